Source: an optimization exercise on an open RTL-to-GDS flow (aim: small area). Production flows keep margins and buffers that such runs may drop. Function was checked by simulation only, so behaviour that the tests miss may differ from the original. Order is by start time. A run may have started before the one above it ended, and the first run may already hold edits. Not every run is shown, and edits may drop behaviour that the tests do not exercise.

### run.sh
#!/bin/bash
# synth_recipe.tcl (not shown) runs the flow's synth.tcl, then flattens the netlist and writes it again
# the make line also repeats each setting of config.mk as NAME=value (left out here)
make -C /OpenROAD-flow-scripts/flow DESIGN_CONFIG=/design/flow/config.mk WORK_HOME=/design/flow/orfs CLKGATE_MAP_FILE= SYNTH_SCRIPT=/design/flow/synth_recipe.tcl finish
### config.mk
export PLATFORM = sky130hd
export DESIGN_NAME = lsrs_unit
export DESIGN_NICKNAME = lsrs_unit
export VERILOG_FILES = /design/flow/design.v
export SDC_FILE = /design/flow/constraint.sdc
export NUM_CORES = 4
export LEC_CHECK = 0
export CAP_MARGIN = 20
export CORE_MARGIN = 2
export CORE_UTILIZATION = 40
export SLEW_MARGIN = 20
### constraint.sdc
create_clock -name core_clock -period 7.0 [get_ports {clk}]
set_input_delay 1.4000 -clock core_clock [delete_from_list [all_inputs] [get_ports {clk}]]
set_output_delay 1.4000 -clock core_clock [all_outputs]
set_load 0.01 [all_outputs]
### design.v
package lsrs_pkg;
	localparam int DATA_W   = 32;
	localparam int TAG_W    = 4;  
	localparam int IMM_W    = 12;
	localparam int N_LOAD   = 4;
	localparam int N_STORE  = 4;
	localparam int AQ_DEPTH = 8;
	localparam int N_MAX    = (N_LOAD > N_STORE) ? N_LOAD : N_STORE;
	localparam int SLOT_W   = $clog2(N_MAX);
	localparam int AQ_PTR_W = $clog2(AQ_DEPTH);
	typedef logic [TAG_W-1:0] tag_t;
	typedef logic [DATA_W-1:0] data_t;
	typedef struct packed {
		tag_t  tag;
		data_t value;
	} operand_t;
	typedef struct packed {
		tag_t                   tag;
		operand_t               base;
		operand_t               data;  
		logic [IMM_W-1:0]       imm;
		logic                   is_store;
	} iq_req_t;
	typedef struct packed {
		logic  valid;
		tag_t  tag;
		data_t data;
	} cdb_t;
	typedef struct packed {
		logic              valid;
		logic              is_store;
		logic [SLOT_W-1:0] slot;
		data_t             addr;
	} aq_write_t;
	typedef struct packed {
		logic [N_LOAD-1:0]  addr_valid;
		data_t [N_LOAD-1:0] addr;
	} ld_view_t;
	typedef struct packed {
		logic [N_STORE-1:0]  addr_valid;
		data_t [N_STORE-1:0] addr;
	} st_view_t;
	typedef struct packed {
		tag_t  tag;
		logic  is_store;
		data_t addr;
		data_t wdata;
	} mu_req_t;
endpackage
module lsrs_addr_queue (
	input  logic                        clk,
	input  logic                        rst_n,
	input  logic                        i_push,
	input  lsrs_pkg::operand_t          i_push_base,
	input  logic [lsrs_pkg::IMM_W-1:0]  i_push_imm,
	input  logic                        i_push_is_store,
	input  logic [lsrs_pkg::SLOT_W-1:0] i_push_slot,
	input  lsrs_pkg::cdb_t              i_cdb,
	output logic                        o_full,
	output lsrs_pkg::aq_write_t         o_write
);
	lsrs_pkg::tag_t [lsrs_pkg::AQ_DEPTH-1:0] base_tag;
	lsrs_pkg::data_t [lsrs_pkg::AQ_DEPTH-1:0] base_value;
	logic [lsrs_pkg::AQ_DEPTH-1:0][lsrs_pkg::IMM_W-1:0] imm;
	logic [lsrs_pkg::AQ_DEPTH-1:0] is_store;
	logic [lsrs_pkg::AQ_DEPTH-1:0][lsrs_pkg::SLOT_W-1:0] slot;
	logic [lsrs_pkg::AQ_PTR_W-1:0] head;
	logic [lsrs_pkg::AQ_PTR_W-1:0] tail;
	logic [lsrs_pkg::AQ_PTR_W:0] count;
	lsrs_pkg::operand_t push_base;
	lsrs_pkg::data_t imm_ext;
	lsrs_pkg::operand_t head_base;
	logic pop;
	always_comb begin
		push_base = i_push_base;
		if (i_cdb.valid && i_push_base.tag != '0 && i_push_base.tag == i_cdb.tag) begin
			push_base.tag = '0;
			push_base.value = i_cdb.data;
		end
	end
	assign head_base.tag = base_tag[head];
	assign head_base.value = base_value[head];
	assign pop = (count != '0) && (head_base.tag == '0);  
	assign imm_ext = lsrs_pkg::data_t'(signed'(imm[head]));
	assign o_full = (count == lsrs_pkg::AQ_DEPTH);
	always_comb begin
		o_write.valid = pop;
		o_write.is_store = is_store[head];
		o_write.slot = slot[head];
		o_write.addr = head_base.value + imm_ext;
	end
	always_ff @(posedge clk or negedge rst_n) begin
		if (!rst_n) begin
			head <= '0;
			tail <= '0;
			count <= '0;
		end else begin
			if (i_push) begin
				tail <= tail + 1'b1;  
			end
			if (pop) begin
				head <= head + 1'b1;
			end
			case ({i_push, pop})
				2'b10: count <= count + 1'b1;
				2'b01: count <= count - 1'b1;
				default: ;
			endcase
		end
	end
	always_ff @(posedge clk) begin
		for (int k = 0; k < lsrs_pkg::AQ_DEPTH; k++) begin
			if (i_push && tail == lsrs_pkg::AQ_PTR_W'(k)) begin
				base_tag[k] <= push_base.tag;
				base_value[k] <= push_base.value;
				imm[k] <= i_push_imm;
				is_store[k] <= i_push_is_store;
				slot[k] <= i_push_slot;
			end else if (i_cdb.valid && base_tag[k] != '0 && base_tag[k] == i_cdb.tag) begin
				base_tag[k] <= '0;  
				base_value[k] <= i_cdb.data;
			end
		end
	end
endmodule
module lsrs_load_station (
	input  logic                                       clk,
	input  logic                                       rst_n,
	input  logic                                       i_alloc,
	input  lsrs_pkg::tag_t                             i_alloc_tag,
	input  lsrs_pkg::aq_write_t                        i_write,
	input  lsrs_pkg::st_view_t                         i_st_view,
	input  logic [lsrs_pkg::N_LOAD-1:0]                i_grant_ld,
	input  logic [lsrs_pkg::N_STORE-1:0]               i_grant_st,
	output logic [lsrs_pkg::SLOT_W-1:0]                o_free_slot,
	output logic                                       o_full,
	output logic [lsrs_pkg::N_LOAD-1:0]                o_ready,
	output lsrs_pkg::tag_t [lsrs_pkg::N_LOAD-1:0]      o_tag,
	output lsrs_pkg::data_t [lsrs_pkg::N_LOAD-1:0]     o_addr,
	output lsrs_pkg::ld_view_t                         o_view
);
	logic [lsrs_pkg::N_LOAD-1:0] valid;
	logic [lsrs_pkg::N_LOAD-1:0] addr_valid;
	logic [lsrs_pkg::N_LOAD-1:0][lsrs_pkg::N_STORE-1:0] st_dep;
	logic [lsrs_pkg::N_STORE-1:0] st_match;
	logic wr_en;
	always_comb begin
		o_free_slot = '0;
		for (int i = lsrs_pkg::N_LOAD-1; i >= 0; i--) begin
			if (!valid[i]) begin
				o_free_slot = lsrs_pkg::SLOT_W'(i);
			end
		end
	end
	always_comb begin
		for (int j = 0; j < lsrs_pkg::N_STORE; j++) begin
			st_match[j] = i_st_view.addr_valid[j] && (i_st_view.addr[j] == i_write.addr)
				&& !i_grant_st[j];
		end
	end
	assign wr_en = i_write.valid && !i_write.is_store;
	assign o_full = &valid;
	always_comb begin
		for (int i = 0; i < lsrs_pkg::N_LOAD; i++) begin
			o_ready[i] = valid[i] && addr_valid[i] && (st_dep[i] == '0);
		end
	end
	always_ff @(posedge clk or negedge rst_n) begin
		if (!rst_n) begin
			valid <= '0;
			addr_valid <= '0;
			st_dep <= '0;
		end else begin
			for (int i = 0; i < lsrs_pkg::N_LOAD; i++) begin
				if (i_alloc && o_free_slot == lsrs_pkg::SLOT_W'(i)) begin
					valid[i] <= 1'b1;
					addr_valid[i] <= 1'b0;
					st_dep[i] <= '0;
				end else if (i_grant_ld[i]) begin
					valid[i] <= 1'b0;  
					addr_valid[i] <= 1'b0;
				end else if (wr_en && i_write.slot == lsrs_pkg::SLOT_W'(i)) begin
					addr_valid[i] <= 1'b1;
					st_dep[i] <= st_match;
				end else begin
					st_dep[i] <= st_dep[i] & ~i_grant_st;
				end
			end
		end
	end
	always_ff @(posedge clk) begin
		for (int i = 0; i < lsrs_pkg::N_LOAD; i++) begin
			if (i_alloc && o_free_slot == lsrs_pkg::SLOT_W'(i)) begin
				o_tag[i] <= i_alloc_tag;
			end
			if (wr_en && i_write.slot == lsrs_pkg::SLOT_W'(i)) begin
				o_addr[i] <= i_write.addr;
			end
		end
	end
	assign o_view.addr_valid = addr_valid;
	assign o_view.addr = o_addr;
endmodule
module lsrs_store_station (
	input  logic                                       clk,
	input  logic                                       rst_n,
	input  logic                                       i_alloc,
	input  lsrs_pkg::tag_t                             i_alloc_tag,
	input  lsrs_pkg::operand_t                         i_alloc_data,
	input  lsrs_pkg::cdb_t                             i_cdb,
	input  lsrs_pkg::aq_write_t                        i_write,
	input  lsrs_pkg::ld_view_t                         i_ld_view,
	input  logic [lsrs_pkg::N_LOAD-1:0]                i_grant_ld,
	input  logic [lsrs_pkg::N_STORE-1:0]               i_grant_st,
	output logic [lsrs_pkg::SLOT_W-1:0]                o_free_slot,
	output logic                                       o_full,
	output logic [lsrs_pkg::N_STORE-1:0]               o_ready,
	output lsrs_pkg::tag_t [lsrs_pkg::N_STORE-1:0]     o_tag,
	output lsrs_pkg::data_t [lsrs_pkg::N_STORE-1:0]    o_addr,
	output lsrs_pkg::data_t [lsrs_pkg::N_STORE-1:0]    o_wdata,
	output lsrs_pkg::st_view_t                         o_view
);
	logic [lsrs_pkg::N_STORE-1:0] valid;
	logic [lsrs_pkg::N_STORE-1:0] addr_valid;
	lsrs_pkg::tag_t [lsrs_pkg::N_STORE-1:0] data_tag;
	logic [lsrs_pkg::N_STORE-1:0][lsrs_pkg::N_LOAD-1:0] ld_dep;
	logic [lsrs_pkg::N_STORE-1:0][lsrs_pkg::N_STORE-1:0] st_dep;
	logic [lsrs_pkg::N_LOAD-1:0] ld_match;
	logic [lsrs_pkg::N_STORE-1:0] st_match;
	logic [lsrs_pkg::N_STORE-1:0] alloc_vec;
	logic [lsrs_pkg::N_STORE-1:0] wr_vec;
	logic [lsrs_pkg::N_STORE-1:0] cdb_hit;
	lsrs_pkg::operand_t alloc_data;
	always_comb begin
		o_free_slot = '0;
		for (int i = lsrs_pkg::N_STORE-1; i >= 0; i--) begin
			if (!valid[i]) begin
				o_free_slot = lsrs_pkg::SLOT_W'(i);
			end
		end
	end
	always_comb begin
		alloc_data = i_alloc_data;
		if (i_cdb.valid && i_alloc_data.tag != '0 && i_alloc_data.tag == i_cdb.tag) begin
			alloc_data.tag = '0;
			alloc_data.value = i_cdb.data;
		end
		for (int i = 0; i < lsrs_pkg::N_STORE; i++) begin
			alloc_vec[i] = i_alloc && (o_free_slot == lsrs_pkg::SLOT_W'(i));
			wr_vec[i] = i_write.valid && i_write.is_store
				&& (i_write.slot == lsrs_pkg::SLOT_W'(i));
			cdb_hit[i] = i_cdb.valid && data_tag[i] != '0 && data_tag[i] == i_cdb.tag;
			st_match[i] = addr_valid[i] && (o_addr[i] == i_write.addr) && !i_grant_st[i];
			o_ready[i] = valid[i] && addr_valid[i] && (ld_dep[i] == '0)
				&& (st_dep[i] == '0) && (data_tag[i] == '0);
		end
		for (int j = 0; j < lsrs_pkg::N_LOAD; j++) begin
			ld_match[j] = i_ld_view.addr_valid[j] && (i_ld_view.addr[j] == i_write.addr)
				&& !i_grant_ld[j];
		end
	end
	assign o_full = &valid;
	always_ff @(posedge clk or negedge rst_n) begin
		if (!rst_n) begin
			valid <= '0;
			addr_valid <= '0;
			data_tag <= '0;
			ld_dep <= '0;
			st_dep <= '0;
		end else begin
			for (int i = 0; i < lsrs_pkg::N_STORE; i++) begin
				if (alloc_vec[i]) begin
					valid[i] <= 1'b1;
					addr_valid[i] <= 1'b0;
					ld_dep[i] <= '0;
					st_dep[i] <= '0;
				end else if (i_grant_st[i]) begin
					valid[i] <= 1'b0;
					addr_valid[i] <= 1'b0;
				end else if (wr_vec[i]) begin
					addr_valid[i] <= 1'b1;  
					ld_dep[i] <= ld_match;
					st_dep[i] <= st_match;
				end else begin
					ld_dep[i] <= ld_dep[i] & ~i_grant_ld;
					st_dep[i] <= st_dep[i] & ~i_grant_st;
				end
				if (alloc_vec[i]) begin
					data_tag[i] <= alloc_data.tag;
				end else if (cdb_hit[i]) begin
					data_tag[i] <= '0;
				end
			end
		end
	end
	always_ff @(posedge clk) begin
		for (int i = 0; i < lsrs_pkg::N_STORE; i++) begin
			if (alloc_vec[i]) begin
				o_tag[i] <= i_alloc_tag;
				o_wdata[i] <= alloc_data.value;
			end else if (cdb_hit[i]) begin
				o_wdata[i] <= i_cdb.data;
			end
			if (wr_vec[i]) begin
				o_addr[i] <= i_write.addr;
			end
		end
	end
	assign o_view.addr_valid = addr_valid;
	assign o_view.addr = o_addr;
endmodule
module lsrs_mem_issue (
	input  logic                                       clk,
	input  logic                                       rst_n,
	input  logic [lsrs_pkg::N_LOAD-1:0]                i_ld_ready,
	input  lsrs_pkg::tag_t [lsrs_pkg::N_LOAD-1:0]      i_ld_tag,
	input  lsrs_pkg::data_t [lsrs_pkg::N_LOAD-1:0]     i_ld_addr,
	input  logic [lsrs_pkg::N_STORE-1:0]               i_st_ready,
	input  lsrs_pkg::tag_t [lsrs_pkg::N_STORE-1:0]     i_st_tag,
	input  lsrs_pkg::data_t [lsrs_pkg::N_STORE-1:0]    i_st_addr,
	input  lsrs_pkg::data_t [lsrs_pkg::N_STORE-1:0]    i_st_wdata,
	input  logic                                       i_mu_ready,
	output logic [lsrs_pkg::N_LOAD-1:0]                o_grant_ld,
	output logic [lsrs_pkg::N_STORE-1:0]               o_grant_st,
	output logic                                       o_mu_valid,
	output lsrs_pkg::mu_req_t                          o_mu
);
	logic [lsrs_pkg::SLOT_W-1:0] ld_ptr;
	logic [lsrs_pkg::SLOT_W-1:0] st_ptr;
	logic [lsrs_pkg::SLOT_W-1:0] ld_pick;
	logic [lsrs_pkg::SLOT_W-1:0] st_pick;
	logic [lsrs_pkg::SLOT_W-1:0] sel_idx;
	logic [lsrs_pkg::SLOT_W-1:0] lock_idx;
	logic sel_st;
	logic lock_valid;
	logic lock_st;
	logic hs;
	function automatic logic [lsrs_pkg::SLOT_W-1:0] rr_pick(
		input logic [lsrs_pkg::N_MAX-1:0] req,
		input logic [lsrs_pkg::SLOT_W-1:0] ptr,
		input int n
	);
		int idx;
		logic found;
		rr_pick = ptr;
		found = 1'b0;
		for (int k = 0; k < n; k++) begin
			idx = (int'(ptr) + k) % n;
			if (!found && req[idx]) begin
				rr_pick = lsrs_pkg::SLOT_W'(idx);
				found = 1'b1;
			end
		end
	endfunction
	assign ld_pick = rr_pick(lsrs_pkg::N_MAX'(i_ld_ready), ld_ptr, lsrs_pkg::N_LOAD);
	assign st_pick = rr_pick(lsrs_pkg::N_MAX'(i_st_ready), st_ptr, lsrs_pkg::N_STORE);
	always_comb begin
		if (lock_valid) begin
			sel_st = lock_st;
			sel_idx = lock_idx;
		end else if (|i_ld_ready) begin
			sel_st = 1'b0;  
			sel_idx = ld_pick;
		end else begin
			sel_st = 1'b1;
			sel_idx = st_pick;
		end
		o_mu_valid = lock_valid || (|i_ld_ready) || (|i_st_ready);
		o_mu.is_store = sel_st;
		o_mu.tag = sel_st ? i_st_tag[sel_idx] : i_ld_tag[sel_idx];
		o_mu.addr = sel_st ? i_st_addr[sel_idx] : i_ld_addr[sel_idx];
		o_mu.wdata = sel_st ? i_st_wdata[sel_idx] : '0;
	end
	assign hs = o_mu_valid && i_mu_ready;
	assign o_grant_ld = (hs && !sel_st) ? lsrs_pkg::N_LOAD'(1) << sel_idx : '0;
	assign o_grant_st = (hs && sel_st) ? lsrs_pkg::N_STORE'(1) << sel_idx : '0;
	always_ff @(posedge clk or negedge rst_n) begin
		if (!rst_n) begin
			ld_ptr <= '0;
			st_ptr <= '0;
			lock_valid <= 1'b0;
			lock_st <= 1'b0;
			lock_idx <= '0;
		end else begin
			lock_valid <= o_mu_valid && !i_mu_ready;
			lock_st <= sel_st;
			lock_idx <= sel_idx;
			if (hs && !sel_st) begin
				ld_ptr <= lsrs_pkg::SLOT_W'((int'(sel_idx) + 1) % lsrs_pkg::N_LOAD);
			end
			if (hs && sel_st) begin
				st_ptr <= lsrs_pkg::SLOT_W'((int'(sel_idx) + 1) % lsrs_pkg::N_STORE);
			end
		end
	end
endmodule
module lsrs_top (
	input  logic                clk,
	input  logic                rst_n,
	input  logic                i_iq_valid,
	input  lsrs_pkg::iq_req_t   i_iq,
	input  lsrs_pkg::cdb_t      i_cdb,
	input  logic                i_mu_ready,
	output logic                o_iq_ready,
	output logic                o_mu_valid,
	output lsrs_pkg::mu_req_t   o_mu
);
	logic aq_full;
	logic ld_full;
	logic st_full;
	logic push;
	lsrs_pkg::aq_write_t aq_write;
	lsrs_pkg::ld_view_t ld_view;
	lsrs_pkg::st_view_t st_view;
	logic [lsrs_pkg::SLOT_W-1:0] ld_free;
	logic [lsrs_pkg::SLOT_W-1:0] st_free;
	logic [lsrs_pkg::N_LOAD-1:0] ld_ready;
	logic [lsrs_pkg::N_LOAD-1:0] grant_ld;
	lsrs_pkg::tag_t [lsrs_pkg::N_LOAD-1:0] ld_tag;
	lsrs_pkg::data_t [lsrs_pkg::N_LOAD-1:0] ld_addr;
	logic [lsrs_pkg::N_STORE-1:0] st_ready;
	logic [lsrs_pkg::N_STORE-1:0] grant_st;
	lsrs_pkg::tag_t [lsrs_pkg::N_STORE-1:0] st_tag;
	lsrs_pkg::data_t [lsrs_pkg::N_STORE-1:0] st_addr;
	lsrs_pkg::data_t [lsrs_pkg::N_STORE-1:0] st_wdata;
	assign o_iq_ready = !aq_full && (i_iq.is_store ? !st_full : !ld_full);
	assign push = i_iq_valid && o_iq_ready;
	lsrs_addr_queue addr_queue_inst (
		.clk(clk), .rst_n(rst_n),
		.i_push(push), .i_push_base(i_iq.base), .i_push_imm(i_iq.imm),
		.i_push_is_store(i_iq.is_store), .i_push_slot(i_iq.is_store ? st_free : ld_free),
		.i_cdb(i_cdb), .o_full(aq_full), .o_write(aq_write)
	);
	lsrs_load_station load_station_inst (
		.clk(clk), .rst_n(rst_n),
		.i_alloc(push && !i_iq.is_store), .i_alloc_tag(i_iq.tag),
		.i_write(aq_write), .i_st_view(st_view),
		.i_grant_ld(grant_ld), .i_grant_st(grant_st),
		.o_free_slot(ld_free), .o_full(ld_full), .o_ready(ld_ready),
		.o_tag(ld_tag), .o_addr(ld_addr), .o_view(ld_view)
	);
	lsrs_store_station store_station_inst (
		.clk(clk), .rst_n(rst_n),
		.i_alloc(push && i_iq.is_store), .i_alloc_tag(i_iq.tag), .i_alloc_data(i_iq.data),
		.i_cdb(i_cdb), .i_write(aq_write), .i_ld_view(ld_view),
		.i_grant_ld(grant_ld), .i_grant_st(grant_st),
		.o_free_slot(st_free), .o_full(st_full), .o_ready(st_ready),
		.o_tag(st_tag), .o_addr(st_addr), .o_wdata(st_wdata), .o_view(st_view)
	);
	lsrs_mem_issue mem_issue_inst (
		.clk(clk), .rst_n(rst_n),
		.i_ld_ready(ld_ready), .i_ld_tag(ld_tag), .i_ld_addr(ld_addr),
		.i_st_ready(st_ready), .i_st_tag(st_tag), .i_st_addr(st_addr),
		.i_st_wdata(st_wdata), .i_mu_ready(i_mu_ready),
		.o_grant_ld(grant_ld), .o_grant_st(grant_st),
		.o_mu_valid(o_mu_valid), .o_mu(o_mu)
	);
endmodule
module lsrs_unit (
	input  logic        clk,
	input  logic        rst_n,
	input  logic        i_iq_valid,
	input  logic [3:0]  i_iq_tag,
	input  logic [3:0]  i_iq_base_tag,
	input  logic [31:0] i_iq_base_value,
	input  logic [3:0]  i_iq_data_tag,
	input  logic [31:0] i_iq_data_value,
	input  logic [11:0] i_iq_imm,
	input  logic        i_iq_is_store,
	input  logic        i_cdb_valid,
	input  logic [3:0]  i_cdb_tag,
	input  logic [31:0] i_cdb_data,
	input  logic        i_mu_ready,
	output logic        o_iq_ready,
	output logic        o_mu_valid,
	output logic [3:0]  o_mu_tag,
	output logic        o_mu_is_store,
	output logic [31:0] o_mu_addr,
	output logic [31:0] o_mu_wdata
);
	lsrs_pkg::iq_req_t iq;
	lsrs_pkg::cdb_t cdb;
	lsrs_pkg::mu_req_t mu;
	assign iq.tag = i_iq_tag;
	assign iq.base.tag = i_iq_base_tag;
	assign iq.base.value = i_iq_base_value;
	assign iq.data.tag = i_iq_data_tag;
	assign iq.data.value = i_iq_data_value;
	assign iq.imm = i_iq_imm;
	assign iq.is_store = i_iq_is_store;
	assign cdb.valid = i_cdb_valid;
	assign cdb.tag = i_cdb_tag;
	assign cdb.data = i_cdb_data;
	lsrs_top core (
		.clk(clk), .rst_n(rst_n), .i_iq_valid(i_iq_valid), .i_iq(iq), .i_cdb(cdb),
		.i_mu_ready(i_mu_ready), .o_iq_ready(o_iq_ready), .o_mu_valid(o_mu_valid), .o_mu(mu)
	);
	assign o_mu_tag = mu.tag;
	assign o_mu_is_store = mu.is_store;
	assign o_mu_addr = mu.addr;
	assign o_mu_wdata = mu.wdata;
endmodule
==> flow_summary.json, run 1 <==
{
  "synth_ff_type": "edfxtp_1",
  "drt_wl_total_um": 155000,
  "io_buffers": 200,
  "path_max_fanout": 27,
  "numCtsBuffers": 100,
  "multi_input_area_um2": 20700,
  "nets": 4348,
  "utilization_pct": 46.5,
  "hp-class": "reg2reg",
  "clock_skew_ns": 0.0421,
  "cts_resized": 0,
  "root_buffer": "clkbuf_16",
  "grt_pass1_wl_um": 228000,
  "fp.dieW_um": 354,
  "synth-edff-count": 824,
  "fin_tns_setup_ns": 0,
  "cpPeakStageDelay_ns": 0.84,
  "ant_nets": 0,
  "yosys-top-cells-area": "edfxtp_1 51%, mux2_2 9.0%, mux4_2 5.8%",
  "vias_per_cell": 5.87,
  "clk_pin_slew_ns": 0.06,
  "antenna_found_initial": 10,
  "dieHeight_um": 354,
  "status": "no timing/DRC/antenna violations",
  "n_fill_cell": 11000,
  "cts_tree": "built",
  "fin_crit_sh_pct": 93.6,
  "synthesis.area_um2": 49000,
  "synth_seq_cells": 922,
  "gp_congestion": 0.996,
  "critPathKind": "reg2reg",
  "clock_sinks": 922,
  "start_util_pct": 40.2,
  "ys_async_sr_fraction_pct": 10.6,
  "finalHoldViolCount": 0,
  "dp_hpwl_um": 106000,
  "ys_types": 103,
  "synth_top_area_share_pct": 50.5,
  "crit_chain": "mux4_2 > nand2_1 > nand2_1 > ha_1 > nand2_1 > o21ai_0 > o31ai_1 > a31oi_1 > buf_4 > xor2_1 > o21ai_0 > o2111ai_1 > nor4_1 > nand4_1 > o21ai_0",
  "final-seq-area_um2": 27200,
  "syn_inst": 3991,
  "grt_max_degree": 77,
  "whs_ns": 0.516,
  "grt_pass1_vias": 33700,
  "ios": 201,
  "crit_slowest_cell": "ha_1",
  "std_cell_rows": 128,
  "cp-start-kind": "register",
  "finalSetupViolations": 0,
  "final_cell_mix": "824 x edfxtp_1, 643 x nand2_1, 391 x mux2_2",
  "dieArea_um2": 125000,
  "cts-htree-levels": 3,
  "post-route-min-period_ns": 6.55,
  "syn_area_per_cell_um2": 12.3,
  "cp.required_ns": 7.59,
  "drive_gt1_share_pct": 21.0,
  "tightest_slew_ns": 1.17,
  "grt_setup_unrepaired": "no",
  "slew_violations": 0,
  "dp_cells": 5694,
  "drt-pass1-iter-count": 7,
  "endpoint_kind": "register",
  "grt_remaining_overflow": 0,
  "hold_buffers": 0,
  "yosysTopAreaCell": "edfxtp_1",
  "cts_max_path_buffers": 3,
  "max_slew_margin_pct": 21.7,
  "seq_area_frac_synth_pct": 55.5,
  "crit_buf_inv": 1,
  "final-instance-count-excl-fill": 5879,
  "cp.arrival_ns": 7.14,
  "track_usage_pct": 24.2,
  "area_delta_synth_final_pct": 15.7,
  "post_cts_buffers": 0,
  "cp_top_family": "compound AO/OA/AOI/OAI gates",
  "first_iter_violations": 3918,
  "clock_latency_ns": 0.71,
  "fmax_mhz": 153,
  "syn_nets": 4168,
  "drc": 0,
  "core_um2": 122000,
  "yosys_warnings": 4,
  "final_common_cell": "edfxtp_1",
  "antenna_cells": 0,
  "vias": 34500,
  "wl_per_cell_um": 26.4,
  "cap_viol_max_count": 0
}
## layer usage
metal / vias up / GRT usage (%) / routed length, µm
li1: 15400 / - / -
met1: 17300 / 34.1 / 65900
met2: 1521 / 38.3 / 71100
met3: 304 / 3.99 / 12400
met4: 16 / 8.03 / 5430
met5: - / 0 / 103
## state kept, by name, summed over array words and instances (netlist names), 4 cells and up
signal	count
core.store_station_inst.o_tag	16
core.load_station_inst.o_addr	128
core.store_station_inst.ld_dep	16
core.store_station_inst.o_wdata	128
core.store_station_inst.addr_valid	4
core.load_station_inst.addr_valid	4
core.load_station_inst.valid	4
core.addr_queue_inst.imm	96
core.addr_queue_inst.base_value	256
core.addr_queue_inst.count	4
core.load_station_inst.o_tag	16
core.load_station_inst.st_dep	16
core.store_station_inst.valid	4
core.store_station_inst.st_dep	16
core.addr_queue_inst.base_tag	32
core.addr_queue_inst.is_store	8
core.store_station_inst.o_addr	128
core.addr_queue_inst.slot	16
core.store_station_inst.data_tag	16
## cell usage after synthesis, drive strengths merged, types with 7 or more instances
| cell type | count |
|---|---|
| nor4 | 35 |
| nor2b | 12 |
| a211oi | 21 |
| nand4b | 7 |
| a311oi | 7 |
| o2111ai | 20 |
| xnor3 | 17 |
| nand2 | 650 |
| or4 | 9 |
| nand2b | 14 |
| a221oi | 10 |
| nor2 | 140 |
| and4 | 13 |
| dfrtp | 98 |
| o211ai | 62 |
| a21o | 11 |
| edfxtp | 824 |
| o21ai | 218 |
| nor3b | 11 |
| o21a | 14 |
| and2 | 46 |
| o22ai | 7 |
| nor4b | 9 |
| or2 | 15 |
| buf | 88 |
| inv | 72 |
| a211o | 12 |
| o21bai | 7 |
| xnor2 | 187 |
| a21oi | 163 |
| clkbuf | 169 |
| nor3 | 79 |
| ha | 45 |
| a32o | 13 |
| nand4 | 54 |
| a31oi | 9 |
| or3 | 12 |
| a2111oi | 10 |
| mux4 | 126 |
| mux2i | 8 |
| and3 | 19 |
| xor2 | 69 |
| nand3 | 110 |
| mux2 | 391 |
## cells by family (layout without fill, tap and decap cells)
| group | count (synthesis) | count (layout) | synth area share (%) |
|---|---|---|---|
| flip-flops | 922 | 922 | 55.5 |
| adder cells (fa/ha/maj) | 47 | 47 | 1.23 |
| multiplexers | 525 | 525 | 14.9 |
| buffers and inverters | 331 | 594 | 2.62 |
| XOR/XNOR | 273 | 273 | 5.42 |
| AND/OR/NAND/NOR | 1247 | 1247 | 11.7 |
| AO/OA/AOI/OAI | 646 | 646 | 8.56 |
## tightest hold or removal path, stage by stage, from the launching register on
cell and delay (ns):
dfrtp_1 0.35, nand3_1 0.06, o21ai_0 0.07
## layout make-up
| cell class | instances | share of cell area, % |
|---|---|---|
| clock buffers | 118 | 4.72 |
| clock inverters | 67 | 1.17 |
| inverters | 74 | 0.499 |
| multi-input cells | 2738 | 36.6 |
| flip-flops and latches | 922 | 48.0 |
| well taps | 1625 | 3.59 |
| repair buffers | 335 | 5.43 |
## worst paths after layout
path	slack, ns	startpoint	end	cells after the start
min	0.52	core.load_station_inst.st_dep[10]	core.load_station_inst.st_dep[10]	2
min reg2reg	0.52	core.load_station_inst.st_dep[10]	core.load_station_inst.st_dep[10]	2
max	0.45	core.addr_queue_inst.head[0]	core.store_station_inst.ld_dep[13]	15
max reg2reg	0.45	core.addr_queue_inst.head[0]	core.store_station_inst.ld_dep[13]	15
min in group asynchronous	0.76	rst_n	core.load_station_inst.valid[3]	1
max in group asynchronous	5.04	rst_n	core.addr_queue_inst.head[1]	2
## stage by stage
step	worst slack, ns	cell area, µm²
5_1_grt	0.160	56700
3_3_place_gp	0.589	53300
4_1_cts	0.490	56700
2_1_floorplan	0.574	49000
6_report	0.450	56700
3_5_place_dp	0.587	53300
Power of run 1 is left out: the tool's default activity adds up to more than one toggle a clock period on the data nets, which glitch-free logic cannot reach.
==> run 2, diff against run 1 <==
--- a/config.mk
+++ b/config.mk
@@ -7,2 +7,3 @@
 export LEC_CHECK = 0
+export ABC_AREA = 1
 export CAP_MARGIN = 20
==> run 2 against run 1 <==
Effect of this change:
- still clean on timing, DRC and antenna
- sequential cell count is the same
- critical path type unchanged
- critical endpoint is now core.load_station_inst.st_dep[1]
- cell count rose by 38%
- largest cell class unchanged
- via count rose by 27%
- synthesized area increased by 4.5%
- clock-buffer cell count grew 14
- worst setup slack gained 0.48 ns
- maximum frequency is 7.9% higher
==> flow_summary.json, run 2 <==
{
  "status": "no timing/DRC/antenna violations",
  "core_um2": 127000,
  "ant_nets": 0,
  "area_delta_synth_final_pct": 14.2,
  "drive_gt1_share_pct": 7.00,
  "dieHeight_um": 362,
  "drc": 0,
  "fin_crit_sh_pct": 86.7,
  "cts_max_path_buffers": 3,
  "tightest_slew_ns": 1.14,
  "cp.arrival_ns": 6.69,
  "clk_pin_slew_ns": 0.06,
  "synthesis.area_um2": 51200,
  "std_cell_rows": 131,
  "drt-pass1-iter-count": 6,
  "grt_pass1_wl_um": 257000,
  "dp_hpwl_um": 115000,
  "regMostFlops": "core.addr_queue_inst.base_value",
  "grt_pass1_vias": 41000,
  "track_usage_pct": 25.8,
  "cts-htree-levels": 3,
  "fp.dieW_um": 362,
  "dp_cells": 7950,
  "path_max_fanout": 71,
  "synth-edff-count": 824,
  "seq_area_frac_synth_pct": 53.1,
  "largest_reg_flops": 256,
  "synth_top_area_share_pct": 48.3,
  "final-seq-area_um2": 27200,
  "yosys-top-cells-area": "edfxtp_1 48%, nand2_1 14%, nor2_1 6.3%",
  "hold_depth": 2,
  "wl_per_cell_um": 21.1,
  "vias_per_cell": 5.37,
  "r2r_start": "core.addr_queue_inst.head[0]",
  "grt_max_degree": 218,
  "start_util_pct": 40.2,
  "numCtsBuffers": 102,
  "clock_skew_ns": 0.0357,
  "yosysTopAreaCell": "edfxtp_1",
  "finalSetupViolations": 0,
  "fmax_mhz": 165,
  "syn_nets": 6454,
  "vias": 43700,
  "final-instance-count-excl-fill": 8134,
  "max_slew_margin_pct": 23.8,
  "endpoint_kind": "register",
  "hold_end": "core.load_station_inst.st_dep[2]",
  "syn_inst": 6277,
  "cap_viol_max_count": 0,
  "ys_types": 57,
  "final_common_cell": "nand2_1",
  "finalHoldViolCount": 0,
  "n_fill_cell": 12300,
  "post-route-min-period_ns": 6.07,
  "post_cts_buffers": 0,
  "synth_ff_type": "edfxtp_1",
  "cts_resized": 0,
  "dieArea_um2": 131000,
  "first_iter_violations": 4198,
  "drt_wl_total_um": 172000,
  "r2r_slack_ns": 0.93,
  "final_cell_mix": "1,948 x nand2_1, 852 x nor2_1, 824 x edfxtp_1",
  "multi_input_area_um2": 20900,
  "worstHoldStart": "core.load_station_inst.st_dep[2]",
  "timing.rr.end": "core.load_station_inst.st_dep[1]",
  "cp-start-kind": "register",
  "hold_buffers": 0,
  "clock_sinks": 922,
  "slew_violations": 0,
  "synth_seq_cells": 922,
  "cp.required_ns": 7.62,
  "yosys_warnings": 4,
  "clock_latency_ns": 0.72,
  "synth_common_cells": "1,956 x nand2_1, 856 x nor2_1, 824 x edfxtp_1, 605 x o21ai_0, 479 x inv_1",
  "nets": 6572,
  "grt_setup_unrepaired": "no",
  "antenna_found_initial": 2,
  "gp_congestion": 0.940,
  "r2r_cells": 24,
  "io_buffers": 200,
  "ios": 201,
  "cts_tree": "built",
  "fin_tns_setup_ns": 0,
  "synth.most_common_cell": "nand2_1",
  "ys_async_sr_fraction_pct": 10.6,
  "root_buffer": "clkbuf_16",
  "grt_remaining_overflow": 0,
  "critPathKind": "reg2reg",
  "syn_area_per_cell_um2": 8.15,
  "hp-class": "reg2reg"
}
[run 2: through the flow]
stage / hold slack (ns) / instance area, µm² / setup WS (ns) / utilization, %
final: 0.505 / 58400 / 0.930 / 46.0
after CTS: 0.507 / 58400 / 0.893 / 45.9
after global placement: 0.487 / 55100 / 1.13 / 43.4
after global routing: 0.529 / 58400 / 0.582 / 46.0
after floorplan: 0.469 / 51200 / 0.486 / -
after detailed placement: 0.490 / 55100 / 1.04 / 43.4
[run 2: logic make-up after synthesis]
family / share of synthesized area [%]
xor+xnor: 1.65
simple gates: 26.7
fa+ha+maj: 1.18
buf+inv: 6.45
compound gates: 10.9
flops: 53.1
[run 2: how the worst max path moves through the flow]
stage	startpoint	to	slack, ns	cells past startpoint
detailed placement	core.addr_queue_inst.head[0]	core.load_station_inst.st_dep[13]	1.04	24
floorplan	i_cdb_tag[3]	core.addr_queue_inst.base_tag[4]	0.49	5
CTS	core.mem_issue_inst.st_ptr[0]	o_mu_addr[3]	0.89	16
finish	core.addr_queue_inst.head[0]	core.load_station_inst.st_dep[1]	0.93	24
global route	core.mem_issue_inst.st_ptr[0]	o_mu_addr[4]	0.58	16
global placement	core.addr_queue_inst.head[0]	core.load_station_inst.st_dep[9]	1.13	24
[run 2: metal layers]
layer	vias to the layer above	wire length [µm]	track usage, %	part of all wire, %
met2	1712	81500	43.2	48
met3	300	12300	3.78	7.2
met1	20700	71300	34.0	42
li1	21000	-	-	-
met4	2	6420	9.03	3.7
met5	-	14	0	0.0082
[run 2: final cells by class]
class | instances | share of cell area [%]
Clock buffer | 132 | 4.79
Timing Repair Buffer | 327 | 5.34
Sequential cell | 922 | 46.5
Inverter | 502 | 3.23
Clock inverter | 48 | 0.777
Multi-Input combinational cell | 4540 | 35.8
Antenna cell | 1 | 0.00428
Tap cell | 1662 | 3.56
[run 2: critical path, stage by stage (launching register included)]
cell,delay [ns]
dfrtp_4,0.81
inv_4,0.42
buf_4,0.35
o21ai_0,0.17
o22ai_1,0.08
nor2_1,0.09
a31oi_1,0.07
ha_1,0.28
fa_1,0.96
inv_1,0.40
a21oi_1,0.23
nand3_1,0.09
nor2_1,0.16
nand2_1,0.07
inv_1,0.05
nand3_1,0.09
nor2_1,0.11
nand2_1,0.11
nor2_1,0.25
nand3_1,0.28
nor2_1,0.21
nand3_2,0.36
nand2_1,0.16
nand2_1,0.06
nand2_1,0.06
Power of run 2 is left out for the same reason.
==> run 3, diff against run 2 <==
==> design.v (replaced) <==
module lsrs_unit (
	input  logic        clk,
	input  logic        rst_n,
	input  logic        i_iq_valid,
	input  logic [3:0]  i_iq_tag,
	input  logic [3:0]  i_iq_base_tag,
	input  logic [31:0] i_iq_base_value,
	input  logic [3:0]  i_iq_data_tag,
	input  logic [31:0] i_iq_data_value,
	input  logic [11:0] i_iq_imm,
	input  logic        i_iq_is_store,
	input  logic        i_cdb_valid,
	input  logic [3:0]  i_cdb_tag,
	input  logic [31:0] i_cdb_data,
	input  logic        i_mu_ready,
	output logic        o_iq_ready,
	output logic        o_mu_valid,
	output logic [3:0]  o_mu_tag,
	output logic        o_mu_is_store,
	output logic [31:0] o_mu_addr,
	output logic [31:0] o_mu_wdata
);
	logic [7:0]        valid;    
	logic [7:0]        res;      
	logic [7:0]        bpend;    
	logic [7:0][31:0]  areg;     
	logic [7:0][11:0]  imm;
	logic [7:0][3:0]   tag;
	logic [3:0]        dpend;    
	logic [3:0][31:0]  wdata;    
	logic [3:0][3:0]   ld_sdep;  
	logic [3:0][3:0]   st_ldep;  
	logic [3:0][3:0]   st_sdep;  
	logic [7:0][2:0]   q;
	logic [2:0]        head;
	logic [2:0]        tail;
	logic [1:0]        ld_ptr;
	logic [1:0]        st_ptr;
	logic              lock_valid;
	logic              lock_st;
	logic [1:0]        lock_idx;
	logic       ld_full, st_full;
	logic [1:0] ld_free, st_free;
	logic       push;
	logic [7:0] alloc;
	logic       b_hit, d_hit;
	logic [31:0] b_val, d_val;
	assign ld_full = &valid[3:0];
	assign st_full = &valid[7:4];
	always_comb begin
		ld_free = 2'd0;
		st_free = 2'd0;
		for (int i = 3; i >= 0; i--) begin
			if (!valid[i]) ld_free = 2'(i);
			if (!valid[4+i]) st_free = 2'(i);
		end
	end
	assign o_iq_ready = i_iq_is_store ? !st_full : !ld_full;
	assign push = i_iq_valid && o_iq_ready;
	always_comb begin
		for (int i = 0; i < 4; i++) begin
			alloc[i]   = push && !i_iq_is_store && (ld_free == 2'(i));
			alloc[4+i] = push && i_iq_is_store && (st_free == 2'(i));
		end
	end
	assign b_hit = i_cdb_valid && (i_iq_base_tag != 4'd0) && (i_iq_base_tag == i_cdb_tag);
	assign d_hit = i_cdb_valid && (i_iq_data_tag != 4'd0) && (i_iq_data_tag == i_cdb_tag);
	assign b_val[31:4] = b_hit ? i_cdb_data[31:4] : i_iq_base_value[31:4];
	assign b_val[3:0]  = b_hit ? i_cdb_data[3:0]
		: (i_iq_base_tag != 4'd0) ? i_iq_base_tag : i_iq_base_value[3:0];
	assign d_val[31:4] = d_hit ? i_cdb_data[31:4] : i_iq_data_value[31:4];
	assign d_val[3:0]  = d_hit ? i_cdb_data[3:0]
		: (i_iq_data_tag != 4'd0) ? i_iq_data_tag : i_iq_data_value[3:0];
	logic       any_unres;
	logic [2:0] hslot;
	logic [7:0] hsel;
	logic       pop;
	logic [7:0] popv;
	logic [31:0] h_areg;
	logic [11:0] h_imm;
	logic [31:0] addr;
	logic [7:0] eq;
	assign any_unres = |(valid & ~res);
	assign hslot = q[head];
	always_comb begin
		for (int i = 0; i < 8; i++) hsel[i] = (hslot == 3'(i));
	end
	assign pop = any_unres && !(|(hsel & bpend));
	assign popv = pop ? hsel : 8'd0;
	m_head u_head(.hsel(hsel), .areg(areg), .imm(imm), .addr(addr));
	m_cmp u_cmp(.areg(areg), .addr(addr), .eq(eq));
	logic [7:0] b_snoop;
	logic [3:0] d_snoop;
	always_comb begin
		for (int i = 0; i < 8; i++)
			b_snoop[i] = i_cdb_valid && valid[i] && bpend[i] && (areg[i][3:0] == i_cdb_tag);
		for (int i = 0; i < 4; i++)
			d_snoop[i] = i_cdb_valid && valid[4+i] && dpend[i] && (wdata[i][3:0] == i_cdb_tag);
	end
	logic [3:0] ld_rdy, st_rdy;
	logic [1:0] ld_pick, st_pick;
	logic       sel_st;
	logic [1:0] sel_idx;
	logic [7:0] osel;
	logic       hs;
	logic [3:0] grant_ld, grant_st;
	always_comb begin
		for (int i = 0; i < 4; i++) begin
			ld_rdy[i] = valid[i] && res[i] && (ld_sdep[i] == 4'd0);
			st_rdy[i] = valid[4+i] && res[4+i] && (st_ldep[i] == 4'd0) && (st_sdep[i] == 4'd0)
				&& !dpend[i];
		end
	end
	function automatic logic [1:0] rr_pick(input logic [3:0] req, input logic [1:0] ptr);
		logic found;
		rr_pick = ptr;
		found = 1'b0;
		for (int k = 0; k < 4; k++) begin
			if (!found && req[2'(ptr + 2'(k))]) begin
				rr_pick = 2'(ptr + 2'(k));
				found = 1'b1;
			end
		end
	endfunction
	assign ld_pick = rr_pick(ld_rdy, ld_ptr);
	assign st_pick = rr_pick(st_rdy, st_ptr);
	always_comb begin
		if (lock_valid) begin
			sel_st = lock_st;
			sel_idx = lock_idx;
		end else if (|ld_rdy) begin
			sel_st = 1'b0;
			sel_idx = ld_pick;
		end else begin
			sel_st = 1'b1;
			sel_idx = st_pick;
		end
		for (int i = 0; i < 8; i++) osel[i] = ({sel_st, sel_idx} == 3'(i));
	end
	assign o_mu_valid = lock_valid || (|ld_rdy) || (|st_rdy);
	assign o_mu_is_store = sel_st;
	assign hs = o_mu_valid && i_mu_ready;
	assign grant_ld = hs ? osel[3:0] : 4'd0;
	assign grant_st = hs ? osel[7:4] : 4'd0;
	m_out u_out(.osel(osel), .areg(areg), .tag(tag), .wdata(wdata), .o_mu_addr(o_mu_addr), .o_mu_tag(o_mu_tag), .o_mu_wdata(o_mu_wdata));
	always_ff @(posedge clk or negedge rst_n) begin
		if (!rst_n) begin
			valid <= '0;
			head <= '0;
			tail <= '0;
			ld_ptr <= '0;
			st_ptr <= '0;
			lock_valid <= 1'b0;
		end else begin
			valid <= (valid | alloc) & ~{grant_st, grant_ld};
			if (push) tail <= tail + 3'd1;
			if (pop) head <= head + 3'd1;
			lock_valid <= o_mu_valid && !i_mu_ready;
			if (hs && !sel_st) ld_ptr <= sel_idx + 2'd1;
			if (hs && sel_st) st_ptr <= sel_idx + 2'd1;
		end
	end
	always_ff @(posedge clk) begin
		lock_st <= sel_st;
		lock_idx <= sel_idx;
		if (push) q[tail] <= {i_iq_is_store, i_iq_is_store ? st_free : ld_free};
		for (int i = 0; i < 8; i++) begin
			if (alloc[i]) begin
				res[i] <= 1'b0;
				bpend[i] <= (i_iq_base_tag != 4'd0) && !b_hit;
				imm[i] <= i_iq_imm;
				tag[i] <= i_iq_tag;
			end else if (popv[i]) begin
				res[i] <= 1'b1;
			end else if (b_snoop[i]) begin
				bpend[i] <= 1'b0;
			end
			areg[i] <= ({32{alloc[i]}} & b_val) | ({32{popv[i]}} & addr)
				| ({32{b_snoop[i] & ~alloc[i]}} & i_cdb_data)
				| ({32{~(alloc[i] | popv[i] | b_snoop[i])}} & areg[i]);
		end
		for (int i = 0; i < 4; i++) begin
			if (alloc[4+i]) begin
				dpend[i] <= (i_iq_data_tag != 4'd0) && !d_hit;
			end else if (d_snoop[i]) begin
				dpend[i] <= 1'b0;
			end
			wdata[i] <= ({32{alloc[4+i]}} & d_val) | ({32{d_snoop[i] & ~alloc[4+i]}} & i_cdb_data)
				| ({32{~(alloc[4+i] | d_snoop[i])}} & wdata[i]);
		end
		for (int k = 0; k < 4; k++) begin
			if (popv[k]) begin
				ld_sdep[k] <= eq[7:4] & res[7:4] & valid[7:4] & ~grant_st;
			end else begin
				ld_sdep[k] <= ld_sdep[k] & ~grant_st;
			end
			if (popv[4+k]) begin
				st_ldep[k] <= eq[3:0] & res[3:0] & valid[3:0] & ~grant_ld;
				st_sdep[k] <= eq[7:4] & res[7:4] & valid[7:4] & ~grant_st;
				st_sdep[k][k] <= 1'b0;  
			end else begin
				st_ldep[k] <= st_ldep[k] & ~grant_ld;
				st_sdep[k] <= st_sdep[k] & ~grant_st;
				st_sdep[k][k] <= 1'b0;
			end
		end
	end
endmodule
module m_head(input logic [7:0] hsel, input logic [7:0][31:0] areg, input logic [7:0][11:0] imm, output logic [31:0] addr);
	logic [31:0] h_areg; logic [11:0] h_imm;
	always_comb begin
		h_areg = '0;
		h_imm = '0;
		for (int i = 0; i < 8; i++) begin
			h_areg = h_areg | ({32{hsel[i]}} & areg[i]);
			h_imm = h_imm | ({12{hsel[i]}} & imm[i]);
		end
	end
	logic [12:0] lo;
	logic inc, dec, all1, all0;
	assign lo = {1'b0, h_areg[11:0]} + {1'b0, h_imm};
	assign inc = lo[12] & ~h_imm[11];
	assign dec = ~lo[12] & h_imm[11];
	always_comb begin
		all1 = 1'b1;
		all0 = 1'b1;
		addr[11:0] = lo[11:0];
		for (int i = 12; i < 32; i++) begin
			addr[i] = h_areg[i] ^ ((inc & all1) | (dec & all0));
			all1 = all1 & h_areg[i];
			all0 = all0 & ~h_areg[i];
		end
	end
endmodule
module m_cmp(input logic [7:0][31:0] areg, input logic [31:0] addr, output logic [7:0] eq);
	always_comb begin
		for (int i = 0; i < 8; i++) eq[i] = (areg[i] == addr);
	end
endmodule
module m_out(input logic [7:0] osel, input logic [7:0][31:0] areg, input logic [7:0][3:0] tag, input logic [3:0][31:0] wdata,
	output logic [31:0] o_mu_addr, output logic [3:0] o_mu_tag, output logic [31:0] o_mu_wdata);
	always_comb begin
		o_mu_addr = '0;
		o_mu_tag = '0;
		for (int i = 0; i < 8; i++) begin
			o_mu_addr = o_mu_addr | ({32{osel[i]}} & areg[i]);
			o_mu_tag = o_mu_tag | ({4{osel[i]}} & tag[i]);
		end
		o_mu_wdata = '0;
		for (int i = 0; i < 4; i++) o_mu_wdata = o_mu_wdata | ({32{osel[4+i]}} & wdata[i]);
	end
endmodule
--- a/config.mk
+++ b/config.mk
@@ -7,3 +7,2 @@
 export LEC_CHECK = 0
-export ABC_AREA = 1
 export CAP_MARGIN = 20
@@ -12 +11,3 @@
 export SLEW_MARGIN = 20
+export SYNTH_HIERARCHICAL = 1
+export SYNTH_MINIMUM_KEEP_SIZE = 0
==> run 3 against run 2 <==
Effect of this change:
- critical path depth up 7
- synthesized area down 33%
- utilization up 2.6 points
- hold slack worse by 0.035 ns
- design area down 30%
- still clean
- critical endpoint is now st_ldep[6]
==> flow_summary.json, run 3 <==
{
  "ys_async_sr_fraction_pct": 3.05,
  "grt_max_degree": 52,
  "synth_ff_type": "dfxtp_1",
  "regMostFlops": "areg",
  "tightest_slew_ns": 1.22,
  "vias_per_cell": 6.74,
  "std_cell_rows": 107,
  "wl_per_cell_um": 32.3,
  "track_usage_pct": 34.4,
  "cp.required_ns": 7.59,
  "cp.arrival_ns": 7.34,
  "synth_seq_cells": 622,
  "grt_pass1_wl_um": 220000,
  "utilization_pct": 48.5,
  "start_util_pct": 40.2,
  "cp-start-kind": "register",
  "slew_violations": 0,
  "antenna_found_initial": 15,
  "cts-htree-levels": 3,
  "cpPeakStageDelay_ns": 0.56,
  "ant_nets": 0,
  "core_um2": 84900,
  "endpoint_kind": "register",
  "dieArea_um2": 87600,
  "synth_common_cells": "439 x dfxtp_1, 345 x a22oi_1, 300 x xor2_1, 202 x inv_1, 200 x a221o_1",
  "post-route-min-period_ns": 6.75,
  "ys_types": 81,
  "fmax_mhz": 148,
  "area_delta_synth_final_pct": 20.8,
  "critPathMostFrequentCell": "buf_4",
  "ios": 201,
  "yosysTopAreaCell": "dfxtp_1",
  "n_fill_cell": 7982,
  "grt_pass1_vias": 30800,
  "timing.rr.end": "st_ldep[6]",
  "synth.most_common_cell": "dfxtp_1",
  "clock_sinks": 622,
  "io_buffers": 200,
  "final_cell_mix": "439 x dfxtp_1, 340 x a22oi_1, 298 x xor2_1",
  "synth-edff-count": 164,
  "clock_skew_ns": 0.0312,
  "syn_area_per_cell_um2": 10.0,
  "vias": 32300,
  "cap_viol_max_count": 0,
  "cts_max_path_buffers": 3,
  "drt-pass1-iter-count": 10,
  "root_buffer": "clkbuf_16",
  "clk_pin_slew_ns": 0.06,
  "first_iter_violations": 5373,
  "dieHeight_um": 296,
  "grt_remaining_overflow": 0,
  "largest_reg_flops": 256,
  "gp_congestion": 1.03,
  "hp-class": "reg2reg",
  "dp_hpwl_um": 103000,
  "hold_buffers": 0,
  "r2r_start": "head[0]",
  "clock_latency_ns": 0.66,
  "yosys_warnings": 10,
  "cts_tree": "built",
  "synth_top_area_share_pct": 25.8,
  "final_common_cell": "dfxtp_1",
  "syn_inst": 3400,
  "drc": 0,
  "status": "no timing/DRC/antenna violations",
  "r2r_cells": 31,
  "finalHoldViolCount": 0,
  "yosys-top-cells-area": "dfxtp_1 26%, edfxtp_1 14%, xor2_1 7.7%",
  "r2r_slack_ns": 0.25,
  "crit_slowest_cell": "or4_4",
  "critPathKind": "reg2reg",
  "drt_wl_total_um": 155000,
  "reg_top3": "areg x256, wdata x128, imm x96",
  "seq_area_frac_synth_pct": 41.6,
  "syn_nets": 3553,
  "synthesis.area_um2": 34100,
  "fin_crit_sh_pct": 96.4,
  "nets": 3737,
  "cp-endpoint": "st_ldep[6]",
  "max_slew_margin_pct": 18.2,
  "finalSetupViolations": 0,
  "numCtsBuffers": 72,
  "startpoint": "head[0]",
  "drive_gt1_share_pct": 18.0,
  "path_max_fanout": 14,
  "fp.dieW_um": 296
}
## run 3: cell count changes in the layout (fill, tap and decap cells not counted), sizes merged, moves of 296 or more
cell	delta
nand3	-368
edfxtp	-660
dfxtp	+439
a22oi	+402
o21ai	-508
nor2	-715
nand2	-1913
inv	-296
## run 3: how the worst min path moves through the flow
stage,from,endpoint,slack [ns],depth (start not counted)
after CTS,wdata[127],wdata[127],0.47,2
after floorplan,wdata[127],wdata[127],0.43,2
after detailed placement,wdata[127],wdata[127],0.45,2
after global routing,wdata[73],wdata[73],0.51,2
after global placement,wdata[127],wdata[127],0.45,2
final,wdata[63],wdata[63],0.47,2
## run 3: worst max-delay path: cells and delay by family (launching register included)
family                     cells  cell delay [ns]
AOI/OAI and AO/OA              5             0.70
xor gates and xnor gates       2             0.36
adders and majority gates      2             0.37
buffers and inverters          7             1.17
DFF                            1             0.43
muxes                          3             0.92
and+or+nand+nor               12             2.73
## run 3: timing repair
action,CTS,global route
setup buffers,1,15
setup endpoints to repair,44,45
resized for setup,42,55
pin swaps,21,56
## run 3: modules after synthesis (local to each module, per instance)
module	copies in the design	area, µm²	flip-flops and latches
m_cmp	1	3040	0
m_head	1	3010	0
m_out	1	2470	0
lsrs_unit	1	25600	622
## run 3: kinds of logic after synthesis
logic type                 count (synthesis)  share of synthesized area (%)
AOI/OAI and AO/OA                       1145                           28.6
and+or+nand+nor                          592                           9.32
DFF                                      622                           41.6
xor gates and xnor gates                 344                           8.83
adders and majority gates                 23                          0.866
muxes                                     84                           2.84
buffers and inverters                    590                           7.99
## run 3: through the flow
stage               TNS (ns)  hold WS, ns  setup slack [ns]  instances  cell area (µm²)
floorplan                  0        0.434           0.00278       3400            34100
global placement      -15.82        0.447            -0.461       4636            38100
detailed placement    -18.79        0.452            -0.495       4638            38200
CTS                        0        0.468           0.00722       4768            40800
global route         -0.0204        0.511          -0.00853       4790            41200
finish                     0        0.470             0.253       4792            41200
## run 3: area by class of cell
class	instances	area (µm²)	share of cell area, %
Antenna cell	9	22.5	0.0547
Multi-Input combinational cell	2188	17900	43.5
Timing Repair Buffer	497	4470	10.8
Tap cell	1144	1430	3.47
Clock inverter	26	360	0.875
Sequential cell	622	14200	34.4
Clock buffer	103	2040	4.95
Inverter	203	762	1.85
## run 3: routing by layer
| layer | up-vias | global-route usage (%) | share of wire [%] |
|---|---|---|---|
| li1 | 13600 | - | - |
| met1 | 15700 | 43.9 | 39 |
| met2 | 2382 | 51.8 | 43 |
| met3 | 597 | 11.2 | 12 |
| met4 | 10 | 17.7 | 5.9 |
| met5 | - | 0.887 | 0.043 |
Power of run 3 is left out for the same reason.
==> run 4, diff against run 3 <==
--- a/design.v
+++ b/design.v
@@ -33,5 +33,3 @@
 	logic [3:0][3:0]   st_sdep;  
-	logic [7:0][2:0]   q;
-	logic [2:0]        head;
-	logic [2:0]        tail;
+	logic [7:0][2:0]   rank;
 	logic [1:0]        ld_ptr;
@@ -73,4 +71,2 @@
 		: (i_iq_data_tag != 4'd0) ? i_iq_data_tag : i_iq_data_value[3:0];
-	logic       any_unres;
-	logic [2:0] hslot;
 	logic [7:0] hsel;
@@ -82,8 +78,13 @@
 	logic [7:0] eq;
-	assign any_unres = |(valid & ~res);
-	assign hslot = q[head];
-	always_comb begin
-		for (int i = 0; i < 8; i++) hsel[i] = (hslot == 3'(i));
-	end
-	assign pop = any_unres && !(|(hsel & bpend));
+	logic [7:0] unres;
+	logic [3:0] n_unres;
+	logic [2:0] new_rank;
+	assign unres = valid & ~res;
+	always_comb begin
+		n_unres = '0;
+		for (int i = 0; i < 8; i++) n_unres = n_unres + 4'(unres[i]);
+		for (int i = 0; i < 8; i++) hsel[i] = unres[i] && (rank[i] == 3'd0);
+	end
+	assign pop = |(hsel & ~bpend);
+	assign new_rank = 3'(n_unres) - 3'(pop);
 	assign popv = pop ? hsel : 8'd0;
@@ -148,4 +149,2 @@
 			valid <= '0;
-			head <= '0;
-			tail <= '0;
 			ld_ptr <= '0;
@@ -155,4 +154,2 @@
 			valid <= (valid | alloc) & ~{grant_st, grant_ld};
-			if (push) tail <= tail + 3'd1;
-			if (pop) head <= head + 3'd1;
 			lock_valid <= o_mu_valid && !i_mu_ready;
@@ -165,3 +162,6 @@
 		lock_idx <= sel_idx;
-		if (push) q[tail] <= {i_iq_is_store, i_iq_is_store ? st_free : ld_free};
+		for (int i = 0; i < 8; i++) begin
+			if (alloc[i]) rank[i] <= new_rank;
+			else if (pop) rank[i] <= rank[i] - 3'd1;
+		end
 		for (int i = 0; i < 8; i++) begin
==> run 4 against run 3 <==
Effect of this change:
- hold slack got worse by 0.0014 ns
- still clean on timing, DRC and antenna
- critical path type unchanged
- worst setup slack gained 0.046 ns
- register-to-register slack improved by 0.05 ns
- critical path depth is 1 higher
- non-clock buffer count down 63
==> flow_summary.json, run 4 <==
{
  "status": "no timing/DRC/antenna violations",
  "hp-class": "reg2reg",
  "cts_tree": "built",
  "dieArea_um2": 86800,
  "dieHeight_um": 295,
  "regMostFlops": "areg",
  "grt_pass1_vias": 29900,
  "dp_hpwl_um": 101000,
  "clock_latency_ns": 0.65,
  "synth_common_cells": "439 x dfxtp_1, 347 x a22oi_1, 307 x xor2_1, 260 x a22o_1, 257 x a221o_1",
  "fp.dieW_um": 295,
  "ys_types": 68,
  "clock_sinks": 616,
  "yosysTopAreaCell": "dfxtp_1",
  "placed_cell_area_um2": 37400,
  "reg_top3": "areg x256, wdata x128, imm x96",
  "numCtsBuffers": 71,
  "utilization_pct": 48.1,
  "yosys-top-cells-area": "dfxtp_1 26%, edfxtp_1 15%, xor2_1 8.0%",
  "vias_per_cell": 6.84,
  "cts-htree-levels": 3,
  "r2r_cells": 32,
  "synth.most_common_cell": "dfxtp_1",
  "ys_async_sr_fraction_pct": 2.11,
  "root_buffer": "clkbuf_16",
  "grt_max_degree": 43,
  "yosys_warnings": 10,
  "critPathKind": "reg2reg",
  "track_usage_pct": 33.8,
  "path_max_fanout": 7,
  "io_buffers": 200,
  "drive_gt1_share_pct": 14.6,
  "fmax_mhz": 149,
  "nets": 3656,
  "cp.required_ns": 7.57,
  "cp.arrival_ns": 7.27,
  "hold_depth": 2,
  "cap_viol_max_count": 0,
  "antenna_found_initial": 16,
  "syn_inst": 3362,
  "slew_violations": 0,
  "finalSetupViolations": 0,
  "r2r_start": "rank[0]",
  "first_iter_violations": 5235,
  "clock_skew_ns": 0.0234,
  "final_cell_mix": "439 x dfxtp_1, 346 x a22oi_1, 306 x xor2_1",
  "ios": 201,
  "worstHoldStart": "wdata[127]",
  "wl_per_cell_um": 32.5,
  "std_cell_rows": 106,
  "tightest_slew_ns": 1.26,
  "grt_remaining_overflow": 0,
  "critPathMostFrequentCell": "a21oi_2",
  "synth_top_area_share_pct": 26.0,
  "n_fill_cell": 7637,
  "vias": 32000,
  "stdcell_area_um2": 40200,
  "synth_ff_type": "dfxtp_1",
  "start_util_pct": 40.4,
  "synth_seq_cells": 616,
  "final_common_cell": "dfxtp_1",
  "area_delta_synth_final_pct": 19.1,
  "post-route-min-period_ns": 6.70,
  "ant_nets": 0,
  "fin_crit_sh_pct": 95.7,
  "clk_pin_slew_ns": 0.06,
  "endpoint_kind": "register",
  "cts_max_path_buffers": 3,
  "syn_nets": 3534,
  "synth-edff-count": 164,
  "cpPeakStageDelay_ns": 0.57,
  "seq_area_frac_synth_pct": 41.6,
  "synthesis.area_um2": 33800,
  "syn_area_per_cell_um2": 10.0,
  "max_slew_margin_pct": 16.1,
  "finalHoldViolCount": 0,
  "core_um2": 83700,
  "startpoint": "rank[0]",
  "grt_pass1_wl_um": 216000,
  "largest_reg_flops": 256,
  "r2r_slack_ns": 0.30,
  "gp_congestion": 1.12,
  "cp-start-kind": "register",
  "drt_wl_total_um": 152000,
  "drt-pass1-iter-count": 8,
  "drc": 0,
  "crit_slowest_cell": "or4_4"
}
## run 4: cell types whose count changed after synthesis, moves of 12 or more
cell and change:
a22o_1 +79, a221o_1 +57, a222oi_1 -56, o21ai_0 -53
inv_1 -39, a21oi_1 +25, mux2i_1 -21, mux2_2 -15
ha_1 +14, or2_2 -12
## run 4: timing repair
item / CTS / global route
pin swaps: 8 / 10
setup buffers: 1 / 1
hold buffers: 0 / 0
gates resized for setup: 24 / 36
setup endpoints to repair: 44 / 44
## run 4: area by class of cell
type                       instances  area [µm²]  area share [%]
antenna                            2        5.00          0.0124
timing repair buffer             434        3910            9.70
inverter                         167         627            1.56
clock buffer                      99        2070            5.15
sequential                       616       14000            34.9
clock inverter                    32         364           0.905
multi-input combinational       2194       17800            44.3
tap                             1134        1420            3.53
## run 4: path summary, 6_finish.rpt
kind	to
worst max-delay path	ld_sdep[15]
worst min-delay path	wdata[127]
worst max register to register	ld_sdep[15]
worst min register to register	wdata[127]
max in group asynchronous	ld_ptr[1]
min in group asynchronous	valid[5]
## run 4: kinds of logic after synthesis
group	after synthesis	synth area share, %
XOR/XNOR	349	9.05
AND/OR/NAND/NOR	574	9.08
buffers and inverters	552	7.38
adder cells (fa/ha/maj)	42	1.69
AO/OA/AOI/OAI	1194	30.2
multiplexers	35	1.04
flip-flops	616	41.6
## run 4: worst max-delay path: cells and delay by family, from the launching register on
kind	cells	cell delay [ns]
DFF	1	0.38
buffers and inverters	5	0.64
adders and majority gates	4	0.91
and+or+nand+nor	12	3.22
xor gates and xnor gates	2	0.37
AOI/OAI and AO/OA	9	1.11
## run 4: per-module statistics from Yosys (local to each module, per instance)
module     cells  copies in the design
m_cmp        376                     1
lsrs_unit   2248                     1
m_head       414                     1
m_out        324                     1
## run 4: routing by layer
metal | up-vias | part of all wire (%) | track usage, %
li1 | 13400 | - | -
met3 | 578 | 13 | 10.8
met4 | 28 | 5.1 | 15.5
met2 | 2337 | 43 | 50.3
met1 | 15600 | 39 | 44.5
met5 | - | 0.13 | 0.113
## run 4: through the flow
step,setup TNS [ns],setup WS (ns),cells,hold WS (ns)
final,0,0.299,4678,0.468
after global routing,-0.0123,-0.00840,4676,0.493
after CTS,0,0.0105,4675,0.468
after detailed placement,-20.53,-0.667,4543,0.451
after global placement,-15.43,-0.640,4542,0.443
after floorplan,0,0.0744,3362,0.434
Power of run 4 is not shown: the default activity estimate is doubtful for this run.
==> run 5, diff against run 4 <==
==> flow/run.sh (new file) <==
#!/bin/bash
# The standard layout (standard.sh, unchanged synthesis), with two changes to the layout:
# the port buffers are buf_1, and the clock tree is built from clkbuf_4/clkbuf_8 without dummy
# loads. Everything make prints goes to standard.log in this folder; ORFS's own per-step logs stay
# under orfs/logs.
set -uo pipefail
export BUFFER_PORTS_ARGS="-buffer_cell sky130_fd_sc_hd__buf_1"
export CTS_ARGS="-sink_clustering_enable -repair_clock_nets -buf_list {sky130_fd_sc_hd__clkbuf_8} -sink_clustering_size 16 -sink_clustering_max_diameter 60 -dont_use_dummy_load"
bash standard.sh > standard.log 2>&1
==> standard.sh (new file) <==
#!/bin/bash
# synth_recipe.tcl (not shown) runs the flow's synth.tcl, then flattens the netlist and writes it again
# the make line also repeats each setting of config.mk as NAME=value (left out here)
make -C /OpenROAD-flow-scripts/flow DESIGN_CONFIG=/design/flow/config.mk WORK_HOME=/design/flow/orfs CLKGATE_MAP_FILE= SYNTH_SCRIPT=/design/flow/synth_recipe.tcl "${@:-finish}"
--- a/config.mk
+++ b/config.mk
@@ -10,2 +10,3 @@
 export CORE_UTILIZATION = 40
+export GPL_TIMING_DRIVEN = 0
 export SLEW_MARGIN = 20
removed: run.sh
==> run 5 against run 4 <==
Effect of this change:
- now fails the layout checks on negative setup slack
- maximum frequency decreased by 9.0%
- clock skew increased by 0.069 ns
- non-clock buffer count increased by 169
- critical path depth increased by 2
- synthesized area unchanged
- global-route usage increased by 3.9 points
- die area unchanged
- design area decreased by 4.6%
- highest routed layer unchanged
==> flow_summary.json, run 5 <==
{
  "status": "failed layout checks",
  "so_faults": "negative setup slack",
  "critPathMostFrequentCell": "a21oi_2",
  "startpoint": "rank[18]",
  "yosys-top-cells-area": "dfxtp_1 26%, edfxtp_1 15%, xor2_1 8.0%",
  "antenna_found_initial": 15,
  "syn_inst": 3362,
  "syn_nets": 3534,
  "stdcell_area_um2": 38400,
  "vias_per_cell": 6.85,
  "nets": 3814,
  "finalSetupViolations": 44,
  "pre_cts_slack_ns": -4.16,
  "yosys_warnings": 10,
  "ys_async_sr_fraction_pct": 2.11,
  "regMostFlops": "areg",
  "core_um2": 83700,
  "fmax_mhz": 136,
  "track_usage_pct": 37.8,
  "drc": 0,
  "vias": 32700,
  "yosysTopAreaCell": "dfxtp_1",
  "finalHoldViolCount": 0,
  "path_max_fanout": 7,
  "post-route-min-period_ns": 7.37,
  "grt_max_degree": 26,
  "ys_types": 68,
  "cpPeakStageDelay_ns": 0.63,
  "reg_top3": "areg x256, wdata x128, imm x96",
  "slew_violations": 0,
  "fp.dieW_um": 295,
  "cp.required_ns": 7.69,
  "r2r_slack_ns": -0.37,
  "grt_remaining_overflow": 0,
  "clock_latency_ns": 0.78,
  "cp.arrival_ns": 8.06,
  "cp-start-kind": "register",
  "fin_crit_sh_pct": 105,
  "root_buffer": "clkbuf_8",
  "drt-pass1-iter-count": 10,
  "placed_cell_area_um2": 36100,
  "cp-endpoint": "ld_sdep[12]",
  "endpoint_kind": "register",
  "critPathKind": "reg2reg",
  "cap_viol_max_count": 0,
  "drive_gt1_share_pct": 14.1,
  "wl_per_cell_um": 35.4,
  "dieArea_um2": 86800,
  "drt_wl_total_um": 169000,
  "hold_buffers": 0,
  "synth.most_common_cell": "dfxtp_1",
  "area_delta_synth_final_pct": 13.7,
  "io_buffers": 168,
  "syn_area_per_cell_um2": 10.0,
  "setup_slack_ns": -0.366,
  "clk_pin_slew_ns": 0.09,
  "cts-htree-levels": 2,
  "timing.rr.end": "ld_sdep[12]",
  "n_fill_cell": 8035,
  "hp-class": "reg2reg",
  "r2r_start": "rank[18]",
  "synth_common_cells": "439 x dfxtp_1, 347 x a22oi_1, 307 x xor2_1, 260 x a22o_1, 257 x a221o_1",
  "numCtsBuffers": 60,
  "grt_setup_unrepaired": "yes",
  "final_cell_mix": "439 x dfxtp_1, 343 x a22oi_1, 301 x xor2_1",
  "multi_input_area_um2": 18000,
  "clock_skew_ns": 0.0923,
  "cts_max_path_buffers": 3,
  "start_util_pct": 40.4,
  "max_slew_margin_pct": 23.2,
  "synth_top_area_share_pct": 26.0,
  "first_iter_violations": 5616,
  "utilization_pct": 45.9,
  "crit_slowest_cell": "or4_4",
  "seq_area_frac_synth_pct": 41.6,
  "final_common_cell": "dfxtp_1",
  "synth-edff-count": 164,
  "gp_congestion": 1.12,
  "std_cell_rows": 106,
  "largest_reg_flops": 256,
  "dieHeight_um": 295,
  "ant_nets": 0,
  "whs_ns": 0.475,
  "r2r_cells": 34,
  "synth_seq_cells": 616,
  "grt_pass1_wl_um": 234000,
  "ios": 201,
  "cts_tree": "built",
  "hold_depth": 2,
  "dp_hpwl_um": 125000,
  "grt_pass1_vias": 30200,
  "final-seq-area_um2": 14000,
  "synth_ff_type": "dfxtp_1",
  "clock_sinks": 616,
  "synthesis.area_um2": 33800,
  "tightest_slew_ns": 1.14
}
-- run 5: cell counts after synthesis --
Identical to the previous run, type by type.
-- run 5: worst min path at each step --
stage / to / start / slack [ns]
after floorplan: wdata[94] / wdata[94] / 0.43
after global placement: wdata[100] / wdata[100] / 0.44
after detailed placement: wdata[69] / wdata[69] / 0.45
after CTS: wdata[70] / wdata[70] / 0.48
after global routing: ld_sdep[13] / ld_sdep[13] / 0.50
final: wdata[70] / wdata[70] / 0.47
-- run 5: critical path, delay by kind of cell, from the launching register on --
kind            cells  cell delay (ns)
flops               1             0.40
simple gates       12             3.40
fa+ha+maj           3             0.77
buf+inv             8             1.11
compound gates      9             1.20
xor+xnor            2             0.39
-- run 5: cell type report --
cell class | count | area share [%]
Multi-Input combinational cell | 2194 | 46.9
Sequential cell | 616 | 36.6
Buffer | 366 | 5.65
Tap cell | 1134 | 3.70
Timing Repair Buffer | 237 | 3.37
Clock buffer | 60 | 2.15
Inverter | 167 | 1.64
Antenna cell | 6 | 0.0391
-- run 5: Yosys stat by module (local to each module, per instance) --
| module | cell area (µm²) | flip-flops and latches |
|---|---|---|
| lsrs_unit | 25400 | 616 |
| m_head | 2900 | 0 |
| m_cmp | 3040 | 0 |
| m_out | 2470 | 0 |
-- run 5: repair_timing --
action / 4_1_cts / 5_1_grt
endpoints found under the setup margin: 204 / 44
setup buffers: 33 / 21
gates resized for setup: 237 / 33
endpoints found under the hold margin: 0 / 0
cloned: 0 / 1
pin swaps: 44 / 32
-- run 5: routing by layer --
layer  wire length (µm)  track usage, %
met5                111               0
met1              67500            50.0
met2              71100            56.5
met4               9710            17.3
met3              20600            11.2
-- run 5: stage by stage --
stage               setup TNS, ns  cells
floorplan                       0   3362
CTS                         -1.14   4755
detailed placement        -382.88   4677
finish                     -11.24   4780
global placement          -374.22   4664
global route               -15.11   4777
-- run 5: cell families after synthesis --
group | Yosys count | synth area share (%)
adders and majority gates | 42 | 1.69
AOI/OAI and AO/OA | 1194 | 30.2
and+or+nand+nor | 574 | 9.08
DFF | 616 | 41.6
muxes | 35 | 1.04
buffers and inverters | 552 | 7.38
xor gates and xnor gates | 349 | 9.05
Power of run 5 is not shown: the default activity estimate is doubtful for this run.
==> run 6, diff against run 5 <==
--- a/flow/run.sh
+++ b/flow/run.sh
@@ -7,3 +7,3 @@
 export BUFFER_PORTS_ARGS="-buffer_cell sky130_fd_sc_hd__buf_1"
-export CTS_ARGS="-sink_clustering_enable -repair_clock_nets -buf_list {sky130_fd_sc_hd__clkbuf_8} -sink_clustering_size 16 -sink_clustering_max_diameter 60 -dont_use_dummy_load"
+export CTS_ARGS="-sink_clustering_enable -repair_clock_nets -buf_list {sky130_fd_sc_hd__clkbuf_4 sky130_fd_sc_hd__clkbuf_8} -dont_use_dummy_load"
 bash standard.sh > standard.log 2>&1
--- a/config.mk
+++ b/config.mk
@@ -10,3 +10,2 @@
 export CORE_UTILIZATION = 40
-export GPL_TIMING_DRIVEN = 0
 export SLEW_MARGIN = 20
==> run 6 against run 5 <==
Effect of this change:
- the run now finishes clean
- critical endpoint is now ld_sdep[6]
- clock skew is 0.021 ns higher
- synthesized cell count is the same
- critical path type unchanged
- sequential share of layout area up 0.23 points
- register-to-register slack better by 0.61 ns
- non-clock buffer count fell by 148
- sequential cell count is the same
- highest routed layer unchanged
- cell count decreased by 2.1%
- synthesized area stayed put
- worst setup slack gained 0.61 ns
==> flow_summary.json, run 6 <==
{
  "status": "no timing/DRC/antenna violations",
  "gp_congestion": 1.08,
  "finalSetupViolations": 0,
  "seq_area_frac_synth_pct": 41.6,
  "dieHeight_um": 295,
  "grt_pass1_vias": 30400,
  "synthesis.area_um2": 33800,
  "hp-class": "reg2reg",
  "n_fill_cell": 8023,
  "syn_area_per_cell_um2": 10.0,
  "cap_viol_max_count": 0,
  "fin_crit_sh_pct": 96.6,
  "root_buffer": "clkbuf_8",
  "grt_setup_unrepaired": "no",
  "clock_latency_ns": 0.77,
  "tightest_slew_ns": 1.26,
  "drt_wl_total_um": 156000,
  "critPathKind": "reg2reg",
  "worstHoldStart": "wdata[127]",
  "grt_max_degree": 44,
  "yosysTopAreaCell": "dfxtp_1",
  "whs_ns": 0.469,
  "yosys_warnings": 10,
  "post-route-min-period_ns": 6.76,
  "grt_remaining_overflow": 0,
  "synth.most_common_cell": "dfxtp_1",
  "syn_inst": 3362,
  "core_um2": 83700,
  "synth_common_cells": "439 x dfxtp_1, 347 x a22oi_1, 307 x xor2_1, 260 x a22o_1, 257 x a221o_1",
  "drt-pass1-iter-count": 11,
  "max_slew_margin_pct": 15.6,
  "final-seq-area_um2": 14000,
  "wl_per_cell_um": 33.4,
  "clock_skew_ns": 0.114,
  "cts_tree": "built",
  "ys_async_sr_fraction_pct": 2.11,
  "crit_slowest_cell": "or4_4",
  "area_delta_synth_final_pct": 12.9,
  "largest_reg_flops": 256,
  "first_iter_violations": 5078,
  "cpPeakStageDelay_ns": 0.58,
  "numCtsBuffers": 106,
  "synth_seq_cells": 616,
  "ys_types": 68,
  "yosys-top-cells-area": "dfxtp_1 26%, edfxtp_1 15%, xor2_1 8.0%",
  "endpoint_kind": "register",
  "final_common_cell": "dfxtp_1",
  "start_util_pct": 40.4,
  "nets": 3712,
  "clk_pin_slew_ns": 0.05,
  "r2r_start": "rank[0]",
  "std_cell_rows": 106,
  "vias_per_cell": 6.89,
  "drive_gt1_share_pct": 15.4,
  "grt_pass1_wl_um": 221000,
  "cts_max_path_buffers": 3,
  "syn_nets": 3534,
  "ant_nets": 0,
  "dieArea_um2": 86800,
  "path_max_fanout": 7,
  "cp.required_ns": 7.59,
  "synth_ff_type": "dfxtp_1",
  "startpoint": "rank[0]",
  "utilization_pct": 45.6,
  "slew_violations": 0,
  "regMostFlops": "areg",
  "drc": 0,
  "track_usage_pct": 35.0,
  "reg_top3": "areg x256, wdata x128, imm x96",
  "vias": 32200,
  "hold_buffers": 0,
  "fmax_mhz": 148,
  "final_cell_mix": "439 x dfxtp_1, 346 x a22oi_1, 307 x xor2_1",
  "clock_sinks": 616,
  "cp-start-kind": "register",
  "antenna_found_initial": 9,
  "io_buffers": 200,
  "ios": 201,
  "synth-edff-count": 164,
  "fp.dieW_um": 295,
  "finalHoldViolCount": 0,
  "cts-htree-levels": 3,
  "dp_hpwl_um": 105000,
  "cp.arrival_ns": 7.35,
  "multi_input_area_um2": 17800,
  "synth_top_area_share_pct": 26.0
}
==> run 6: cell types whose count changed in the layout (fill, tap and decap cells not counted), moves of 8 or more <==
cell and change:
and3_2 +8, buf_6 -28, buf_4 +176, nor2_1 -16, nor4_1 +13, buf_1 -33, clkbuf_8 +46, xnor2_1 -8
buf_12 -10, clkbuf_1 -112, clkbuf_16 -8, buf_2 -116, xnor2_2 +8, nor2_4 +12
==> run 6: cells by family after synthesis <==
group           Yosys count  synth area share, %
fa+ha+maj                42                 1.69
compound gates         1194                 30.2
buf+inv                 552                 7.38
mux                      35                 1.04
flops                   616                 41.6
simple gates            574                 9.08
xor+xnor                349                 9.05
==> run 6: worst paths after layout <==
path                       depth (start not counted)  slack (ns)    endpoint
max                                               32        0.24  ld_sdep[6]
min                                                2        0.47  wdata[127]
max reg2reg                                       32        0.24  ld_sdep[6]
min reg2reg                                        2        0.47  wdata[127]
max in group asynchronous                          1        5.64   ld_ptr[1]
min in group asynchronous                          1        0.77    valid[3]
==> run 6: through the flow <==
| stage | instance area [µm²] | instances | setup slack (ns) | TNS, ns |
|---|---|---|---|---|
| 3_5_place_dp | 36300 | 4555 | -0.488 | -15.70 |
| 6_report | 38100 | 4678 | 0.241 | 0 |
| 5_1_grt | 38100 | 4675 | 0.00407 | 0 |
| 4_1_cts | 37900 | 4667 | 0.0387 | 0 |
| 2_1_floorplan | 33800 | 3362 | 0.0744 | 0 |
| 3_3_place_gp | 36300 | 4555 | -0.251 | -9.13 |
==> run 6: final cells by class <==
class / instances / share of cell area (%)
antenna: 6 / 0.0394
clock buffer: 106 / 3.82
inverter: 167 / 1.66
multi-input combinational: 2194 / 46.7
sequential: 616 / 36.8
tap: 1134 / 3.72
timing repair buffer: 455 / 7.26
==> run 6: Yosys stat by module, one instance, submodules excluded <==
module / area [µm²] / cells inside / times used
m_cmp: 3040 / 376 / 1
m_head: 2900 / 414 / 1
lsrs_unit: 25400 / 2248 / 1
m_out: 2470 / 324 / 1
==> run 6: worst max-delay path: cells and delay by family, from the launching register on <==
kind | cells | cell delay [ns]
adder cells (fa/ha/maj) | 4 | 0.92
AO/OA/AOI/OAI | 9 | 1.05
flip-flops | 1 | 0.39
buffers and inverters | 5 | 0.59
XOR/XNOR | 2 | 0.33
AND/OR/NAND/NOR | 12 | 3.32
==> run 6: what timing repair did <==
item,CTS,global route
pin swaps,10,30
endpoints found under the setup margin,44,44
resized for setup,34,32
setup buffers,6,5
==> run 6: per-layer routing <==
layer	GRT usage (%)	wire, µm
met1	47.5	62500
met2	51.1	65300
met3	9.92	19800
met4	16.2	8560
met5	0	176
Power of run 6 is not shown: the default activity estimate is doubtful for this run.
==> run 7, diff against run 6 <==
--- a/flow/run.sh
+++ b/flow/run.sh
@@ -7,3 +7,3 @@
 export BUFFER_PORTS_ARGS="-buffer_cell sky130_fd_sc_hd__buf_1"
-export CTS_ARGS="-sink_clustering_enable -repair_clock_nets -buf_list {sky130_fd_sc_hd__clkbuf_4 sky130_fd_sc_hd__clkbuf_8} -dont_use_dummy_load"
+export CTS_ARGS="-sink_clustering_enable -repair_clock_nets -buf_list {sky130_fd_sc_hd__clkbuf_8} -sink_clustering_size 16 -sink_clustering_max_diameter 60 -dont_use_dummy_load"
 bash standard.sh > standard.log 2>&1
--- a/config.mk
+++ b/config.mk
@@ -9,3 +9,4 @@
 export CORE_MARGIN = 2
-export CORE_UTILIZATION = 40
+export CORE_UTILIZATION = 50
+export SETUP_SLACK_MARGIN = 0.15
 export SLEW_MARGIN = 20
==> run 7 against run 6 <==
Effect of this change:
- still clean
- critical path depth is the same
- register-to-register slack gained 0.03 ns
- sequential share of layout area is 1.1 points higher
- hold slack improved by 0.014 ns
- first-iteration DRC count rose by 6.4%
- critical endpoint is now ld_sdep[0]
- largest cell class unchanged
==> flow_summary.json, run 7 <==
{
  "status": "no timing/DRC/antenna violations",
  "hold_buffers": 0,
  "numCtsBuffers": 55,
  "startpoint": "rank[3]",
  "cts_tree": "built",
  "syn_inst": 3362,
  "endpoint_kind": "register",
  "synth_common_cells": "439 x dfxtp_1, 347 x a22oi_1, 307 x xor2_1, 260 x a22o_1, 257 x a221o_1",
  "yosys-top-cells-area": "dfxtp_1 26%, edfxtp_1 15%, xor2_1 8.0%",
  "grt_remaining_overflow": 0,
  "slew_violations": 0,
  "hold_end": "wdata[69]",
  "clk_pin_slew_ns": 0.11,
  "cp-start-kind": "register",
  "crit_slowest_cell": "or4_4",
  "finalHoldViolCount": 0,
  "clock_sinks": 616,
  "ios": 201,
  "synth-edff-count": 164,
  "whs_ns": 0.483,
  "nets": 3636,
  "final_cell_mix": "439 x dfxtp_1, 344 x a22oi_1, 305 x xor2_1",
  "cts_max_path_buffers": 3,
  "reg_top3": "areg x256, wdata x128, imm x96",
  "first_iter_violations": 5403,
  "stdcell_area_um2": 37100,
  "synth_seq_cells": 616,
  "drive_gt1_share_pct": 13.9,
  "cpPeakStageDelay_ns": 0.56,
  "syn_area_per_cell_um2": 10.0,
  "ys_async_sr_fraction_pct": 2.11,
  "dieArea_um2": 69600,
  "track_usage_pct": 43.3,
  "r2r_cells": 32,
  "dieHeight_um": 264,
  "crit_buf_inv": 6,
  "synth_ff_type": "dfxtp_1",
  "vias_per_cell": 7.55,
  "path_max_fanout": 7,
  "tightest_slew_ns": 1.25,
  "yosysTopAreaCell": "dfxtp_1",
  "cp_top_family": "simple AND/OR/NAND/NOR gates",
  "root_buffer": "clkbuf_8",
  "hp-class": "reg2reg",
  "start_util_pct": 50.4,
  "drt-pass1-iter-count": 13,
  "synth_top_area_share_pct": 26.0,
  "antenna_found_initial": 6,
  "core_um2": 67000,
  "wl_per_cell_um": 36.3,
  "grt_pass1_vias": 31100,
  "r2r_slack_ns": 0.27,
  "yosys_warnings": 10,
  "placed_cell_area_um2": 35600,
  "io_buffers": 200,
  "drt_wl_total_um": 157000,
  "grt_pass1_wl_um": 222000,
  "max_slew_margin_pct": 16.6,
  "finalSetupViolations": 0,
  "dp_cells": 4258,
  "largest_reg_flops": 256,
  "critPathKind": "reg2reg",
  "utilization_pct": 55.3,
  "timing.rr.end": "ld_sdep[0]",
  "grt_setup_unrepaired": "yes",
  "area_delta_synth_final_pct": 9.72,
  "regMostFlops": "areg",
  "drc": 0,
  "post-route-min-period_ns": 6.73,
  "fp.dieW_um": 264,
  "ant_nets": 0,
  "fin_crit_sh_pct": 96.1,
  "std_cell_rows": 95,
  "r2r_start": "rank[3]",
  "seq_area_frac_synth_pct": 41.6,
  "hold_depth": 2,
  "critPathMostFrequentCell": "a21oi_2",
  "cp.arrival_ns": 7.41,
  "final-instance-count-excl-fill": 4339,
  "syn_nets": 3534,
  "vias": 32700,
  "ys_types": 68,
  "synthesis.area_um2": 33800,
  "clock_latency_ns": 0.76,
  "grt_max_degree": 44,
  "fmax_mhz": 149,
  "final_common_cell": "dfxtp_1",
  "gp_congestion": 1.09,
  "worstHoldStart": "wdata[69]",
  "synth.most_common_cell": "dfxtp_1",
  "cap_viol_max_count": 0,
  "clock_skew_ns": 0.0982,
  "cts-htree-levels": 2,
  "cp.required_ns": 7.68,
  "dp_hpwl_um": 105000
}
## run 7: cell types whose count changed in the layout (fill, tap and decap cells not counted), moves of 7 or more
| cell | previous run | this run |
|---|---|---|
| a21oi_1 | 54 | 46 |
| a21oi_2 | 2 | 11 |
| buf_4 | 244 | 212 |
| clkbuf_8 | 106 | 55 |
| nor2_2 | 11 | 20 |
| nor2_4 | 20 | 10 |
| nor4_1 | 67 | 75 |
| nor4_2 | 23 | 8 |
| nor4_4 | 3 | 10 |
## run 7: layout make-up
type                       count  area (µm²)
inverter                     167         632
clock buffer                  55         757
fill                        5929       30000
timing repair buffer         430        2620
sequential                   616       14000
multi-input combinational   2194       17900
tap                          873        1090
antenna                        4        10.0
## run 7: metrics by stage
| stage | worst slack [ns] | setup TNS (ns) |
|---|---|---|
| 4_1_cts | 0.176 | 0 |
| 3_5_place_dp | -0.520 | -11.17 |
| 6_report | 0.271 | 0 |
| 2_1_floorplan | 0.176 | 0 |
| 5_1_grt | 0.0910 | 0 |
| 3_3_place_gp | -0.385 | -6.44 |
## run 7: repair_timing
action                                  CTS  global route
pin swaps                                19            31
cloned                                    0             1
endpoints found under the setup margin   44            44
resized for setup                        37            58
setup buffers                             1            18
## run 7: worst min-delay path: cells and delay by family (launching register included)
family | cells | cell delay, ns
flops | 1 | 0.34
compound gates | 1 | 0.06
buf+inv | 1 | 0.06
## run 7: how the worst max path moves through the flow
stage | endpoint | slack (ns) | cells past startpoint
2_1_floorplan | ld_sdep[15] | 0.18 | 36
3_3_place_gp | st_ldep[6] | -0.38 | 32
3_5_place_dp | st_ldep[7] | -0.52 | 32
4_1_cts | ld_sdep[1] | 0.18 | 32
5_1_grt | st_ldep[11] | 0.09 | 32
6_report | ld_sdep[0] | 0.27 | 32
## run 7: modules after synthesis, one instance, submodules excluded
module	flops+latches	cell area, µm²	cells
m_out	0	2470	324
m_cmp	0	3040	376
m_head	0	2900	414
lsrs_unit	616	25400	2248
## run 7: metal layers
metal	global-route usage (%)	wire (µm)
met4	22.8	10100
met3	12.2	20500
met2	65.5	67600
met5	0.208	27
met1	56.2	59000
## run 7: logic make-up (layout without fill, tap and decap cells)
group	Yosys count	after routing	share of synthesized area, %
XOR/XNOR	349	349	9.05
AND/OR/NAND/NOR	574	574	9.08
adder cells (fa/ha/maj)	42	42	1.69
flip-flops	616	616	41.6
buffers and inverters	552	652	7.38
multiplexers	35	35	1.04
other	0	4	0
AO/OA/AOI/OAI	1194	1194	30.2
Power of run 7 is not shown: the default activity estimate is doubtful for this run.
==> run 8, diff against run 7 <==
--- a/config.mk
+++ b/config.mk
@@ -9,4 +9,3 @@
 export CORE_MARGIN = 2
-export CORE_UTILIZATION = 50
-export SETUP_SLACK_MARGIN = 0.15
+export CORE_UTILIZATION = 40
 export SLEW_MARGIN = 20
==> run 8 against run 7 <==
Effect of this change:
- non-clock buffer count rose by 24
- design area rose by 1.2%
- cell count is 6.7% higher
- utilization down 10 points
- global-route usage decreased by 8.6 points
- die area grew 25%
- critical endpoint unchanged
==> flow_summary.json, run 8 <==
{
  "cp-start-kind": "register",
  "regMostFlops": "areg",
  "clock_latency_ns": 0.74,
  "dp_hpwl_um": 105000,
  "status": "no timing/DRC/antenna violations",
  "final_common_cell": "dfxtp_1",
  "drive_gt1_share_pct": 14.2,
  "largest_reg_flops": 256,
  "cts_max_path_buffers": 3,
  "std_cell_rows": 106,
  "start_util_pct": 40.4,
  "grt_setup_unrepaired": "no",
  "grt_pass1_vias": 29900,
  "clock_sinks": 616,
  "stdcell_area_um2": 37500,
  "first_iter_violations": 5128,
  "vias_per_cell": 6.86,
  "yosysTopAreaCell": "dfxtp_1",
  "reg_top3": "areg x256, wdata x128, imm x96",
  "synth-edff-count": 164,
  "cp.arrival_ns": 7.43,
  "path_max_fanout": 7,
  "ys_types": 68,
  "drt-met1-wl_um": 62300,
  "synth.most_common_cell": "dfxtp_1",
  "area_delta_synth_final_pct": 11.1,
  "nets": 3663,
  "n_fill_cell": 8088,
  "r2r_start": "rank[3]",
  "synth_common_cells": "439 x dfxtp_1, 347 x a22oi_1, 307 x xor2_1, 260 x a22o_1, 257 x a221o_1",
  "yosys-top-cells-area": "dfxtp_1 26%, edfxtp_1 15%, xor2_1 8.0%",
  "startpoint": "rank[3]",
  "syn_area_per_cell_um2": 10.0,
  "syn_nets": 3534,
  "slew_violations": 0,
  "grt_max_degree": 44,
  "grt_remaining_overflow": 0,
  "gp_congestion": 1.08,
  "max_slew_margin_pct": 17.6,
  "cp.required_ns": 7.67,
  "endpoint_kind": "register",
  "vias": 31800,
  "finalHoldViolCount": 0,
  "wl_per_cell_um": 33.5,
  "track_usage_pct": 34.7,
  "fmax_mhz": 148,
  "clock_skew_ns": 0.0726,
  "fp.dieW_um": 295,
  "yosys_warnings": 10,
  "utilization_pct": 44.8,
  "post-route-min-period_ns": 6.75,
  "cts_tree": "built",
  "grt_pass1_wl_um": 220000,
  "finalSetupViolations": 0,
  "tightest_slew_ns": 1.23,
  "root_buffer": "clkbuf_8",
  "ant_nets": 0,
  "antenna_found_initial": 10,
  "syn_inst": 3362,
  "numCtsBuffers": 58,
  "synth_seq_cells": 616,
  "critPathKind": "reg2reg",
  "final_cell_mix": "439 x dfxtp_1, 346 x a22oi_1, 307 x xor2_1",
  "dieHeight_um": 295,
  "hold_buffers": 0,
  "cts-htree-levels": 2,
  "synth_ff_type": "dfxtp_1",
  "drt-pass1-iter-count": 9,
  "ys_async_sr_fraction_pct": 2.11,
  "ios": 201,
  "wl_met2_um": 65000,
  "fin_crit_sh_pct": 96.5,
  "io_buffers": 200,
  "worstHoldStart": "wdata[101]",
  "synthesis.area_um2": 33800,
  "drt_wl_total_um": 155000,
  "placed_cell_area_um2": 36300,
  "synth_top_area_share_pct": 26.0,
  "seq_area_frac_synth_pct": 41.6,
  "dieArea_um2": 86800,
  "cap_viol_max_count": 0,
  "drc": 0,
  "core_um2": 83700,
  "cpPeakStageDelay_ns": 0.58,
  "clk_pin_slew_ns": 0.10,
  "dr_wl_met3_um": 19700,
  "top_layer": "met5",
  "hp-class": "reg2reg",
  "crit_slowest_cell": "or4_4"
}
## run 8: cell count changes in the layout (fill, tap and decap cells not counted), sizes merged
cell	previous run	this run
buf	427	453
clkbuf	58	59
diode	4	7
## run 8: stage by stage
stage | hold slack (ns) | cells | worst slack [ns] | TNS (ns)
after floorplan | 0.434 | 3362 | 0.0744 | 0
after global placement | 0.444 | 4555 | -0.251 | -9.13
after detailed placement | 0.454 | 4555 | -0.488 | -15.70
after CTS | 0.477 | 4618 | 0.0144 | 0
after global routing | 0.505 | 4627 | 0.000679 | 0
final | 0.478 | 4630 | 0.248 | 0
## run 8: per-layer routing
metal / GRT usage [%] / up-vias
met1: 47.7 / 15600
met4: 15.7 / 8
met5: 0.113 / -
li1: - / 13400
met2: 50.5 / 2303
met3: 9.58 / 514
## run 8: worst paths after layout
check	depth (start not counted)	end	slack (ns)
max in group asynchronous	1	ld_ptr[0]	5.64
max reg2reg	32	ld_sdep[0]	0.25
min in group asynchronous	1	valid[3]	0.77
min	2	wdata[101]	0.48
max	32	ld_sdep[0]	0.25
min reg2reg	2	wdata[101]	0.48
## run 8: cell type report
class	count	area (µm²)	area share, %
Tap cell	1134	1420	3.78
Timing Repair Buffer	454	2770	7.39
Antenna cell	7	17.5	0.0467
Sequential cell	616	14000	37.4
Clock buffer	58	798	2.13
Inverter	167	632	1.68
Multi-Input combinational cell	2194	17800	47.5
## run 8: kinds of logic (layout without fill, tap and decap cells)
kind of cell,Yosys count,count (layout),synth area share (%)
compound gates,1194,1194,30.2
xor+xnor,349,349,9.05
fa+ha+maj,42,42,1.69
buf+inv,552,679,7.38
flops,616,616,41.6
mux,35,35,1.04
other cells,0,7,0
simple gates,574,574,9.08
## run 8: modules after synthesis, one instance, submodules excluded
module     area [µm²]  cells inside  copies in the design
m_cmp            3040           376                     1
m_out            2470           324                     1
m_head           2900           414                     1
lsrs_unit       25400          2248                     1
## run 8: what timing repair did
| item | 4_1_cts | 5_1_grt |
|---|---|---|
| endpoints found under the setup margin | 44 | 44 |
| setup buffers | 5 | 5 |
| pin swaps | 9 | 30 |
| gates resized for setup | 32 | 36 |
## run 8: critical path: cells and delay by family, from the launching register on
kind	cells	cell delay, ns
flops	1	0.39
xor+xnor	2	0.34
buf+inv	5	0.61
simple gates	12	3.32
compound gates	9	1.10
fa+ha+maj	4	0.93
Power of run 8 is not shown: the default activity estimate is doubtful for this run.
==> run 9, diff against run 8 <==
--- a/design.v
+++ b/design.v
@@ -85,3 +85,2 @@
 		for (int i = 0; i < 8; i++) n_unres = n_unres + 4'(unres[i]);
-		for (int i = 0; i < 8; i++) hsel[i] = unres[i] && (rank[i] == 3'd0);
 	end
@@ -90,2 +89,11 @@
 	assign popv = pop ? hsel : 8'd0;
+	logic [7:0][2:0] rank_n;
+	logic [7:0] res_n, hsel_n;
+	always_comb begin
+		for (int i = 0; i < 8; i++) begin
+			rank_n[i] = alloc[i] ? new_rank : pop ? rank[i] - 3'd1 : rank[i];
+			res_n[i] = alloc[i] ? 1'b0 : popv[i] ? 1'b1 : res[i];
+			hsel_n[i] = (valid[i] | alloc[i]) && !res_n[i] && (rank_n[i] == 3'd0);
+		end
+	end
 	m_head u_head(.hsel(hsel), .areg(areg), .imm(imm), .addr(addr));
@@ -149,2 +157,3 @@
 			valid <= '0;
+			hsel <= '0;
 			ld_ptr <= '0;
@@ -154,2 +163,3 @@
 			valid <= (valid | alloc) & ~{grant_st, grant_ld};
+			hsel <= hsel_n;
 			lock_valid <= o_mu_valid && !i_mu_ready;
@@ -163,4 +173,3 @@
 		for (int i = 0; i < 8; i++) begin
-			if (alloc[i]) rank[i] <= new_rank;
-			else if (pop) rank[i] <= rank[i] - 3'd1;
+			rank[i] <= rank_n[i];
 		end
--- a/config.mk
+++ b/config.mk
@@ -9,3 +9,3 @@
 export CORE_MARGIN = 2
-export CORE_UTILIZATION = 40
+export CORE_UTILIZATION = 50
 export SLEW_MARGIN = 20
==> run 9 against run 8 <==
Effect of this change:
- wire length grew 3.3%
- clock skew grew 0.0078 ns
- clock-buffer cell count shrank 5
- highest routed layer unchanged
==> flow_summary.json, run 9 <==
{
  "cap_viol_max_count": 0,
  "wl_per_cell_um": 37.0,
  "crit_slowest_cell": "nor2_4",
  "largest_reg_flops": 256,
  "area_delta_synth_final_pct": 6.89,
  "grt_pass1_wl_um": 225000,
  "fin_crit_sh_pct": 98.4,
  "placed_cell_area_um2": 35600,
  "yosysTopAreaCell": "dfxtp_1",
  "use_met3_pct": 12.1,
  "grt_pass1_vias": 31400,
  "syn_nets": 3596,
  "root_buffer": "clkbuf_8",
  "track_usage_pct": 43.7,
  "clock_latency_ns": 0.75,
  "syn_inst": 3432,
  "dp_hpwl_um": 107000,
  "grt_max_degree": 51,
  "cts-htree-levels": 2,
  "synth-edff-count": 140,
  "yosys-top-cells-area": "dfxtp_1 27%, edfxtp_1 12%, xor2_1 7.8%",
  "setup_slack_ns": 0.115,
  "cts_tree": "built",
  "crit_chain": "nor4_1 > nand4_1 > a2bb2oi_1 > o221a_2 > or3_1 > o21ai_0 > ha_1 > inv_1 > nor2_4 > buf_12 > buf_12 > a22oi_2 > nand2_1 > buf_1",
  "final_common_cell": "dfxtp_1",
  "vias": 33000,
  "ys_async_sr_fraction_pct": 3.37,
  "synth.most_common_cell": "dfxtp_1",
  "crit_buf_inv": 4,
  "cts_max_path_buffers": 3,
  "status": "no timing/DRC/antenna violations",
  "io_buffers": 200,
  "yosys_warnings": 10,
  "dieArea_um2": 70600,
  "n_fill_cell": 6113,
  "cp-start-kind": "register",
  "regMostFlops": "areg",
  "drt_wl_total_um": 160000,
  "std_cell_rows": 95,
  "synthesis.area_um2": 34300,
  "cp.arrival_ns": 5.48,
  "nets": 3628,
  "syn_area_per_cell_um2": 9.98,
  "hold_buffers": 0,
  "path_max_fanout": 27,
  "start_util_pct": 50.7,
  "clock_skew_ns": 0.0804,
  "cpPeakStageDelay_ns": 0.62,
  "ys_types": 76,
  "clk_pin_slew_ns": 0.11,
  "tightest_slew_ns": 1.24,
  "first_iter_violations": 5823,
  "pre_cts_slack_ns": 0.336,
  "use_met2_pct": 65.9,
  "ant_nets": 0,
  "gp_congestion": 1.09,
  "critPathMostFrequentCell": "buf_12",
  "hp-class": "reg2reg",
  "synth_common_cells": "463 x dfxtp_1, 345 x a22oi_1, 307 x xor2_1, 257 x a221o_1, 257 x a22o_1",
  "antenna_found_initial": 4,
  "finalHoldViolCount": 0,
  "drc": 0,
  "grt.busiest_layer": "met2",
  "synth_ff_type": "dfxtp_1",
  "max_slew_margin_pct": 17.2,
  "post-route-min-period_ns": 6.88,
  "multi_input_area_um2": 18100,
  "core_um2": 67500,
  "endpoint_kind": "output pin",
  "critPathKind": "reg2out",
  "stdcell_area_um2": 36600,
  "drive_gt1_share_pct": 11.2,
  "seq_area_frac_synth_pct": 40.9,
  "fmax_mhz": 145,
  "fp.dieW_um": 266,
  "ios": 201,
  "slew_violations": 0,
  "clock_sinks": 624,
  "final_cell_mix": "463 x dfxtp_1, 345 x a22oi_1, 307 x xor2_1",
  "finalSetupViolations": 0,
  "numCtsBuffers": 53,
  "vias_per_cell": 7.62,
  "drt-pass1-iter-count": 13,
  "cp_top_family": "simple AND/OR/NAND/NOR gates",
  "synth_seq_cells": 624,
  "dieHeight_um": 266,
  "cp.required_ns": 5.60,
  "reg_top3": "areg x256, wdata x128, imm x96",
  "grtUsageMet1_pct": 57.3,
  "grt_remaining_overflow": 0,
  "synth_top_area_share_pct": 27.1,
  "final-seq-area_um2": 14000
}
## run 9: per-stage QoR
| step | cells | hold WS [ns] | TNS (ns) | utilization [%] |
|---|---|---|---|---|
| finish | 4338 | 0.463 | 0 | 54.2 |
| global route | 4337 | 0.484 | -0.00125 | 54.2 |
| CTS | 4317 | 0.460 | 0 | 53.9 |
| global placement | 4264 | 0.437 | 0 | 52.8 |
| floorplan | 3432 | 0.431 | 0 | - |
| detailed placement | 4264 | 0.445 | 0 | 52.8 |
## run 9: layout make-up
| class | count | area share (%) |
|---|---|---|
| Clock buffer | 53 | 1.99 |
| Antenna cell | 3 | 0.0205 |
| Sequential cell | 624 | 38.3 |
| Timing Repair Buffer | 347 | 5.48 |
| Inverter | 166 | 1.70 |
| Multi-Input combinational cell | 2272 | 49.5 |
| Tap cell | 873 | 2.98 |
## run 9: worst paths after layout
kind	startpoint	end	slack, ns	cells after the start
max in group asynchronous	rst_n	st_ptr[1]	6.07	2
min reg2reg	st_sdep[1]	st_sdep[1]	0.46	2
max	st_ldep[13]	o_mu_wdata[12]	0.12	14
min in group asynchronous	rst_n	hsel[0]	0.64	2
max reg2reg	hsel[0]	st_ldep[10]	0.37	25
min	st_sdep[1]	st_sdep[1]	0.46	2
## run 9: per-module statistics from Yosys, one instance, submodules excluded
module	flip-flops and latches	cell area [µm²]	cells inside	times used
lsrs_unit	624	25700	2318	1
m_cmp	0	3040	376	1
m_head	0	3010	414	1
m_out	0	2470	324	1
## run 9: timing repair
| action | CTS | global route |
|---|---|---|
| gates resized for setup | 0 | 20 |
| setup endpoints to repair | 0 | 48 |
| setup buffers | 0 | 16 |
## run 9: tightest hold or removal path, stage by stage (launching register included)
cell and delay [ns]:
dfxtp_1 0.33, nand2_1 0.05, a21oi_1 0.05
## run 9: kinds of logic after synthesis
logic type / share of synthesized area [%]
XOR/XNOR: 9.15
flip-flops: 40.9
buffers and inverters: 7.18
adder cells (fa/ha/maj): 1.37
AO/OA/AOI/OAI: 30.4
AND/OR/NAND/NOR: 9.82
multiplexers: 1.22
## run 9: routing by layer
| metal | wire length, µm | part of all wire (%) | vias to the layer above |
|---|---|---|---|
| met5 | 24 | 0.015 | - |
| met4 | 9340 | 5.8 | 4 |
| met3 | 21200 | 13 | 620 |
| met2 | 69000 | 43 | 2805 |
| met1 | 60900 | 38 | 16200 |
| li1 | - | - | 13400 |
Power of run 9 is not shown: the default activity estimate is doubtful for this run.
==> run 10, diff against run 9 <==
--- a/design.v
+++ b/design.v
@@ -85,2 +85,3 @@
 		for (int i = 0; i < 8; i++) n_unres = n_unres + 4'(unres[i]);
+		for (int i = 0; i < 8; i++) hsel[i] = unres[i] && (rank[i] == 3'd0);
 	end
@@ -89,11 +90,2 @@
 	assign popv = pop ? hsel : 8'd0;
-	logic [7:0][2:0] rank_n;
-	logic [7:0] res_n, hsel_n;
-	always_comb begin
-		for (int i = 0; i < 8; i++) begin
-			rank_n[i] = alloc[i] ? new_rank : pop ? rank[i] - 3'd1 : rank[i];
-			res_n[i] = alloc[i] ? 1'b0 : popv[i] ? 1'b1 : res[i];
-			hsel_n[i] = (valid[i] | alloc[i]) && !res_n[i] && (rank_n[i] == 3'd0);
-		end
-	end
 	m_head u_head(.hsel(hsel), .areg(areg), .imm(imm), .addr(addr));
@@ -157,3 +149,2 @@
 			valid <= '0;
-			hsel <= '0;
 			ld_ptr <= '0;
@@ -163,3 +154,2 @@
 			valid <= (valid | alloc) & ~{grant_st, grant_ld};
-			hsel <= hsel_n;
 			lock_valid <= o_mu_valid && !i_mu_ready;
@@ -173,3 +163,4 @@
 		for (int i = 0; i < 8; i++) begin
-			rank[i] <= rank_n[i];
+			if (alloc[i]) rank[i] <= new_rank;
+			else if (pop) rank[i] <= rank[i] - 3'd1;
 		end
--- a/config.mk
+++ b/config.mk
@@ -10,2 +10,3 @@
 export CORE_UTILIZATION = 50
+export SETUP_SLACK_MARGIN = 0.08
 export SLEW_MARGIN = 20
==> run 10 against run 9 <==
Effect of this change:
- utilization up 0.86 points
- synthesized cell count decreased by 2.0%
- non-clock buffer count up 72
- via count down 0.86%
- sequential cell count down 8
- first-iteration DRC count decreased by 4.8%
- synthesized area decreased by 1.4%
- clock-buffer cell count did not move
- maximum frequency is 1.2% higher
- wire length down 1.8%
- register-to-register slack worse by 0.17 ns
- cell count is 0.30% lower
==> flow_summary.json, run 10 <==
{
  "status": "no timing/DRC/antenna violations",
  "grt_max_degree": 43,
  "fmax_mhz": 147,
  "fin_tns_setup_ns": 0,
  "syn_nets": 3534,
  "cp.required_ns": 7.63,
  "drt-pass1-iter-count": 9,
  "cp_top_family": "simple AND/OR/NAND/NOR gates",
  "dieArea_um2": 69600,
  "numCtsBuffers": 53,
  "finalSetupViolations": 0,
  "ant_nets": 0,
  "post-route-min-period_ns": 6.80,
  "gp_congestion": 1.09,
  "r2r_cells": 33,
  "seq_area_frac_synth_pct": 41.6,
  "synth_top_area_share_pct": 26.0,
  "cp.arrival_ns": 7.43,
  "track_usage_pct": 43.6,
  "tightest_slew_ns": 1.23,
  "yosysTopAreaCell": "dfxtp_1",
  "clock_sinks": 616,
  "final_cell_mix": "439 x dfxtp_1, 344 x a22oi_1, 302 x xor2_1",
  "final-instance-count-excl-fill": 4325,
  "antenna_found_initial": 9,
  "synth-edff-count": 164,
  "crit_buf_inv": 7,
  "start_util_pct": 50.4,
  "reg_top3": "areg x256, wdata x128, imm x96",
  "fp.dieW_um": 264,
  "first_iter_violations": 5545,
  "utilization_pct": 55.1,
  "grt_setup_unrepaired": "yes",
  "io_buffers": 200,
  "critPathMostFrequentCell": "a21oi_2",
  "synthesis.area_um2": 33800,
  "finalHoldViolCount": 0,
  "worst-path-stages": 33,
  "final_common_cell": "dfxtp_1",
  "hold_depth": 2,
  "regMostFlops": "areg",
  "syn_area_per_cell_um2": 10.0,
  "endpoint_kind": "register",
  "cts_max_path_buffers": 3,
  "cap_viol_max_count": 0,
  "wl_per_cell_um": 36.5,
  "yosys_warnings": 10,
  "yosys-top-cells-area": "dfxtp_1 26%, edfxtp_1 15%, xor2_1 8.0%",
  "synth_ff_type": "dfxtp_1",
  "synth.most_common_cell": "dfxtp_1",
  "synth_common_cells": "439 x dfxtp_1, 347 x a22oi_1, 307 x xor2_1, 260 x a22o_1, 257 x a221o_1",
  "crit_slowest_cell": "or4_4",
  "cts-htree-levels": 2,
  "cts_tree": "built",
  "drt_wl_total_um": 158000,
  "vias_per_cell": 7.57,
  "grt_pass1_vias": 31600,
  "stdcell_area_um2": 36900,
  "core_um2": 67000,
  "grt_pass1_wl_um": 224000,
  "cpPeakStageDelay_ns": 0.56,
  "placed_cell_area_um2": 35600,
  "syn_inst": 3362,
  "cp-start-kind": "register",
  "root_buffer": "clkbuf_8",
  "dp_hpwl_um": 105000,
  "area_delta_synth_final_pct": 9.38,
  "path_max_fanout": 5,
  "grt_remaining_overflow": 0,
  "largest_reg_flops": 256,
  "hold_buffers": 0,
  "dp_cells": 4257,
  "max_slew_margin_pct": 17.7,
  "ys_async_sr_fraction_pct": 2.11,
  "synth_seq_cells": 616,
  "drc": 0,
  "slew_violations": 0,
  "ios": 201,
  "clock_skew_ns": 0.117,
  "clock_latency_ns": 0.76,
  "fin_crit_sh_pct": 97.2,
  "std_cell_rows": 95,
  "vias": 32800,
  "ys_types": 68,
  "clk_pin_slew_ns": 0.09,
  "dieHeight_um": 264,
  "hp-class": "reg2reg",
  "nets": 3623,
  "critPathKind": "reg2reg",
  "drive_gt1_share_pct": 13.6
}
run 10: final cells by class:
type	instances	area, µm²
fill	6028	30100
multi-input combinational	2194	17900
sequential	616	14000
timing repair buffer	419	2550
tap	873	1090
clock buffer	53	729
inverter	167	634
antenna	3	7.51
run 10: timing repair:
| action | CTS | global route |
|---|---|---|
| gates cloned | 0 | 1 |
| gates resized for setup | 35 | 63 |
| setup buffers | 0 | 11 |
| endpoints found under the setup margin | 44 | 44 |
| pin swaps | 12 | 37 |
run 10: tightest hold or removal path: stages, from the launching register on:
cell and delay [ns]:
dfxtp_1 0.33, a222oi_1 0.07, inv_1 0.05
run 10: modules after synthesis (local to each module, per instance):
module,times used,flip-flops and latches,cells inside
m_cmp,1,0,376
lsrs_unit,1,616,2248
m_head,1,0,414
m_out,1,0,324
run 10: final timing paths:
| kind | from | to | slack (ns) |
|---|---|---|---|
| min in group asynchronous | rst_n | valid[6] | 0.76 |
| min | wdata[101] | wdata[101] | 0.47 |
| max reg2reg | rank[0] | st_ldep[0] | 0.20 |
| max in group asynchronous | rst_n | valid[2] | 5.73 |
| min reg2reg | wdata[101] | wdata[101] | 0.47 |
| max | rank[0] | st_ldep[0] | 0.20 |
run 10: kinds of logic (layout without fill, tap and decap cells):
family | Yosys count | count (layout) | synth area share, %
mux | 35 | 35 | 1.04
compound gates | 1194 | 1194 | 30.2
flops | 616 | 616 | 41.6
simple gates | 574 | 574 | 9.08
other cells | 0 | 3 | 0
xor+xnor | 349 | 349 | 9.05
buf+inv | 552 | 639 | 7.38
fa+ha+maj | 42 | 42 | 1.69
run 10: metrics by stage:
stage / setup slack (ns) / hold slack, ns
finish: 0.199 / 0.473
global route: -0.0451 / 0.502
detailed placement: -0.482 / 0.454
global placement: -0.452 / 0.444
CTS: 0.109 / 0.471
floorplan: 0.0908 / 0.434
run 10: layer usage:
layer / global-route usage, % / vias to the layer above / routed length [µm]
met5: 0 / - / 166
met4: 22.1 / 12 / 10100
met3: 13.1 / 728 / 21700
met2: 65.8 / 2801 / 67000
met1: 56.5 / 16000 / 58700
li1: - / 13300 / -
Power of run 10 is not shown: the default activity estimate is doubtful for this run.
==> run 11, diff against run 10 <==
--- a/design.v
+++ b/design.v
@@ -85,3 +85,2 @@
 		for (int i = 0; i < 8; i++) n_unres = n_unres + 4'(unres[i]);
-		for (int i = 0; i < 8; i++) hsel[i] = unres[i] && (rank[i] == 3'd0);
 	end
@@ -90,2 +89,11 @@
 	assign popv = pop ? hsel : 8'd0;
+	logic [7:0][2:0] rank_n;
+	logic [7:0] res_n, hsel_n;
+	always_comb begin
+		for (int i = 0; i < 8; i++) begin
+			rank_n[i] = alloc[i] ? new_rank : pop ? rank[i] - 3'd1 : rank[i];
+			res_n[i] = alloc[i] ? 1'b0 : popv[i] ? 1'b1 : res[i];
+			hsel_n[i] = (valid[i] | alloc[i]) && !res_n[i] && (rank_n[i] == 3'd0);
+		end
+	end
 	m_head u_head(.hsel(hsel), .areg(areg), .imm(imm), .addr(addr));
@@ -149,2 +157,3 @@
 			valid <= '0;
+			hsel <= '0;
 			ld_ptr <= '0;
@@ -154,2 +163,3 @@
 			valid <= (valid | alloc) & ~{grant_st, grant_ld};
+			hsel <= hsel_n;
 			lock_valid <= o_mu_valid && !i_mu_ready;
@@ -163,4 +173,3 @@
 		for (int i = 0; i < 8; i++) begin
-			if (alloc[i]) rank[i] <= new_rank;
-			else if (pop) rank[i] <= rank[i] - 3'd1;
+			rank[i] <= rank_n[i];
 		end
--- a/config.mk
+++ b/config.mk
@@ -9,4 +9,3 @@
 export CORE_MARGIN = 2
-export CORE_UTILIZATION = 50
-export SETUP_SLACK_MARGIN = 0.08
+export CORE_UTILIZATION = 55
 export SLEW_MARGIN = 20
==> run 11 against run 10 <==
Effect of this change:
- die area shrank 7.7%
- synthesized cell count rose by 2.1%
- via count rose by 2.8%
- sequential share of layout area up 0.50 points
- critical path depth shrank 7
- wire length grew 1.6%
- clock-buffer cell count is 2 higher
- design area is 1.5% lower
- largest cell class unchanged
- highest routed layer unchanged
==> flow_summary.json, run 11 <==
{
  "post-route-min-period_ns": 6.74,
  "dp_cells": 4231,
  "cpPeakStageDelay_ns": 0.63,
  "n_fill_cell": 5269,
  "syn_inst": 3432,
  "synth_top_area_share_pct": 27.1,
  "critPathMostFrequentCell": "a21oi_1",
  "cts_tree": "built",
  "grt_max_degree": 65,
  "endpoint_kind": "register",
  "synth_compound_area_share_pct": 30.4,
  "max_slew_margin_pct": 20.8,
  "syn_area_per_cell_um2": 9.98,
  "hold_depth": 2,
  "hold_end": "ld_sdep[5]",
  "slew_violations": 0,
  "core_um2": 61600,
  "synth_common_cells": "463 x dfxtp_1, 345 x a22oi_1, 307 x xor2_1, 257 x a221o_1, 257 x a22o_1",
  "first_iter_violations": 6370,
  "grt_setup_unrepaired": "no",
  "root_buffer": "clkbuf_8",
  "hp-class": "reg2reg",
  "area_delta_synth_final_pct": 6.23,
  "ios": 201,
  "cp.arrival_ns": 7.38,
  "drc": 0,
  "timing.rr.end": "st_ldep[4]",
  "dieArea_um2": 64300,
  "grt_pass1_wl_um": 226000,
  "final_cell_mix": "463 x dfxtp_1, 345 x a22oi_1, 307 x xor2_1",
  "stdcell_area_um2": 36400,
  "synth.area.mux_share_pct": 1.22,
  "io_buffers": 200,
  "antenna_found_initial": 21,
  "status": "no timing/DRC/antenna violations",
  "vias_per_cell": 7.84,
  "synth.most_common_cell": "dfxtp_1",
  "cp.required_ns": 7.65,
  "drive_gt1_share_pct": 10.8,
  "ant_nets": 0,
  "largest_reg_flops": 256,
  "dp_hpwl_um": 106000,
  "placed_cell_area_um2": 35600,
  "nets": 3616,
  "cts_max_path_buffers": 3,
  "grt_pass1_vias": 31900,
  "grt_remaining_overflow": 0,
  "gp_congestion": 1.09,
  "fmax_mhz": 148,
  "synth_seq_cells": 624,
  "drt_wl_total_um": 160000,
  "fin_crit_sh_pct": 96.2,
  "yosys-top-cells-area": "dfxtp_1 27%, edfxtp_1 12%, xor2_1 7.8%",
  "final_common_cell": "dfxtp_1",
  "worstHoldStart": "ld_sdep[5]",
  "vias": 33700,
  "synth-edff-count": 140,
  "finalHoldViolCount": 0,
  "cap_viol_max_count": 0,
  "crit_slowest_cell": "nor4_1",
  "numCtsBuffers": 55,
  "yosysTopAreaCell": "dfxtp_1",
  "std_cell_rows": 91,
  "multi_input_area_um2": 18100,
  "clk_pin_slew_ns": 0.10,
  "synthSimpleGateAreaFrac_pct": 9.82,
  "wl_per_cell_um": 37.3,
  "ys_types": 76,
  "drt-pass1-iter-count": 13,
  "finalSetupViolations": 0,
  "reg_top3": "areg x256, wdata x128, imm x96",
  "regMostFlops": "areg",
  "ys_async_sr_fraction_pct": 3.37,
  "synth_ff_type": "dfxtp_1",
  "start_util_pct": 55.6,
  "fp.dieW_um": 254,
  "syn_nets": 3596,
  "critPathKind": "reg2reg",
  "yosys.area_share.xor_xnor_pct": 9.15,
  "synthesis.area_um2": 34300,
  "r2r_slack_ns": 0.26,
  "startpoint": "hsel[0]",
  "cp-start-kind": "register",
  "final-instance-count-excl-fill": 4294,
  "path_max_fanout": 16,
  "seq_area_frac_synth_pct": 40.9,
  "r2r_start": "hsel[0]",
  "tightest_slew_ns": 1.18,
  "final-seq-area_um2": 14000,
  "dieHeight_um": 254,
  "clock_skew_ns": 0.0899,
  "synth_fa_ha_area_share_pct": 1.37,
  "clock_sinks": 624,
  "fin_tns_setup_ns": 0,
  "synth_comb_area_leader": "compound AO/OA/AOI/OAI gates",
  "cts-htree-levels": 2,
  "clock_latency_ns": 0.74,
  "r2r_cells": 26,
  "yosys_warnings": 10,
  "track_usage_pct": 48.3
}
[run 11: per-module statistics from Yosys (local to each module, per instance)]
module	flip-flops and latches	copies in the design	cell area, µm²	cells
m_out	0	1	2470	324
m_cmp	0	1	3040	376
m_head	0	1	3010	414
lsrs_unit	624	1	25700	2318
[run 11: worst max path at each step]
stage / end / cells past startpoint
floorplan: ld_sdep[7] / 31
global placement: st_sdep[14] / 26
detailed placement: st_sdep[2] / 26
CTS: st_sdep[2] / 26
global route: ld_sdep[0] / 24
finish: st_ldep[4] / 26
[run 11: final cells by class]
class | count | share of cell area, %
multi-input combinational | 2272 | 49.8
sequential | 624 | 38.5
timing repair buffer | 333 | 4.98
tap | 837 | 2.88
clock buffer | 55 | 2.08
inverter | 166 | 1.71
antenna | 7 | 0.0481
[run 11: kinds of logic after synthesis]
| group | count (synthesis) |
|---|---|
| AOI/OAI and AO/OA | 1221 |
| DFF | 624 |
| and+or+nand+nor | 621 |
| buffers and inverters | 536 |
| xor gates and xnor gates | 358 |
| muxes | 38 |
| adders and majority gates | 34 |
[run 11: timing repair]
action | in CTS | in global routing
resized for setup | 0 | 12
setup buffers | 0 | 1
hold buffers | 0 | 0
endpoints found under the setup margin | 0 | 44
[run 11: critical path, delay by kind of cell (launching register included)]
family,cells,cell delay [ns]
flip-flops,1,0.53
multiplexers,1,0.15
AND/OR/NAND/NOR,11,3.16
adder cells (fa/ha/maj),2,0.52
buffers and inverters,3,0.56
AO/OA/AOI/OAI,7,1.44
XOR/XNOR,2,0.27
[run 11: metrics by stage]
step	hold slack, ns	setup WS (ns)	util [%]
4_1_cts	0.462	0.0688	58.9
2_1_floorplan	0.431	1.15	-
5_1_grt	0.488	0.000431	59.1
3_5_place_dp	0.450	0.107	57.7
3_3_place_gp	0.442	0.175	57.6
6_report	0.462	0.264	59.1
[run 11: routing by layer]
layer	global-route usage [%]	wire (µm)	vias up
met5	0.463	182	-
met4	26.2	11100	24
met3	18.9	25000	851
met2	69.8	65500	3194
met1	61.7	58400	16200
li1	-	-	13400
Power of run 11 is not shown: the default activity estimate is doubtful for this run.
==> run 12, diff against run 11 <==
==> flow/run.sh (replaced) <==
#!/bin/bash
# The standard layout (standard.sh, unchanged synthesis), with two changes to the layout:
# the port buffers are buf_1, and the clock tree is built from clkbuf_16 without dummy
# loads. Everything make prints goes to standard.log in this folder; ORFS's own per-step logs stay
# under orfs/logs.
set -uo pipefail
export BUFFER_PORTS_ARGS="-buffer_cell sky130_fd_sc_hd__buf_1"
export CTS_ARGS="-sink_clustering_enable -repair_clock_nets -buf_list {sky130_fd_sc_hd__clkbuf_16} -sink_clustering_size 30 -sink_clustering_max_diameter 80 -dont_use_dummy_load"
bash standard.sh > standard.log 2>&1
--- a/config.mk
+++ b/config.mk
@@ -9,3 +9,3 @@
 export CORE_MARGIN = 2
-export CORE_UTILIZATION = 55
+export CORE_UTILIZATION = 50
 export SLEW_MARGIN = 20
==> run 12 against run 11 <==
Effect of this change:
- critical path depth decreased by 12
- wire length about the same
- utilization decreased by 4.7 points
- first-iteration DRC count decreased by 7.7%
- cell count increased by 0.51%
- worst setup slack got worse by 0.070 ns
- non-clock buffer count increased by 8
- hold slack improved by 0.00067 ns
- maximum frequency decreased by 1.0%
- register-to-register slack improved by 0.04 ns
- via count decreased by 1.8%
==> flow_summary.json, run 12 <==
{
  "status": "no timing/DRC/antenna violations",
  "cts_tree": "built",
  "path_max_fanout": 27,
  "final_cell_mix": "463 x dfxtp_1, 345 x a22oi_1, 307 x xor2_1",
  "clock_skew_ns": 0.0886,
  "drt_wl_total_um": 160000,
  "syn_nets": 3596,
  "track_usage_pct": 43.5,
  "vias_per_cell": 7.67,
  "start_util_pct": 50.7,
  "clock_sinks": 624,
  "synth-edff-count": 140,
  "max_slew_margin_pct": 19.0,
  "synthesis.area_um2": 34300,
  "placed_cell_area_um2": 35600,
  "seq_area_frac_synth_pct": 40.9,
  "grt_pass1_wl_um": 225000,
  "ys_types": 76,
  "area_delta_synth_final_pct": 7.16,
  "synth_ff_type": "dfxtp_1",
  "tightest_slew_ns": 1.22,
  "fin_tns_setup_ns": 0,
  "synth_seq_cells": 624,
  "ios": 201,
  "cts-htree-levels": 2,
  "synth.most_common_cell": "dfxtp_1",
  "drive_gt1_share_pct": 10.6,
  "crit_slowest_cell": "nor2_4",
  "cts_max_path_buffers": 3,
  "final_common_cell": "dfxtp_1",
  "cap_viol_max_count": 0,
  "wl_per_cell_um": 37.1,
  "dieHeight_um": 266,
  "std_cell_rows": 95,
  "core_um2": 67500,
  "numCtsBuffers": 36,
  "yosys-top-cells-area": "dfxtp_1 27%, edfxtp_1 12%, xor2_1 7.8%",
  "grt_pass1_vias": 31300,
  "slew_violations": 0,
  "n_fill_cell": 6067,
  "hp-class": "reg2reg",
  "drt-pass1-iter-count": 10,
  "drc": 0,
  "dieArea_um2": 70600,
  "cp-start-kind": "register",
  "vias": 33100,
  "fin_crit_sh_pct": 97.2,
  "synth_top_area_share_pct": 27.1,
  "cpPeakStageDelay_ns": 0.73,
  "crit_chain": "nor4_1 > nand4_1 > a2bb2oi_1 > o221a_2 > or3_1 > o21ai_0 > ha_1 > inv_1 > nor2_4 > buf_12 > buf_12 > a22oi_2 > nand2_1 > buf_1",
  "synth_common_cells": "463 x dfxtp_1, 345 x a22oi_1, 307 x xor2_1, 257 x a221o_1, 257 x a22o_1",
  "finalHoldViolCount": 0,
  "syn_inst": 3432,
  "antenna_found_initial": 6,
  "ant_nets": 0,
  "root_buffer": "clkbuf_16",
  "grt_remaining_overflow": 0,
  "clk_pin_slew_ns": 0.12,
  "fp.dieW_um": 266,
  "grt_setup_unrepaired": "no",
  "largest_reg_flops": 256,
  "cp.arrival_ns": 5.41,
  "yosys_warnings": 10,
  "grt_max_degree": 51,
  "yosysTopAreaCell": "dfxtp_1",
  "gp_congestion": 1.09,
  "first_iter_violations": 5877,
  "endpoint_kind": "output pin",
  "ys_async_sr_fraction_pct": 3.37,
  "post-route-min-period_ns": 6.81,
  "fmax_mhz": 147,
  "cp.required_ns": 5.60,
  "finalSetupViolations": 0,
  "nets": 3605,
  "critPathMostFrequentCell": "buf_12",
  "clock_latency_ns": 0.63,
  "dp_hpwl_um": 107000,
  "critPathKind": "reg2out",
  "dp_cells": 4264,
  "stdcell_area_um2": 36700,
  "io_buffers": 200,
  "syn_area_per_cell_um2": 9.98,
  "final-instance-count-excl-fill": 4316,
  "regMostFlops": "areg",
  "reg_top3": "areg x256, wdata x128, imm x96"
}
==> run 12: per-layer routing <==
layer | up-vias | track usage (%) | share of wire (%)
li1 | 13400 | - | -
met1 | 16300 | 57.0 | 38
met2 | 2826 | 65.4 | 43
met3 | 633 | 12.5 | 14
met4 | 4 | 22.2 | 5.9
met5 | - | 0 | 0.015
==> run 12: area by class of cell <==
cell class | instances | area (µm²) | share of cell area (%)
Multi-Input combinational cell | 2272 | 18100 | 49.4
Sequential cell | 624 | 14000 | 38.2
Timing Repair Buffer | 341 | 1940 | 5.29
Tap cell | 873 | 1090 | 2.97
Clock buffer | 36 | 901 | 2.45
Inverter | 166 | 623 | 1.70
Antenna cell | 4 | 10.0 | 0.0273
==> run 12: what timing repair did <==
action / CTS / global route
setup buffers: 0 / 10
endpoints found under the setup margin: 0 / 44
hold buffers: 0 / 0
gates resized for setup: 0 / 19
==> run 12: Yosys stat by module, one instance, submodules excluded <==
module	flip-flops and latches	cells	copies in the design
lsrs_unit	624	2318	1
m_cmp	0	376	1
m_head	0	414	1
m_out	0	324	1
==> run 12: final timing paths <==
check / cells after the start / from / slack, ns / endpoint
max in group asynchronous: 2 / rst_n / 5.92 / hsel[1]
worst min register to register: 2 / ld_sdep[1] / 0.46 / ld_sdep[1]
worst max register to register: 26 / hsel[0] / 0.30 / ld_sdep[5]
min in group asynchronous: 2 / rst_n / 0.76 / valid[7]
worst max-delay path: 14 / st_ldep[13] / 0.19 / o_mu_wdata[12]
worst min-delay path: 2 / ld_sdep[1] / 0.46 / ld_sdep[1]
==> run 12: worst max-delay path: cells and delay by family (launching register included) <==
kind | cells | cell delay (ns)
AO/OA/AOI/OAI | 4 | 1.03
buffers and inverters | 4 | 0.94
flip-flops | 1 | 0.33
AND/OR/NAND/NOR | 5 | 2.20
adder cells (fa/ha/maj) | 1 | 0.26
==> run 12: cells by family (layout without fill, tap and decap cells) <==
| family | after synthesis | after routing | share of synthesized area (%) |
|---|---|---|---|
| buffers and inverters | 536 | 543 | 7.18 |
| and+or+nand+nor | 621 | 621 | 9.82 |
| DFF | 624 | 624 | 40.9 |
| AOI/OAI and AO/OA | 1221 | 1221 | 30.4 |
| muxes | 38 | 38 | 1.22 |
| other | 0 | 4 | 0 |
| xor gates and xnor gates | 358 | 358 | 9.15 |
| adders and majority gates | 34 | 34 | 1.37 |
==> run 12: through the flow <==
| stage | util [%] | setup slack, ns | hold WS, ns |
|---|---|---|---|
| floorplan | - | 1.15 | 0.431 |
| global placement | 52.8 | 0.408 | 0.437 |
| detailed placement | 52.8 | 0.336 | 0.445 |
| CTS | 54.1 | 0.298 | 0.460 |
| global route | 54.4 | 0.00887 | 0.484 |
| finish | 54.4 | 0.194 | 0.462 |
Power of run 12 is not shown: the default activity estimate is doubtful for this run.
==> run 13, diff against run 12 <==
==> flow/run.sh (replaced) <==
#!/bin/bash
# The standard layout (standard.sh, unchanged synthesis), with two changes to the layout:
# the port buffers are buf_1, and the clock tree is built from clkbuf_4/clkbuf_8 without dummy
# loads. Everything make prints goes to standard.log in this folder; ORFS's own per-step logs stay
# under orfs/logs.
set -uo pipefail
export BUFFER_PORTS_ARGS="-buffer_cell sky130_fd_sc_hd__buf_1"
export CTS_ARGS="-sink_clustering_enable -repair_clock_nets -buf_list {sky130_fd_sc_hd__clkbuf_8} -sink_clustering_size 16 -sink_clustering_max_diameter 60 -dont_use_dummy_load"
bash standard.sh > standard.log 2>&1
--- a/config.mk
+++ b/config.mk
@@ -7,6 +7,6 @@
 export LEC_CHECK = 0
-export CAP_MARGIN = 20
+export CAP_MARGIN = 5
 export CORE_MARGIN = 2
-export CORE_UTILIZATION = 50
-export SLEW_MARGIN = 20
+export CORE_UTILIZATION = 55
+export SLEW_MARGIN = 5
 export SYNTH_HIERARCHICAL = 1
==> run 13 against run 12 <==
Effect of this change:
- the layout now fails its checks (max-capacitance violations, max-slew violations)
- first-iteration DRC count grew 12%
- register-to-register slack lost 0.11 ns
- maximum frequency shrank 0.12%
- clock skew grew 0.020 ns
- hold slack lost 0.0024 ns
- cell count shrank 0.65%
- global-route usage grew 4.9 points
- design area shrank 0.94%
- utilization grew 4.7 points
- critical path depth grew 12
- via count grew 1.7%
- critical endpoint is now ld_sdep[0]
==> flow_summary.json, run 13 <==
{
  "syn_area_per_cell_um2": 9.98,
  "max_slew_margin_pct": -7.36,
  "cts-htree-levels": 2,
  "syn_inst": 3432,
  "reg_top3": "areg x256, wdata x128, imm x96",
  "root_buffer": "clkbuf_8",
  "synth_seq_cells": 624,
  "critPathKind": "reg2reg",
  "status": "failed layout checks",
  "endpoint_kind": "register",
  "timing.rr.end": "ld_sdep[0]",
  "hp-class": "reg2reg",
  "dieArea_um2": 64300,
  "numCtsBuffers": 52,
  "cp.arrival_ns": 7.46,
  "drt_wl_total_um": 160000,
  "slew_violations": 14,
  "drive_gt1_share_pct": 10.8,
  "cp.required_ns": 7.64,
  "fin_crit_sh_pct": 97.3,
  "final-seq-area_um2": 14000,
  "area_delta_synth_final_pct": 6.16,
  "std_cell_rows": 91,
  "clock_sinks": 624,
  "syn_nets": 3596,
  "cp-endpoint": "ld_sdep[0]",
  "startpoint": "hsel[2]",
  "final_cell_mix": "463 x dfxtp_1, 345 x a22oi_1, 307 x xor2_1",
  "path_max_fanout": 20,
  "vias_per_cell": 7.85,
  "nets": 3612,
  "vias": 33600,
  "grt_max_degree": 65,
  "r2r_slack_ns": 0.19,
  "first_iter_violations": 6590,
  "clock_skew_ns": 0.108,
  "tightest_slew_ns": 1.61,
  "grt_pass1_vias": 31900,
  "drc": 0,
  "grt_pass1_wl_um": 226000,
  "yosys-top-cells-area": "dfxtp_1 27%, edfxtp_1 12%, xor2_1 7.8%",
  "whs_ns": 0.460,
  "drt-pass1-iter-count": 12,
  "yosysTopAreaCell": "dfxtp_1",
  "ys_types": 76,
  "antenna_found_initial": 14,
  "post-route-min-period_ns": 6.81,
  "synth_ff_type": "dfxtp_1",
  "cap_viol_max_count": 2,
  "grt_remaining_overflow": 0,
  "hold_depth": 2,
  "clock_latency_ns": 0.75,
  "final_common_cell": "dfxtp_1",
  "r2r_start": "hsel[2]",
  "ys_async_sr_fraction_pct": 3.37,
  "synth_common_cells": "463 x dfxtp_1, 345 x a22oi_1, 307 x xor2_1, 257 x a221o_1, 257 x a22o_1",
  "synth-edff-count": 140,
  "wl_per_cell_um": 37.4,
  "gp_congestion": 1.09,
  "io_buffers": 200,
  "multi_input_area_um2": 18200,
  "ant_nets": 0,
  "fp.dieW_um": 254,
  "seq_area_frac_synth_pct": 40.9,
  "dp_hpwl_um": 105000,
  "r2r_cells": 26,
  "fmax_mhz": 147,
  "core_um2": 61600,
  "n_fill_cell": 5260,
  "finalHoldViolCount": 0,
  "largest_reg_flops": 256,
  "synth.most_common_cell": "dfxtp_1",
  "so_faults": "max-capacitance violations, max-slew violations",
  "yosys_warnings": 10,
  "finalSetupViolations": 0,
  "ios": 201,
  "dieHeight_um": 254,
  "regMostFlops": "areg",
  "cts_max_path_buffers": 3,
  "cts_tree": "built",
  "clk_pin_slew_ns": 0.10,
  "start_util_pct": 55.6,
  "track_usage_pct": 48.5,
  "synth_top_area_share_pct": 27.1,
  "cp-start-kind": "register",
  "synthesis.area_um2": 34300
}
-- run 13: cell count changes in the layout (fill, tap and decap cells not counted), sizes merged --
| cell | delta |
|---|---|
| diode | +1 |
| buf | -7 |
| clkbuf | +14 |
-- run 13: area by class of cell --
class,count,area share [%]
flip-flops and latches,624,38.5
inverters,166,1.71
well taps,837,2.88
diodes,5,0.0344
clock buffers,52,1.97
multi-input cells,2272,49.9
repair buffers,332,4.96
-- run 13: per-stage QoR --
stage / utilization, % / area [µm²] / worst slack, ns / instances / TNS [ns]
after floorplan: - / 34300 / 1.15 / 3432 / 0
after global placement: 57.6 / 35500 / 0.175 / 4228 / 0
after detailed placement: 57.6 / 35500 / 0.132 / 4228 / 0
after CTS: 58.8 / 36200 / 0.0360 / 4280 / 0
after global routing: 59.0 / 36400 / -0.00524 / 4285 / -0.0141
final: 59.0 / 36400 / 0.186 / 4288 / 0
-- run 13: logic make-up (layout without fill, tap and decap cells) --
family | count (synthesis) | in the layout | share of synthesized area, %
compound gates | 1221 | 1221 | 30.4
flops | 624 | 624 | 40.9
simple gates | 621 | 621 | 9.82
buf+inv | 536 | 550 | 7.18
xor+xnor | 358 | 358 | 9.15
mux | 38 | 38 | 1.22
fa+ha+maj | 34 | 34 | 1.37
other cells | 0 | 5 | 0
-- run 13: per-layer routing --
layer / GRT usage, % / vias up / wire length, µm
li1: - / 13400 / -
met1: 62.2 / 16200 / 57900
met2: 70.1 / 3233 / 65400
met3: 18.5 / 850 / 25200
met4: 26.4 / 16 / 11500
met5: 0.386 / - / 95
-- run 13: worst min path at each step --
stage                     start     endpoint  slack (ns)
floorplan            ld_sdep[2]   ld_sdep[2]        0.43
global placement     ld_sdep[7]   ld_sdep[7]        0.44
detailed placement   st_sdep[1]   st_sdep[1]        0.45
CTS                  ld_sdep[4]   ld_sdep[4]        0.46
global route        st_ldep[11]  st_ldep[11]        0.49
finish               st_ldep[3]   st_ldep[3]        0.46
-- run 13: critical path, stage by stage (launching register included) --
cell and delay (ns):
dfrtp_2 0.42, buf_4 0.38, a22oi_1 0.16, nand4_1 0.16, inv_1 0.07, fa_1 0.41, nor2b_1 0.12, o21ai_0 0.12
a21oi_1 0.27, o211ai_1 0.11, nand2_1 0.12, a21oi_1 0.15, a21oi_1 0.16, ha_1 0.22, nand4_1 0.32, or4b_4 0.69
nor4_2 0.37, nor2_1 0.14, xnor2_1 0.29, buf_4 0.32, xor2_1 0.12, nor4_1 0.51, nand4_1 0.18, nor2_2 0.29
and3_1 0.37, nand2_1 0.10, a21oi_1 0.15
-- run 13: repair_timing --
item	CTS	global route
resized for setup	0	18
setup buffers	0	1
endpoints found under the hold margin	0	0
endpoints found under the setup margin	0	44
hold buffers	0	0
-- run 13: Yosys stat by module (local to each module, per instance) --
module / times used / cells inside / cell area (µm²)
lsrs_unit: 1 / 2318 / 25700
m_cmp: 1 / 376 / 3040
m_head: 1 / 414 / 3010
m_out: 1 / 324 / 2470
Power of run 13 is not shown: the default activity estimate is doubtful for this run.
==> run 14, diff against run 13 <==
--- a/config.mk
+++ b/config.mk
@@ -7,6 +7,6 @@
 export LEC_CHECK = 0
-export CAP_MARGIN = 5
+export CAP_MARGIN = 10
 export CORE_MARGIN = 2
 export CORE_UTILIZATION = 55
-export SLEW_MARGIN = 5
+export SLEW_MARGIN = 10
 export SYNTH_HIERARCHICAL = 1
==> run 14 against run 13 <==
Effect of this change:
- the run now finishes clean
- via count is 0.25% lower
- utilization is essentially flat
- wire length barely moved
- hold slack improved by 0.0011 ns
- cell count is essentially flat
- critical path type unchanged
- critical endpoint is now st_ldep[14]
==> flow_summary.json, run 14 <==
{
  "startpoint": "hsel[6]",
  "root_buffer": "clkbuf_8",
  "regMostFlops": "areg",
  "synth-edff-count": 140,
  "syn_inst": 3432,
  "post-route-min-period_ns": 6.77,
  "syn_nets": 3596,
  "synthesis.area_um2": 34300,
  "area_delta_synth_final_pct": 6.16,
  "ant_nets": 0,
  "std_cell_rows": 91,
  "drc": 0,
  "cts-htree-levels": 2,
  "dieHeight_um": 254,
  "antenna_found_initial": 14,
  "cp-endpoint": "st_ldep[14]",
  "cp-start-kind": "register",
  "nets": 3613,
  "vias_per_cell": 7.83,
  "fin_tns_setup_ns": 0,
  "synth.most_common_cell": "dfxtp_1",
  "clk_pin_slew_ns": 0.10,
  "cts_tree": "built",
  "largest_reg_flops": 256,
  "max_slew_margin_pct": 12.4,
  "yosysTopAreaCell": "dfxtp_1",
  "ys_async_sr_fraction_pct": 3.37,
  "vias": 33600,
  "seq_area_frac_synth_pct": 40.9,
  "gp_congestion": 1.09,
  "ys_types": 76,
  "final_cell_mix": "463 x dfxtp_1, 345 x a22oi_1, 307 x xor2_1",
  "drt-pass1-iter-count": 13,
  "drt_wl_total_um": 160000,
  "synth_ff_type": "dfxtp_1",
  "track_usage_pct": 48.5,
  "grt_max_degree": 65,
  "status": "no timing/DRC/antenna violations",
  "core_um2": 61600,
  "critPathKind": "reg2reg",
  "io_buffers": 200,
  "fmax_mhz": 148,
  "tightest_slew_ns": 1.31,
  "cp.arrival_ns": 7.42,
  "synth_seq_cells": 624,
  "final_common_cell": "dfxtp_1",
  "grt_remaining_overflow": 0,
  "clock_sinks": 624,
  "dieArea_um2": 64300,
  "grt_pass1_vias": 31900,
  "cap_viol_max_count": 0,
  "synth_common_cells": "463 x dfxtp_1, 345 x a22oi_1, 307 x xor2_1, 257 x a221o_1, 257 x a22o_1",
  "final-instance-count-excl-fill": 4287,
  "timing.rr.end": "st_ldep[14]",
  "finalHoldViolCount": 0,
  "hp-class": "reg2reg",
  "fin_crit_sh_pct": 96.7,
  "reg_top3": "areg x256, wdata x128, imm x96",
  "syn_area_per_cell_um2": 9.98,
  "r2r_cells": 24,
  "clock_skew_ns": 0.112,
  "fp.dieW_um": 254,
  "ios": 201,
  "r2r_slack_ns": 0.23,
  "finalSetupViolations": 0,
  "path_max_fanout": 17,
  "endpoint_kind": "register",
  "hold_buffers": 0,
  "numCtsBuffers": 52,
  "cts_max_path_buffers": 3,
  "grt_pass1_wl_um": 226000,
  "yosys-top-cells-area": "dfxtp_1 27%, edfxtp_1 12%, xor2_1 7.8%",
  "dp_cells": 4228,
  "cp.required_ns": 7.65,
  "drive_gt1_share_pct": 10.9,
  "start_util_pct": 55.6,
  "wl_per_cell_um": 37.4,
  "r2r_start": "hsel[6]",
  "first_iter_violations": 6313,
  "yosys_warnings": 10,
  "dp_hpwl_um": 105000,
  "synth_top_area_share_pct": 27.1,
  "clock_latency_ns": 0.76,
  "slew_violations": 0
}
==> run 14: cell counts after synthesis <==
No cell type changed its count.
==> run 14: metrics by stage <==
stage	hold WS, ns	worst slack, ns	util (%)	instance area [µm²]
floorplan	0.431	1.15	-	34300
global placement	0.442	0.175	57.6	35500
detailed placement	0.449	0.132	57.6	35500
CTS	0.463	0.0360	58.8	36200
global route	0.485	-0.00435	59.0	36400
finish	0.461	0.229	59.1	36400
==> run 14: timing repair <==
action                                  CTS  global route
hold endpoints to repair                  0             0
setup buffers                             0             1
gates resized for setup                   0            18
endpoints found under the setup margin    0            44
==> run 14: how the worst min path moves through the flow <==
stage,start,endpoint,slack [ns],depth (start not counted)
6_report,st_ldep[3],st_ldep[3],0.46,2
3_5_place_dp,st_sdep[1],st_sdep[1],0.45,2
3_3_place_gp,ld_sdep[7],ld_sdep[7],0.44,2
5_1_grt,st_ldep[11],st_ldep[11],0.49,2
4_1_cts,ld_sdep[4],ld_sdep[4],0.46,2
2_1_floorplan,ld_sdep[2],ld_sdep[2],0.43,2
==> run 14: cells by family after synthesis <==
family / synth area share, %
buf+inv: 7.18
mux: 1.22
flops: 40.9
simple gates: 9.82
xor+xnor: 9.15
compound gates: 30.4
fa+ha+maj: 1.37
==> run 14: modules after synthesis (local to each module, per instance) <==
module	cells	cell area (µm²)
m_out	324	2470
lsrs_unit	2318	25700
m_head	414	3010
m_cmp	376	3040
==> run 14: worst max-delay path, stage by stage (launching register included) <==
cell,delay [ns]
dfrtp_4,0.60
buf_4,0.28
a22oi_1,0.22
nand4_1,0.17
ha_1,0.40
o21ai_0,0.16
a21oi_1,0.27
o211ai_1,0.11
nand2_1,0.12
a21oi_1,0.15
a21oi_1,0.16
ha_1,0.22
nand4_1,0.32
or4b_4,0.69
nor4_2,0.37
a22oi_1,0.17
xnor2_1,0.16
buf_4,0.28
xor2_1,0.11
nor4_1,0.66
nand4_1,0.32
nor2_1,0.23
and3_1,0.25
nand2_1,0.07
a21oi_1,0.15
==> run 14: cell type report <==
cell class	instances	area [µm²]
multi-input combinational	2272	18200
clock buffer	52	716
timing repair buffer	333	1810
inverter	166	623
fill	5257	25200
sequential	624	14000
antenna	3	7.51
tap	837	1050
==> run 14: layer usage <==
metal	wire [µm]	global-route usage [%]	up-vias
li1	-	-	13400
met1	57600	62.2	16200
met2	65600	70.1	3191
met3	25600	18.5	812
met4	11400	26.4	18
met5	124	0.386	-
Power of run 14 is not shown: the default activity estimate is doubtful for this run.

-- what the ideal ports hide --
No port has a modelled driver above. Below, the same layouts with a new extraction and two added sets of constraints.
Step 1, drivers: a clkbuf_16 drives clk and a buf_2 each remaining input, both assumed.
Step 2 also shifts input and output timing later by t, the mid clock arrival at the registers, as if the neighbouring blocks saw the same clock.
Three values: no drivers, after step 1, after step 2; two values: the first two.
| run | shift t [ns] | setup WS [ns] | worst setup path after step 2 |
|---|---|---|---|
| run 1 | 0.758 | 0.450 / 0.440 / 0.450 | register to register |
| run 2 | 0.778 | 0.930 / 0.864 / 0.930 | register to register |
| run 3 | 0.718 | 0.253 / 0.233 / 0.253 | register to register |
| run 4 | 0.698 | 0.299 / 0.299 / 0.299 | register to register |
| run 5 | 0.798 | -0.366 / -0.366 / -0.366 | register to register |
| run 6 | 0.778 | 0.241 / 0.241 / 0.241 | register to register |
| run 7 | 0.778 | 0.271 / 0.271 / 0.271 | register to register |
| run 8 | 0.768 | 0.248 / 0.248 / 0.248 | register to register |
| run 9 | 0.778 | 0.115 / 0.045 / 0.373 | register to register |
| run 10 | 0.765 | 0.199 / 0.199 / 0.199 | register to register |
| run 11 | 0.765 | 0.264 / 0.201 / 0.264 | register to register |
| run 12 | 0.654 | 0.194 / 0.124 / 0.299 | register to register |
| run 13 | 0.761 | 0.186 / 0.186 / 0.186 | register to register |
| run 14 | 0.771 | 0.229 / 0.229 / 0.229 | register to register |
